From an optimization exercise on the open Yosys and OpenROAD flow, aimed at a short achievable clock period and few clock cycles per item; shortcuts taken in it are not production practice.
Function was checked by simulation only, so behaviour that the tests miss may differ from the original.
Runs are listed by start time; runs that overlapped did not see each other's results, and the first one shown may already differ from the original design.
Not every run is shown, and edits may drop behaviour that the tests do not exercise.
No activity file was given, so power comes from the tool's default toggle rates.

File: design/flow/run.sh
#!/bin/bash
# synth_recipe.tcl (not shown) runs the flow's synth.tcl, then flattens the netlist and writes it again
# the make line also repeats each setting of config.mk as NAME=value (left out here)
make -C /OpenROAD-flow-scripts/flow DESIGN_CONFIG=/design/flow/config.mk WORK_HOME=/design/flow/orfs CLKGATE_MAP_FILE= SYNTH_SCRIPT=/design/flow/synth_recipe.tcl finish
File: design/flow/config.mk
export PLATFORM = sky130hd
export DESIGN_NAME = muldiv_iter
export DESIGN_NICKNAME = muldiv_iter
export VERILOG_FILES = /design/flow/design.v
export SDC_FILE = /design/flow/constraint.sdc
export NUM_CORES = 4
export LEC_CHECK = 0
export CAP_MARGIN = 20
export CORE_MARGIN = 2
export CORE_UTILIZATION = 40
export SLEW_MARGIN = 20
File: design/flow/constraint.sdc
create_clock -name core_clock -period 10.0 [get_ports {clk}]
set_input_delay 2.0000 -clock core_clock [delete_from_list [all_inputs] [get_ports {clk}]]
set_output_delay 2.0000 -clock core_clock [all_outputs]
set_load 0.01 [all_outputs]
File: design/flow/design.v
package muldiv_pkg;
    typedef enum logic [3:0] {
        OP_MUL    = 4'd0,
        OP_MULH   = 4'd1,
        OP_MULHSU = 4'd2,
        OP_MULHU  = 4'd3,
        OP_DIV    = 4'd4,
        OP_DIVU   = 4'd5,
        OP_REM    = 4'd6,
        OP_REMU   = 4'd7,
        OP_MULW   = 4'd8,
        OP_DIVW   = 4'd9,
        OP_DIVUW  = 4'd10,
        OP_REMW   = 4'd11,
        OP_REMUW  = 4'd12
    } op_e;
    typedef enum logic [1:0] {
        S_IDLE = 2'd0,
        S_CALC = 2'd1,
        S_DONE = 2'd2
    } state_e;
    localparam int WORD_ITERS = 32;
    function automatic logic is_word(input logic [3:0] op);
        is_word = (op >= 4'd8) && (op <= 4'd12);
    endfunction
    function automatic logic is_illegal(input logic [3:0] op);
        is_illegal = op > 4'd12;
    endfunction
    function automatic logic is_div(input logic [3:0] op);
        is_div = ((op >= 4'd4) && (op <= 4'd7)) || ((op >= 4'd9) && (op <= 4'd12));
    endfunction
    function automatic logic is_rem(input logic [3:0] op);
        is_rem = (op == 4'd6) || (op == 4'd7) || (op == 4'd11) || (op == 4'd12);
    endfunction
    function automatic logic is_signed_a(input logic [3:0] op);
        is_signed_a = (op == 4'd1) || (op == 4'd2) || (op == 4'd4) || (op == 4'd6)
            || (op == 4'd9) || (op == 4'd11);
    endfunction
    function automatic logic is_signed_b(input logic [3:0] op);
        is_signed_b = (op == 4'd1) || (op == 4'd4) || (op == 4'd6)
            || (op == 4'd9) || (op == 4'd11);
    endfunction
endpackage
module muldiv_prep
#(
    parameter int XLEN     = 64,
    parameter bit WORD_OPS = 1
) (
    input  logic [3:0]      op,
    input  logic [XLEN-1:0] rs1,
    input  logic [XLEN-1:0] rs2,
    output logic [XLEN-1:0] mag_a,
    output logic [XLEN-1:0] mag_b,
    output logic            neg,
    output logic            special,
    output logic [XLEN-1:0] special_res
);
    localparam logic [XLEN-1:0] MOST_NEG = {1'b1, {(XLEN-1){1'b0}}};
    function automatic logic [XLEN-1:0] fit(input logic [XLEN-1:0] x, input logic word);
        if (word) fit = XLEN'($signed(x[31:0]));
        else      fit = x;
    endfunction
    logic            word;
    logic            illegal;
    logic            a_neg;
    logic            b_neg;
    logic            div0;
    logic            ovf;
    logic [XLEN-1:0] a_ext;
    logic [XLEN-1:0] b_ext;
    always_comb begin
        word    = muldiv_pkg::is_word(op);
        illegal = muldiv_pkg::is_illegal(op) || (word && !WORD_OPS);
        a_ext = rs1;
        b_ext = rs2;
        if (word) begin
            if (muldiv_pkg::is_signed_a(op)) a_ext = XLEN'($signed(rs1[31:0]));
            else                 a_ext = XLEN'(rs1[31:0]);
            if (muldiv_pkg::is_signed_b(op)) b_ext = XLEN'($signed(rs2[31:0]));
            else                 b_ext = XLEN'(rs2[31:0]);
        end
        a_neg = muldiv_pkg::is_signed_a(op) && a_ext[XLEN-1];
        b_neg = muldiv_pkg::is_signed_b(op) && b_ext[XLEN-1];
        mag_a = a_neg ? -a_ext : a_ext;
        mag_b = b_neg ? -b_ext : b_ext;
        neg   = muldiv_pkg::is_rem(op) ? a_neg : (a_neg ^ b_neg);
        div0 = (b_ext == '0);
        if (word) ovf = (rs1[31:0] == 32'h8000_0000) && (rs2[31:0] == 32'hFFFF_FFFF);
        else      ovf = (rs1 == MOST_NEG) && (rs2 == '1);
        ovf = ovf && muldiv_pkg::is_signed_a(op);
        special     = illegal || (muldiv_pkg::is_div(op) && (div0 || ovf));
        special_res = '0;
        if (!illegal && div0)     special_res = muldiv_pkg::is_rem(op) ? fit(rs1, word) : '1;
        else if (!illegal && ovf) special_res = muldiv_pkg::is_rem(op) ? '0 : fit(rs1, word);
    end
endmodule
module muldiv_iter
#(
    parameter int XLEN     = 64,
    parameter bit WORD_OPS = 1
) (
    input  logic            clk,
    input  logic            rst,
    input  logic            flush,
    input  logic            in_valid,
    output logic            in_ready,
    input  logic [3:0]      op,
    input  logic [XLEN-1:0] rs1,
    input  logic [XLEN-1:0] rs2,
    output logic            out_valid,
    input  logic            out_ready,
    output logic [XLEN-1:0] result,
    output logic            busy
);
    localparam int CW = $clog2(XLEN);
    muldiv_pkg::state_e          state;
    logic [CW-1:0]   iter;
    logic [3:0]      cur_op;
    logic            cur_neg;
    logic [XLEN-1:0] acc_hi;
    logic [XLEN-1:0] acc_lo;
    logic [XLEN-1:0] opnd_b;
    logic [XLEN-1:0] mag_a;
    logic [XLEN-1:0] mag_b;
    logic            neg;
    logic            special;
    logic [XLEN-1:0] special_res;
    logic              load;
    logic [CW-1:0]     last_iter;
    logic [XLEN:0]     mul_sum;
    logic [XLEN:0]     div_shift;
    logic [XLEN-1:0]   div_diff;
    logic              div_ge;
    logic [XLEN-1:0]   nxt_hi;
    logic [XLEN-1:0]   nxt_lo;
    logic [2*XLEN-1:0] prod;
    logic [XLEN-1:0]   dv;
    logic [XLEN-1:0]   final_res;
    muldiv_prep #(
        .XLEN    (XLEN),
        .WORD_OPS(WORD_OPS)
    ) u_prep (
        .op         (op),
        .rs1        (rs1),
        .rs2        (rs2),
        .mag_a      (mag_a),
        .mag_b      (mag_b),
        .neg        (neg),
        .special    (special),
        .special_res(special_res)
    );
    assign in_ready = (state == muldiv_pkg::S_IDLE);
    assign busy     = (state != muldiv_pkg::S_IDLE);
    assign load     = (state == muldiv_pkg::S_IDLE) && in_valid && !flush && !special;
    always_comb begin
        last_iter = muldiv_pkg::is_word(cur_op) ? CW'(muldiv_pkg::WORD_ITERS - 1) : CW'(XLEN - 1);
        mul_sum   = {1'b0, acc_hi} + (acc_lo[0] ? {1'b0, opnd_b} : '0);
        div_shift = {acc_hi, acc_lo[XLEN-1]};
        div_ge    = (div_shift >= {1'b0, opnd_b});
        div_diff  = div_shift[XLEN-1:0] - opnd_b;
        if (muldiv_pkg::is_div(cur_op)) begin
            nxt_hi = div_ge ? div_diff : div_shift[XLEN-1:0];
            nxt_lo = {acc_lo[XLEN-2:0], div_ge};
        end else begin
            nxt_hi = mul_sum[XLEN:1];
            nxt_lo = {mul_sum[0], acc_lo[XLEN-1:1]};
        end
        prod = {nxt_hi, nxt_lo};
        if (cur_neg) prod = -prod;
        dv = muldiv_pkg::is_rem(cur_op) ? nxt_hi : nxt_lo;
        if (cur_neg) dv = -dv;
        if (muldiv_pkg::is_div(cur_op)) begin
            if (muldiv_pkg::is_word(cur_op)) final_res = XLEN'($signed(dv[31:0]));
            else                 final_res = dv;
        end else if (muldiv_pkg::is_word(cur_op)) begin
            final_res = XLEN'($signed(nxt_lo[XLEN-1 -: 32]));
        end else if (cur_op == muldiv_pkg::OP_MUL) begin
            final_res = prod[XLEN-1:0];
        end else begin
            final_res = prod[2*XLEN-1:XLEN];
        end
    end
    always_ff @(posedge clk) begin
        if (load) begin
            cur_op  <= op;
            cur_neg <= neg;
            acc_hi  <= '0;
            if (muldiv_pkg::is_div(op)) begin
                acc_lo <= muldiv_pkg::is_word(op) ? (mag_a << (XLEN - muldiv_pkg::WORD_ITERS)) : mag_a;
                opnd_b <= mag_b;
            end else begin
                acc_lo <= mag_b;
                opnd_b <= mag_a;
            end
        end else if (state == muldiv_pkg::S_CALC) begin
            acc_hi <= nxt_hi;
            acc_lo <= nxt_lo;
        end
    end
    always_ff @(posedge clk) begin
        if (rst) begin
            state     <= muldiv_pkg::S_IDLE;
            iter      <= '0;
            out_valid <= 1'b0;
            result    <= '0;
        end else if (flush) begin
            state     <= muldiv_pkg::S_IDLE;
            out_valid <= 1'b0;
        end else begin
            case (state)
                muldiv_pkg::S_IDLE: begin
                    if (in_valid) begin
                        iter <= '0;
                        if (special) begin
                            result    <= special_res;
                            out_valid <= 1'b1;
                            state     <= muldiv_pkg::S_DONE;
                        end else begin
                            state <= muldiv_pkg::S_CALC;
                        end
                    end
                end
                muldiv_pkg::S_CALC: begin
                    if (iter == last_iter) begin
                        result    <= final_res;
                        out_valid <= 1'b1;
                        state     <= muldiv_pkg::S_DONE;
                    end else begin
                        iter <= iter + CW'(1);
                    end
                end
                muldiv_pkg::S_DONE: begin
                    if (out_ready) begin
                        out_valid <= 1'b0;
                        state     <= muldiv_pkg::S_IDLE;
                    end
                end
                default: state <= muldiv_pkg::S_IDLE;
            endcase
        end
    end
endmodule
==> results of run 1 <==
==> Yosys cell counts, drive strengths merged, types with 36 or more instances <==
master  count
nand4     113
a21o       57
o21a       47
inv       106
o31ai      84
nor3      167
or4        36
ha        134
o21ai     481
xor2      128
and3       44
edfxtp    133
or3        76
nor4       71
clkbuf    263
o22ai      62
a211oi    126
nand3     136
o211ai     64
mux2i     120
nand2     610
or2        41
nor2      611
buf       125
xnor2     147
a31oi      94
dfxtp     137
a21oi     588
==> worst max-delay path, stage by stage, from the launching register on <==
cell and delay (ns):
sky130_fd_sc_hd__edfxtp_1 0.37, sky130_fd_sc_hd__inv_1 0.10, sky130_fd_sc_hd__ha_1 0.29, sky130_fd_sc_hd__nand3_1 0.48, sky130_fd_sc_hd__o21bai_1 0.37, sky130_fd_sc_hd__a21o_1 0.35, sky130_fd_sc_hd__a31o_2 0.38, sky130_fd_sc_hd__a211oi_4 0.10
sky130_fd_sc_hd__buf_4 0.20, sky130_fd_sc_hd__nor2_4 0.16, sky130_fd_sc_hd__nand2_1 0.11, sky130_fd_sc_hd__o21ai_0 0.30, sky130_fd_sc_hd__ha_1 0.35, sky130_fd_sc_hd__nand2b_1 0.10, sky130_fd_sc_hd__o41ai_1 0.49, sky130_fd_sc_hd__and3_1 0.25
sky130_fd_sc_hd__buf_4 0.16, sky130_fd_sc_hd__and4_1 0.39, sky130_fd_sc_hd__nand3_1 0.18, sky130_fd_sc_hd__or2_1 0.39, sky130_fd_sc_hd__nor3_2 0.39, sky130_fd_sc_hd__nand3_1 0.50, sky130_fd_sc_hd__nor4_1 1.13, sky130_fd_sc_hd__and3_1 0.29
sky130_fd_sc_hd__mux2_1 0.33, sky130_fd_sc_hd__a22oi_1 0.16, sky130_fd_sc_hd__o21ai_1 0.08, sky130_fd_sc_hd__a211oi_1 0.25
==> per-stage QoR <==
stage	total power [mW]	setup WS (ns)	hold slack, ns
floorplan	3.86	2.70	0.462
global placement	5.34	1.63	0.479
detailed placement	5.33	1.63	0.489
CTS	6.75	1.61	0.498
global route	7.22	0.945	0.522
finish	6.99	1.24	0.492
==> how the worst max path moves through the flow <==
stage                   start  cells after the start          to  slack [ns]
floorplan           cur_op[1]                     32  result[34]        2.70
finish              opnd_b[3]                     27  result[34]        1.24
detailed placement  opnd_b[3]                     27  result[34]        1.63
global placement       rs2[0]                     18  result[45]        1.63
CTS                 opnd_b[3]                     27  result[34]        1.61
global route        opnd_b[3]                     27  result[34]        0.95
==> sequential cells by signal, summed over array words and instances, names as in the netlist <==
name,count
acc_lo,64
opnd_b,64
result,64
acc_hi,64
cur_neg,1
state,2
cur_op,4
iter,6
out_valid,1
==> routing by layer <==
metal | up-vias | track usage [%] | part of all wire (%)
li1 | 20100 | - | -
met1 | 21400 | 55.8 | 40
met2 | 3180 | 62.2 | 41
met3 | 569 | 12.5 | 13
met4 | 6 | 22.2 | 6.3
met5 | - | 0 | 0.021
==> where the power goes <==
group | switching [mW] | internal (mW) | total [mW] | leakage, nW
clock | 0.598 | 0.841 | 1.44 | 0.603
combinational | 2.84 | 1.23 | 4.07 | 11.6
sequential | 0.177 | 1.30 | 1.48 | 2.36
total | 3.61 | 3.38 | 6.99 | 14.6
==> area by class of cell <==
class,count,area (um2),share of cell area [%]
clock buffers,51,1050,2.57
multi-input cells,4592,28100,68.9
well taps,1186,1480,3.63
clock inverters,16,193,0.472
flip-flops and latches,270,6740,16.5
diodes,5,12.5,0.0306
inverters,108,410,1.01
repair buffers,303,2820,6.90
==> kinds of logic after synthesis <==
| family | synth area share (%) |
|---|---|
| AO/OA/AOI/OAI | 34.0 |
| XOR/XNOR | 6.56 |
| adder cells (fa/ha/maj) | 4.67 |
| buffers and inverters | 5.58 |
| flip-flops | 18.3 |
| multiplexers | 3.98 |
| AND/OR/NAND/NOR | 26.9 |
==> results.py, run 1 <==
metrics = {
    "synth": {
        "synthCells": 5358,
        "post-synth-top-area-fraction_pct": 10.9,
        "yosys_warnings": 2,
        "yosys.cell_types.count": 110,
        "syn_avg_cell_area_um2": 6.86,
        "synthTopCellsByArea": "sky130_fd_sc_hd__edfxtp_1 (11%), sky130_fd_sc_hd__a21oi_1 (8.0%), sky130_fd_sc_hd__dfxtp_1 (7.5%), sky130_fd_sc_hd__nand2_1 (6.2%), sky130_fd_sc_hd__nor2_1 (6.2%)",
        "largest_area_contributor_in_the_synthesized_netlist": "sky130_fd_sc_hd__edfxtp_1",
        "synth_nets": 5631,
        "ys_seq_elements": 270,
        "synth_async_sr_flop_share_pct": 0,
        "synth_enable_flop_cells": 133,
        "synth_area_um2": 36700,
        "synth-seq-area-share_pct": 18.3,
        "ys_dominant_reg_cell": "sky130_fd_sc_hd__dfxtp_1",
    },
    "place": {
        "port_buffers": 203,
        "dpl_cell_area_um2": 39600,
        "place.detailed.hpwl_mm": 163,
        "dp_cells": 6459,
        "gp_congestion": 1.06,
    },
    "floorplan": {
        "rows": 111,
        "core-area_um2": 91400,
        "die-width_um": 307,
        "die_area_um2": 94300,
        "io_pins": 204,
        "die_height_um": 307,
        "floorplan.initialDensity_pct": 40.2,
    },
    "clock_network": {
        "number_of_buffers_inserted_by_hold_repair_at_cts": 0,
        "cts.clk_slew.worst_paths_ns": 0.07,
        "post_cts.resized_instances": 0,
        "cts_root_buf": "sky130_fd_sc_hd__clkbuf_16",
        "cts_num_sinks": 270,
        "ctsHtreeMaxLevel": 2,
        "cts_inserted_buffers": 37,
        "post-cts-setup-buffers": 0,
        "clk_latency_ns": 0.61,
        "clock_tree.buffer_depth": 3,
        "cts_tree": "done",
    },
    "global_route": {
        "grt_pass1_wl_mm": 294,
        "globalRoute.totalOverflow": 0,
        "grt_antenna_before_repair": 13,
        "grt.total_usage_pct": 42.3,
        "vias_in_the_first_global_route": 41000,
        "largest_net_degree_at_the_start_of_global_routing": 103,
    },
    "min_path": {
        "worst_hold_path.endpoint": "iter[5]",
        "worst_min_delay_path_category": "reg -> reg",
        "min_delay_path_depth": 2,
        "worst_hold_startpoint": "iter[5]",
    },
    "critical_path": {
        "reg2regPathDepth": 27,
        "endpoint_kind": "register",
        "reg2reg_from": "opnd_b[3]",
        "worst-setup-path-type": "reg -> reg",
        "critical_path.reg2reg.endpoint": "result[34]",
        "crit_path_max_fanout": 10,
        "worst-endpoint-arrival_ns": 9.28,
        "rrSetupSlack_ns": 1.24,
        "worst_ep_required_time_ns": 10.53,
        "crit_path_start_kind": "register",
    },
    "drt": {
        "vias": 45300,
        "viasPerCell": 6.93,
        "initial_detailed_routing_violation_count": 6884,
        "first_pass_iters": 8,
        "drt_drc_violations_left": 0,
        "route.detailed.wl_per_inst_um": 31.9,
        "postRouteAntennaNets": 0,
        "postRouteWirelength_mm": 208,
    },
    "sta": {
        "fin_skew_ns": 0.0406,
        "timing.final.hold_violations": 0,
        "highest_clock_rate_ghz": 0.114,
        "setup-violations-final": 0,
        "rsz0062_at_grt": "no",
        "finalCriticalPeriod_ns": 8.76,
        "worstMarginPinSlew_ns": 1.40,
        "final-max-slew-violation-count": 0,
        "fin_tns_setup_ns": 0,
        "worst_slew_margin_rel_pct": 5.53,
        "final_min_period_over_clock_period_pct": 87.6,
    },
    "flow_run": {
        "cap_violations": 0,
    },
    "power_and_ir_drop": {
        "powerDensity_nw_per_um2": 171,
        "total_leakage_power_nw": 14.6,
        "worst_ir_drop_vdd_v": 0.000102,
    },
    "finish": {
        "layout.filler_cells": 9660,
        "utilization_pct": 44.7,
        "final_layout_size_suffix_gt1_share_pct": 5.90,
        "mostFrequentLayoutCells": "sky130_fd_sc_hd__nor2_1 (606), sky130_fd_sc_hd__nand2_1 (605), sky130_fd_sc_hd__a21oi_1 (588), sky130_fd_sc_hd__o21ai_0 (444), sky130_fd_sc_hd__clkdlybuf4s50_1 (202)",
        "final_nets": 5585,
        "flow.area_growth_from_synthesis_pct": 11.1,
        "commonest_non_fill_non_tap_cell_in_the_layout": "sky130_fd_sc_hd__nor2_1",
        "instances_no_fill": 6531,
        "final_cell_area_um2": 40800,
    },
    "outcome": {
        "outcome": "complete, no violations",
    },
}
Testbench counts, summed over its fixed seeds: cycles 128,608, items 2,400.
==> inputs of run 2 (changes only) <==
==> design/flow/design.v (replaced) <==
package muldiv_pkg;
    typedef enum logic [3:0] {
        OP_MUL    = 4'd0,
        OP_MULH   = 4'd1,
        OP_MULHSU = 4'd2,
        OP_MULHU  = 4'd3,
        OP_DIV    = 4'd4,
        OP_DIVU   = 4'd5,
        OP_REM    = 4'd6,
        OP_REMU   = 4'd7,
        OP_MULW   = 4'd8,
        OP_DIVW   = 4'd9,
        OP_DIVUW  = 4'd10,
        OP_REMW   = 4'd11,
        OP_REMUW  = 4'd12
    } op_e;
    localparam int STEPS   = 2;
    localparam int NSTAGES = 32;
    function automatic logic is_word(input logic [3:0] op);
        is_word = (op >= 4'd8) && (op <= 4'd12);
    endfunction
    function automatic logic is_illegal(input logic [3:0] op);
        is_illegal = op > 4'd12;
    endfunction
    function automatic logic is_div(input logic [3:0] op);
        is_div = ((op >= 4'd4) && (op <= 4'd7)) || ((op >= 4'd9) && (op <= 4'd12));
    endfunction
    function automatic logic is_rem(input logic [3:0] op);
        is_rem = (op == 4'd6) || (op == 4'd7) || (op == 4'd11) || (op == 4'd12);
    endfunction
    function automatic logic is_mulh(input logic [3:0] op);
        is_mulh = (op >= 4'd1) && (op <= 4'd3);
    endfunction
    function automatic logic is_signed_a(input logic [3:0] op);
        is_signed_a = (op == 4'd1) || (op == 4'd2) || (op == 4'd4) || (op == 4'd6)
            || (op == 4'd9) || (op == 4'd11);
    endfunction
    function automatic logic is_signed_b(input logic [3:0] op);
        is_signed_b = (op == 4'd1) || (op == 4'd4) || (op == 4'd6)
            || (op == 4'd9) || (op == 4'd11);
    endfunction
endpackage
module muldiv_prep
#(
    parameter int XLEN     = 64,
    parameter bit WORD_OPS = 1
) (
    input  logic [3:0]      op,
    input  logic [XLEN-1:0] rs1,
    input  logic [XLEN-1:0] rs2,
    output logic [XLEN-1:0] opnd_x,    
    output logic [XLEN-1:0] opnd_l,    
    output logic            div,
    output logic            hi,        
    output logic            word,
    output logic            neg,
    output logic            zero       
);
    logic            a_neg;
    logic            b_neg;
    logic            div0;
    logic [XLEN-1:0] a_ext;
    logic [XLEN-1:0] b_ext;
    logic [XLEN-1:0] mag_a;
    logic [XLEN-1:0] mag_b;
    always_comb begin
        word = muldiv_pkg::is_word(op);
        zero = muldiv_pkg::is_illegal(op) || (word && !WORD_OPS);
        div  = muldiv_pkg::is_div(op);
        hi   = muldiv_pkg::is_rem(op) || muldiv_pkg::is_mulh(op);
        a_ext = rs1;
        b_ext = rs2;
        if (word) begin
            if (muldiv_pkg::is_signed_a(op)) a_ext = XLEN'($signed(rs1[31:0]));
            else                             a_ext = XLEN'(rs1[31:0]);
            if (muldiv_pkg::is_signed_b(op)) b_ext = XLEN'($signed(rs2[31:0]));
            else                             b_ext = XLEN'(rs2[31:0]);
        end
        a_neg = muldiv_pkg::is_signed_a(op) && a_ext[XLEN-1];
        b_neg = muldiv_pkg::is_signed_b(op) && b_ext[XLEN-1];
        mag_a = a_neg ? -a_ext : a_ext;
        mag_b = b_neg ? -b_ext : b_ext;
        div0  = (b_ext == '0);
        if (muldiv_pkg::is_rem(op))  neg = a_neg;
        else if (div && div0)        neg = 1'b0;
        else                         neg = a_neg ^ b_neg;
        if (div) begin
            opnd_x = mag_b;
            opnd_l = mag_a;
        end else begin
            opnd_x = mag_a;
            opnd_l = mag_b;
        end
    end
endmodule
module muldiv_norm
#(
    parameter int XLEN = 64,
    parameter int KHI  = 5,
    parameter int KLO  = 3
) (
    input  logic              clk,
    input  logic              kill,
    input  logic              v,
    input  logic [4:0]        flags,     
    input  logic [5:0]        sh,
    input  logic [XLEN-1:0]   x,
    input  logic [2*XLEN-1:0] l,
    output logic              v_q,
    output logic [4:0]        flags_q,
    output logic [5:0]        sh_q,
    output logic [XLEN-1:0]   x_q,
    output logic [2*XLEN-1:0] l_q
);
    logic [5:0]        s;
    logic [XLEN-1:0]   t;
    logic [2*XLEN-1:0] al;
    logic              shift;
    always_comb begin
        s     = sh;
        t     = x;
        al    = l;
        shift = flags[0] && (x != '0);
        for (int k = KHI; k >= KLO; k--) begin
            if (shift && ((t & ~({XLEN{1'b1}} >> (1 << k))) == '0)) begin
                s[k] = 1'b1;
                t    = t << (1 << k);
                al   = al << (1 << k);
            end
        end
    end
    always_ff @(posedge clk) begin
        v_q     <= v && !kill;
        flags_q <= flags;
        sh_q    <= s;
        x_q     <= t;
        l_q     <= al;
    end
endmodule
module muldiv_stage
#(
    parameter int XLEN  = 64,
    parameter int STEPS = 2
) (
    input  logic            clk,
    input  logic            kill,
    input  logic            v,
    input  logic [4:0]      flags,     
    input  logic [5:0]      sh,
    input  logic [XLEN-1:0] d,
    input  logic [XLEN+2:0] ws,
    input  logic [XLEN+2:0] wc,
    input  logic [XLEN-1:0] lo,
    input  logic [XLEN-1:0] qn,
    output logic            v_q,
    output logic [4:0]      flags_q,
    output logic [5:0]      sh_q,
    output logic [XLEN-1:0] d_q,
    output logic [XLEN+2:0] ws_q,
    output logic [XLEN+2:0] wc_q,
    output logic [XLEN-1:0] lo_q,
    output logic [XLEN-1:0] qn_q
);
    localparam int W = XLEN + 3;
    logic [W-1:0]    s_ws, s_wc;
    logic [XLEN-1:0] s_lo, s_qn;
    logic [W-1:0]    ys, yc, m, d_w;
    logic [3:0]      est;
    logic            qp, qm;
    function automatic logic [W-2:0] cy3(input logic [W-1:0] a, input logic [W-1:0] b,
                                         input logic [W-1:0] c);
        logic [W-1:0] t;
        t   = (a & b) | (a & c) | (b & c);
        cy3 = t[W-2:0];
    endfunction
    always_comb begin
        s_ws = ws;
        s_wc = wc;
        s_lo = lo;
        s_qn = qn;
        d_w  = {3'b0, d};
        for (int k = 0; k < STEPS; k++) begin
            ys  = {s_ws[W-2:0], s_lo[XLEN-1]};
            yc  = {s_wc[W-2:0], 1'b0};
            est = ys[W-1:W-4] + yc[W-1:W-4];
            qp  = !est[3];
            qm  = est[3] && (est != 4'b1111);
            if (qp)      m = ~d_w;
            else if (qm) m = d_w;
            else         m = '0;
            s_ws = ys ^ yc ^ m;
            s_wc = {cy3(ys, yc, m), qp};
            s_lo = {s_lo[XLEN-2:0], qp};
            s_qn = {s_qn[XLEN-2:0], qm};
        end
    end
    always_ff @(posedge clk) begin
        v_q     <= v && !kill;
        flags_q <= flags;
        sh_q    <= sh;
        d_q     <= d;
        ws_q    <= s_ws;
        wc_q    <= s_wc;
        lo_q    <= s_lo;
        qn_q    <= s_qn;
    end
endmodule
module muldiv_post1
#(
    parameter int XLEN = 64
) (
    input  logic            clk,
    input  logic            kill,
    input  logic            v,
    input  logic [4:0]      flags,
    input  logic [5:0]      sh,
    input  logic [XLEN-1:0] d,
    input  logic [XLEN+2:0] ws,
    input  logic [XLEN+2:0] wc,
    input  logic [XLEN-1:0] lo,
    input  logic [XLEN-1:0] qn,
    output logic            v_q,
    output logic [4:0]      flags_q,
    output logic [5:0]      sh_q,
    output logic [XLEN+2:0] w_q,       
    output logic [XLEN-1:0] wd_q,      
    output logic [XLEN-1:0] qa_q,      
    output logic [XLEN-1:0] qb_q,      
    output logic            d0_q       
);
    always_ff @(posedge clk) begin
        v_q     <= v && !kill;
        flags_q <= flags;
        sh_q    <= sh;
        w_q     <= ws + wc;
        wd_q    <= ws[XLEN-1:0] + wc[XLEN-1:0] + d;
        qa_q    <= lo - qn;
        qb_q    <= lo + ~qn;
        d0_q    <= (d == '0);
    end
endmodule
module muldiv_post2
#(
    parameter int XLEN = 64
) (
    input  logic            clk,
    input  logic            kill,
    input  logic            v,
    input  logic [4:0]      flags,
    input  logic [5:0]      sh,
    input  logic [XLEN+2:0] w,
    input  logic [XLEN-1:0] wd,
    input  logic [XLEN-1:0] qa,
    input  logic [XLEN-1:0] qb,
    input  logic            d0,
    output logic            v_q,
    output logic [4:0]      flags_q,
    output logic [XLEN-1:0] val_q
);
    logic [XLEN-1:0] r;
    logic [XLEN-1:0] q;
    always_comb begin
        r = (w[XLEN+2] ? wd : w[XLEN-1:0]) >> sh;
        if (d0)             q = '1;
        else if (w[XLEN+2]) q = qb;
        else                q = qa;
    end
    always_ff @(posedge clk) begin
        v_q     <= v && !kill;
        flags_q <= flags;
        val_q   <= flags[1] ? r : q;
    end
endmodule
module muldiv_csa
#(
    parameter int WID = 128,
    parameter int N   = 3,
    parameter int M   = (N / 3) * 2 + N % 3
) (
    input  logic [N*WID-1:0] rows,
    output logic [M*WID-1:0] out
);
    genvar g;
    generate
        for (g = 0; g < N / 3; g = g + 1) begin : g_fa
            logic [WID-1:0] a, b, c, cy;
            assign a  = rows[(3*g)*WID +: WID];
            assign b  = rows[(3*g+1)*WID +: WID];
            assign c  = rows[(3*g+2)*WID +: WID];
            assign cy = (a & b) | (a & c) | (b & c);
            assign out[(2*g)*WID +: WID]   = a ^ b ^ c;
            assign out[(2*g+1)*WID +: WID] = {cy[WID-2:0], 1'b0};
        end
        if (N % 3 != 0) begin : g_rest
            assign out[(N/3)*2*WID +: (N%3)*WID] = rows[(N/3)*3*WID +: (N%3)*WID];
        end
    endgenerate
endmodule
module muldiv_mul1
#(
    parameter int XLEN = 64
) (
    input  logic              clk,
    input  logic [4:0]        flags,
    input  logic [XLEN-1:0]   x,
    input  logic [XLEN-1:0]   l,
    output logic [4:0]        flags_q,
    output logic [10*2*XLEN-1:0] rows_q
);
    localparam int WID = 2 * XLEN;
    logic [XLEN*WID-1:0] pp;
    logic [43*WID-1:0]   r1;
    logic [29*WID-1:0]   r2;
    logic [20*WID-1:0]   r3;
    logic [14*WID-1:0]   r4;
    logic [10*WID-1:0]   r5;
    always_comb begin
        for (int i = 0; i < XLEN; i++) begin
            pp[i*WID +: WID] = l[i] ? ({{XLEN{1'b0}}, x} << i) : '0;
        end
    end
    muldiv_csa #(.WID(WID), .N(64)) u_l1 (.rows(pp), .out(r1));
    muldiv_csa #(.WID(WID), .N(43)) u_l2 (.rows(r1), .out(r2));
    muldiv_csa #(.WID(WID), .N(29)) u_l3 (.rows(r2), .out(r3));
    muldiv_csa #(.WID(WID), .N(20)) u_l4 (.rows(r3), .out(r4));
    muldiv_csa #(.WID(WID), .N(14)) u_l5 (.rows(r4), .out(r5));
    always_ff @(posedge clk) begin
        flags_q <= flags;
        rows_q  <= r5;
    end
endmodule
module muldiv_mul2
#(
    parameter int XLEN = 64
) (
    input  logic                 clk,
    input  logic [4:0]           flags,
    input  logic [10*2*XLEN-1:0] rows,
    output logic [4:0]           flags_q,
    output logic [2*XLEN-1:0]    s_q,
    output logic [2*XLEN-1:0]    c_q
);
    localparam int WID = 2 * XLEN;
    logic [7*WID-1:0] r6;
    logic [5*WID-1:0] r7;
    logic [4*WID-1:0] r8;
    logic [3*WID-1:0] r9;
    logic [2*WID-1:0] r10;
    muldiv_csa #(.WID(WID), .N(10)) u_l6  (.rows(rows), .out(r6));
    muldiv_csa #(.WID(WID), .N(7))  u_l7  (.rows(r6), .out(r7));
    muldiv_csa #(.WID(WID), .N(5))  u_l8  (.rows(r7), .out(r8));
    muldiv_csa #(.WID(WID), .N(4))  u_l9  (.rows(r8), .out(r9));
    muldiv_csa #(.WID(WID), .N(3))  u_l10 (.rows(r9), .out(r10));
    always_ff @(posedge clk) begin
        flags_q <= flags;
        s_q     <= r10[0 +: WID];
        c_q     <= r10[WID +: WID];
    end
endmodule
module muldiv_mul3
#(
    parameter int XLEN = 64
) (
    input  logic              clk,
    input  logic [4:0]        flags,
    input  logic [2*XLEN-1:0] s,
    input  logic [2*XLEN-1:0] c,
    output logic [4:0]        flags_q,
    output logic [XLEN-1:0]   lo_q,
    output logic              cy_q,
    output logic [XLEN-1:0]   hs_q,
    output logic [XLEN-1:0]   hc_q
);
    always_ff @(posedge clk) begin
        flags_q      <= flags;
        {cy_q, lo_q} <= {1'b0, s[XLEN-1:0]} + {1'b0, c[XLEN-1:0]};
        hs_q         <= s[2*XLEN-1:XLEN];
        hc_q         <= c[2*XLEN-1:XLEN];
    end
endmodule
module muldiv_mul3b
#(
    parameter int XLEN = 64
) (
    input  logic              clk,
    input  logic [4:0]        flags,
    input  logic [XLEN-1:0]   lo,
    input  logic              cy,
    input  logic [XLEN-1:0]   hs,
    input  logic [XLEN-1:0]   hc,
    output logic [4:0]        flags_q,
    output logic [2*XLEN-1:0] p_q
);
    always_ff @(posedge clk) begin
        flags_q <= flags;
        p_q     <= {hs + hc + XLEN'(cy), lo};
    end
endmodule
module muldiv_mul4
#(
    parameter int XLEN = 64
) (
    input  logic              clk,
    input  logic [4:0]        flags,   
    input  logic [2*XLEN-1:0] p,
    output logic [XLEN-1:0]   res_q
);
    logic [XLEN-1:0] lo, hi, val, res;
    always_comb begin
        lo = p[XLEN-1:0];
        hi = p[2*XLEN-1:XLEN];
        if (flags[3]) begin
            lo = ~lo + XLEN'(1);
            hi = ~hi + XLEN'(p[XLEN-1:0] == '0);
        end
        val = flags[1] ? hi : lo;
        if (flags[4])      res = '0;
        else if (flags[2]) res = XLEN'($signed(val[31:0]));
        else               res = val;
    end
    always_ff @(posedge clk) begin
        res_q <= res;
    end
endmodule
module muldiv_iter
#(
    parameter int XLEN     = 64,
    parameter bit WORD_OPS = 1
) (
    input  logic            clk,
    input  logic            rst,
    input  logic            flush,
    input  logic            in_valid,
    output logic            in_ready,
    input  logic [3:0]      op,
    input  logic [XLEN-1:0] rs1,
    input  logic [XLEN-1:0] rs2,
    output logic            out_valid,
    input  logic            out_ready,
    output logic [XLEN-1:0] result,
    output logic            busy
);
    localparam int NST   = muldiv_pkg::NSTAGES;
    localparam int DEPTH = NST + 8;
    localparam int QN    = DEPTH - 1;         
    localparam int QW    = $clog2(QN);
    localparam int CNTW  = $clog2(DEPTH + 1);
    logic kill;
    logic acc;
    logic hand;
    assign kill = rst || flush;
    assign acc  = in_valid && in_ready && !kill;
    assign hand = out_valid && out_ready && !kill;
    logic            v0;
    logic [3:0]      op0;
    logic [XLEN-1:0] a0;
    logic [XLEN-1:0] b0;
    always_ff @(posedge clk) begin
        v0  <= acc;
        op0 <= op;
        a0  <= rs1;
        b0  <= rs2;
    end
    logic [XLEN-1:0] p_x;
    logic [XLEN-1:0] p_l;
    logic            p_div, p_hi, p_word, p_neg, p_zero;
    muldiv_prep #(.XLEN(XLEN), .WORD_OPS(WORD_OPS)) u_prep (
        .op    (op0),
        .rs1   (a0),
        .rs2   (b0),
        .opnd_x(p_x),
        .opnd_l(p_l),
        .div   (p_div),
        .hi    (p_hi),
        .word  (p_word),
        .neg   (p_neg),
        .zero  (p_zero)
    );
    logic            v1;
    logic [4:0]      f1;
    logic [XLEN-1:0] x1;
    logic [XLEN-1:0] l1;
    always_ff @(posedge clk) begin
        v1 <= v0 && !kill;
        f1 <= {p_zero, p_neg, p_word, p_hi, p_div};
        x1 <= p_x;
        l1 <= p_l;
    end
    logic            sv  [NST+1];
    logic [4:0]      sf  [NST+1];
    logic [5:0]      ssh [NST+1];
    logic [XLEN-1:0] sd  [NST+1];
    logic [XLEN+2:0] sws [NST+1];
    logic [XLEN+2:0] swc [NST+1];
    logic [XLEN-1:0] slo [NST+1];
    logic [XLEN-1:0] sqn [NST+1];
    logic              n1v, n2v;
    logic [4:0]        n1f;
    logic [5:0]        n1sh, n2sh;
    logic [XLEN-1:0]   n1x;
    logic [2*XLEN-1:0] n1l, n2l;
    muldiv_norm #(.XLEN(XLEN), .KHI(5), .KLO(3)) u_norm1 (
        .clk    (clk),
        .kill   (kill),
        .v      (v1),
        .flags  (f1),
        .sh     (6'd0),
        .x      (x1),
        .l      ({{XLEN{1'b0}}, l1}),
        .v_q    (n1v),
        .flags_q(n1f),
        .sh_q   (n1sh),
        .x_q    (n1x),
        .l_q    (n1l)
    );
    muldiv_norm #(.XLEN(XLEN), .KHI(2), .KLO(0)) u_norm2 (
        .clk    (clk),
        .kill   (kill),
        .v      (n1v),
        .flags  (n1f),
        .sh     (n1sh),
        .x      (n1x),
        .l      (n1l),
        .v_q    (sv[0]),
        .flags_q(sf[0]),
        .sh_q   (ssh[0]),
        .x_q    (sd[0]),
        .l_q    (n2l)
    );
    assign sws[0] = {3'b0, n2l[2*XLEN-1:XLEN]};
    assign slo[0] = n2l[XLEN-1:0];
    assign swc[0] = '0;
    assign sqn[0] = '0;
    genvar gi;
    generate
        for (gi = 0; gi < NST; gi = gi + 1) begin : g_stage
            muldiv_stage #(.XLEN(XLEN), .STEPS(muldiv_pkg::STEPS)) u_stage (
                .clk    (clk),
                .kill   (kill),
                .v      (sv[gi]),
                .flags  (sf[gi]),
                .sh     (ssh[gi]),
                .d      (sd[gi]),
                .ws     (sws[gi]),
                .wc     (swc[gi]),
                .lo     (slo[gi]),
                .qn     (sqn[gi]),
                .v_q    (sv[gi+1]),
                .flags_q(sf[gi+1]),
                .sh_q   (ssh[gi+1]),
                .d_q    (sd[gi+1]),
                .ws_q   (sws[gi+1]),
                .wc_q   (swc[gi+1]),
                .lo_q   (slo[gi+1]),
                .qn_q   (sqn[gi+1])
            );
        end
    endgenerate
    logic            f1v;
    logic [4:0]      f1f;
    logic [5:0]      f1sh;
    logic [XLEN+2:0] f1w;
    logic [XLEN-1:0] f1wd;
    logic [XLEN-1:0] f1qa;
    logic [XLEN-1:0] f1qb;
    logic            f1d0;
    muldiv_post1 #(.XLEN(XLEN)) u_post1 (
        .clk    (clk),
        .kill   (kill),
        .v      (sv[NST]),
        .flags  (sf[NST]),
        .sh     (ssh[NST]),
        .d      (sd[NST]),
        .ws     (sws[NST]),
        .wc     (swc[NST]),
        .lo     (slo[NST]),
        .qn     (sqn[NST]),
        .v_q    (f1v),
        .flags_q(f1f),
        .sh_q   (f1sh),
        .w_q    (f1w),
        .wd_q   (f1wd),
        .qa_q   (f1qa),
        .qb_q   (f1qb),
        .d0_q   (f1d0)
    );
    logic            pv;
    logic [4:0]      f2f;
    logic [XLEN-1:0] e_val;
    muldiv_post2 #(.XLEN(XLEN)) u_post2 (
        .clk    (clk),
        .kill   (kill),
        .v      (f1v),
        .flags  (f1f),
        .sh     (f1sh),
        .w      (f1w),
        .wd     (f1wd),
        .qa     (f1qa),
        .qb     (f1qb),
        .d0     (f1d0),
        .v_q    (pv),
        .flags_q(f2f),
        .val_q  (e_val)
    );
    localparam int MDLY = NST - 1;    
    logic [4:0]           m1f, m2f, m3f, m4f;
    logic [10*2*XLEN-1:0] m1rows;
    logic [2*XLEN-1:0]    m2s, m2c;
    logic [XLEN-1:0]      m3lo, m3hs, m3hc;
    logic                 m3cy;
    logic [2*XLEN-1:0]    m4p;
    logic [XLEN-1:0]      mres [MDLY+1];
    muldiv_mul1 #(.XLEN(XLEN)) u_mul1 (
        .clk    (clk),
        .flags  (f1),
        .x      (x1),
        .l      (l1),
        .flags_q(m1f),
        .rows_q (m1rows)
    );
    muldiv_mul2 #(.XLEN(XLEN)) u_mul2 (
        .clk    (clk),
        .flags  (m1f),
        .rows   (m1rows),
        .flags_q(m2f),
        .s_q    (m2s),
        .c_q    (m2c)
    );
    muldiv_mul3 #(.XLEN(XLEN)) u_mul3 (
        .clk    (clk),
        .flags  (m2f),
        .s      (m2s),
        .c      (m2c),
        .flags_q(m3f),
        .lo_q   (m3lo),
        .cy_q   (m3cy),
        .hs_q   (m3hs),
        .hc_q   (m3hc)
    );
    muldiv_mul3b #(.XLEN(XLEN)) u_mul3b (
        .clk    (clk),
        .flags  (m3f),
        .lo     (m3lo),
        .cy     (m3cy),
        .hs     (m3hs),
        .hc     (m3hc),
        .flags_q(m4f),
        .p_q    (m4p)
    );
    muldiv_mul4 #(.XLEN(XLEN)) u_mul4 (
        .clk    (clk),
        .flags  (m4f),
        .p      (m4p),
        .res_q  (mres[0])
    );
    genvar gm;
    generate
        for (gm = 0; gm < MDLY; gm = gm + 1) begin : g_mdly
            always_ff @(posedge clk) mres[gm+1] <= mres[gm];
        end
    endgenerate
    logic            e_div, e_word, e_neg, e_zero;
    logic [XLEN-1:0] e_n;
    logic [XLEN-1:0] e_res;
    always_comb begin
        {e_zero, e_neg, e_word} = f2f[4:2];
        e_div = f2f[0];
        e_n   = e_neg ? (~e_val + XLEN'(1)) : e_val;
        if (!e_div)      e_res = mres[MDLY];
        else if (e_word) e_res = XLEN'($signed(e_n[31:0]));
        else             e_res = e_n;
    end
    logic [XLEN-1:0] q_mem [QN];
    logic [QW-1:0]   wptr;
    logic [QW-1:0]   rptr;
    logic [QW:0]     qcnt;
    logic [CNTW-1:0] cnt;
    logic [CNTW-1:0] cnt_n;
    logic            out_free;
    logic            q_some;
    logic            pop;
    assign out_free = !out_valid || out_ready;
    assign q_some   = (qcnt != '0);
    assign pop      = out_free && (q_some || pv);
    always_ff @(posedge clk) begin
        if (pv) q_mem[wptr] <= e_res;
    end
    always_ff @(posedge clk) begin
        if (kill) begin
            wptr      <= '0;
            rptr      <= '0;
            qcnt      <= '0;
            out_valid <= 1'b0;
        end else begin
            if (pv) wptr <= (wptr == QW'(QN - 1)) ? '0 : wptr + QW'(1);
            if (pop) rptr <= (rptr == QW'(QN - 1)) ? '0 : rptr + QW'(1);
            qcnt <= qcnt + (QW+1)'(pv) - (QW+1)'(pop);
            if (out_free) begin
                out_valid <= q_some || pv;
                result    <= q_some ? q_mem[rptr] : e_res;
            end
        end
    end
    always_comb begin
        if (kill) cnt_n = '0;
        else      cnt_n = cnt + CNTW'(acc) - CNTW'(hand);
    end
    always_ff @(posedge clk) begin
        cnt      <= cnt_n;
        in_ready <= (cnt_n < CNTW'(DEPTH));
        busy     <= (cnt_n != '0);
    end
endmodule
--- a/design/flow/config.mk
+++ b/design/flow/config.mk
@@ -5,7 +5,12 @@
 export SDC_FILE = /design/flow/constraint.sdc
 export NUM_CORES = 4
 export LEC_CHECK = 0
+export ABC_CLOCK_PERIOD_IN_PS = 3000
 export CAP_MARGIN = 20
 export CORE_MARGIN = 2
-export CORE_UTILIZATION = 40
+export CORE_UTILIZATION = 35
+export CTS_CLUSTER_DIAMETER = 70
+export CTS_CLUSTER_SIZE = 25
+export SETUP_SLACK_MARGIN = 5
 export SLEW_MARGIN = 20
+export TNS_END_PERCENT = 20
==> results.py, run 2 <==
metrics = {
    "finish": {
        "instances_no_fill": 79300,
        "commonest_non_fill_non_tap_cell_in_the_layout": "sky130_fd_sc_hd__dfxtp_1",
        "largest_register_ff_count": 2496,
        "layout.filler_cells": 183000,
        "final_nets": 62200,
        "final_layout_size_suffix_gt1_share_pct": 7.70,
        "flow.area_growth_from_synthesis_pct": 10.5,
        "registers_with_the_most_flip_flops": "q_mem (2496), g_stage.u_stage.wc_q (2113), g_stage.u_stage.ws_q (2113)",
        "regMostFlops": "q_mem",
        "utilization_pct": 38.7,
        "mostFrequentLayoutCells": "sky130_fd_sc_hd__dfxtp_1 (13,900), sky130_fd_sc_hd__fa_1 (8,020), sky130_fd_sc_hd__inv_1 (4,796), sky130_fd_sc_hd__nand2_1 (4,234), sky130_fd_sc_hd__and2_1 (3,080)",
        "final_cell_area_um2": 752000,
    },
    "sta": {
        "rsz0062_at_grt": "yes",
        "timing.final.hold_violations": 0,
        "fin_tns_setup_ns": 0,
        "highest_clock_rate_ghz": 0.174,
        "fin_skew_ns": 0.172,
        "finalCriticalPeriod_ns": 5.74,
        "worst_slew_margin_rel_pct": 11.0,
        "final_min_period_over_clock_period_pct": 57.4,
        "setup-violations-final": 0,
        "final-max-slew-violation-count": 0,
        "worstMarginPinSlew_ns": 1.33,
    },
    "synth": {
        "post-synth-top-area-fraction_pct": 41.3,
        "synth_simple_gate_area_share_pct": 7.54,
        "combinational_family_with_the_most_area_after_synthesis": "adder cells",
        "yosys_warnings": 27,
        "synthTopCellsByArea": "sky130_fd_sc_hd__dfxtp_1 (41%), sky130_fd_sc_hd__fa_1 (24%), sky130_fd_sc_hd__edfxtp_1 (11%), sky130_fd_sc_hd__and2_1 (2.8%), sky130_fd_sc_hd__inv_1 (2.7%)",
        "synthCells": 53200,
        "ys_seq_elements": 16600,
        "largest_area_contributor_in_the_synthesized_netlist": "sky130_fd_sc_hd__dfxtp_1",
        "synth_nets": 62400,
        "ys_dominant_reg_cell": "sky130_fd_sc_hd__dfxtp_1",
        "synth_xor_xnor_area_share_pct": 1.11,
        "synth_async_sr_flop_share_pct": 0,
        "synth_enable_flop_cells": 2560,
        "syn_avg_cell_area_um2": 12.8,
        "synth_compound_area_share_pct": 5.34,
        "synth-seq-area-share_pct": 52.6,
        "yosys.cell_types.count": 97,
        "synth_area_um2": 681000,
        "netlist_top_cells_count": "sky130_fd_sc_hd__dfxtp_1 (14,000), sky130_fd_sc_hd__fa_1 (8,020), sky130_fd_sc_hd__inv_1 (4,852)",
        "yosys-mux-area-fraction_pct": 3.75,
        "yosysMostFrequentCell": "sky130_fd_sc_hd__dfxtp_1",
        "yosys.area_share.adder_pct": 25.6,
    },
    "drt": {
        "routed.top_layer": "met5",
        "postRouteWirelength_mm": 1720,
        "drt_drc_violations_left": 0,
        "first_pass_iters": 11,
        "detail_route.wirelength.met1_mm": 740,
        "viasPerCell": 4.72,
        "route.detailed.wl_per_inst_um": 21.7,
        "route.met2.wl_mm": 806,
        "met3WireLength_mm": 109,
        "postRouteAntennaNets": 0,
        "initial_detailed_routing_violation_count": 29300,
        "vias": 374000,
    },
    "clock_network": {
        "clock_tree.buffer_depth": 6,
        "cts_num_sinks": 16600,
        "cts.clk_slew.worst_paths_ns": 0.09,
        "cts_inserted_buffers": 902,
        "ctsHtreeMaxLevel": 6,
        "cts_root_buf": "sky130_fd_sc_hd__clkbuf_16",
        "clk_latency_ns": 1.43,
        "cts_tree": "done",
    },
    "global_route": {
        "largest_net_degree_at_the_start_of_global_routing": 185,
        "grt_antenna_before_repair": 174,
        "grt.total_usage_pct": 16.6,
        "vias_in_the_first_global_route": 391000,
        "globalRoute.totalOverflow": 0,
        "grt_pass1_wl_mm": 2500,
    },
    "place": {
        "dp_cells": 77200,
        "gp_congestion": 0.860,
        "port_buffers": 203,
        "place.detailed.hpwl_mm": 1150,
        "dpl_cell_area_um2": 712000,
    },
    "floorplan": {
        "core-area_um2": 1940000,
        "floorplan.initialDensity_pct": 35.1,
        "die_area_um2": 1960000,
        "die-width_mm": 1.40,
        "rows": 512,
        "die_height_mm": 1.40,
        "io_pins": 204,
    },
    "critical_path": {
        "worst_ep_required_time_ns": 11.17,
        "endpoint_kind": "register",
        "worst-setup-path-type": "reg -> reg",
        "reg2regPathDepth": 19,
        "crit_path_max_fanout": 4,
        "crit_path_start_kind": "register",
        "worst-endpoint-arrival_ns": 6.91,
    },
    "min_path": {
        "worst_min_delay_path_category": "reg -> reg",
        "min_delay_path_depth": 0,
    },
    "flow_run": {
        "cap_violations": 0,
    },
    "outcome": {
        "outcome": "complete, no violations",
    },
}
[run 2: changes by cell type after synthesis, moves of 389 or more]
cell,change
sky130_fd_sc_hd__dfxtp_1,+13900
sky130_fd_sc_hd__and2_1,+3048
sky130_fd_sc_hd__nor2_1,+2209
sky130_fd_sc_hd__inv_1,+4747
sky130_fd_sc_hd__edfxtp_1,+2427
sky130_fd_sc_hd__mux4_2,+763
sky130_fd_sc_hd__a21oi_1,+2390
sky130_fd_sc_hd__nand2_1,+3657
sky130_fd_sc_hd__xnor2_1,+389
sky130_fd_sc_hd__o21ai_0,+2024
sky130_fd_sc_hd__ha_1,+964
sky130_fd_sc_hd__fa_1,+8018
sky130_fd_sc_hd__mux2i_1,+585
sky130_fd_sc_hd__clkbuf_1,+1849
[run 2: final timing paths]
kind | from | endpoint | slack [ns]
hold reg to reg | mres[18][26] | mres[19][26] | 0.19
setup / recovery | u_mul3b.p_q[51] | u_mul4.res_q[53] | 4.26
setup reg to reg | u_mul3b.p_q[51] | u_mul4.res_q[53] | 4.26
hold / removal | mres[18][26] | mres[19][26] | 0.19
[run 2: timing repair]
item | in CTS | in global routing
setup endpoints to repair | 4555 | 4380
pin swaps | 64 | 109
cloned | 68 | 164
hold buffers | 0 | 0
gates resized for setup | 438 | 576
setup buffers | 153 | 224
[run 2: kinds of logic (layout without fill, tap and decap cells)]
| logic type | count (synthesis) | count (layout) |
|---|---|---|
| flip-flops | 16600 | 16600 |
| AND/OR/NAND/NOR | 11000 | 11100 |
| adder cells (fa/ha/maj) | 9118 | 9118 |
| buffers and inverters | 7320 | 7459 |
| AO/OA/AOI/OAI | 6654 | 6659 |
| multiplexers | 1581 | 1581 |
| XOR/XNOR | 863 | 863 |
| other | 0 | 232 |
[run 2: per-layer routing]
| metal | vias to the layer above | GRT usage (%) |
|---|---|---|
| li1 | 169000 | - |
| met1 | 192000 | 22.7 |
| met2 | 10600 | 27.2 |
| met3 | 2624 | 2.64 |
| met4 | 28 | 5.08 |
| met5 | - | 0 |
[run 2: area by class of cell]
type,instances,area [um2],area share [%]
Sequential cell,16600,358000,47.6
Multi-Input combinational cell,29300,300000,39.8
Tap cell,25700,32200,4.28
Clock buffer,988,23300,3.10
Inverter,4860,18500,2.45
Timing Repair Buffer,1324,15600,2.07
Clock inverter,287,4120,0.548
Antenna cell,232,581,0.0772
[run 2: worst max-delay path, stage by stage, from the launching register on]
cell                      delay (ns)
sky130_fd_sc_hd__dfxtp_2        0.33
sky130_fd_sc_hd__or4_4          0.53
sky130_fd_sc_hd__or2_4          0.24
sky130_fd_sc_hd__or4_4          0.42
sky130_fd_sc_hd__or2_1          0.25
sky130_fd_sc_hd__or3_4          0.37
sky130_fd_sc_hd__nor4_4         0.23
sky130_fd_sc_hd__ha_2           0.27
sky130_fd_sc_hd__or3b_4         0.38
sky130_fd_sc_hd__or3_4          0.36
sky130_fd_sc_hd__nor3_4         0.25
sky130_fd_sc_hd__nand4_4        0.16
sky130_fd_sc_hd__or2_4          0.31
sky130_fd_sc_hd__or3_4          0.44
sky130_fd_sc_hd__nor3_4         0.23
sky130_fd_sc_hd__nand4_4        0.18
sky130_fd_sc_hd__o31ai_2        0.30
sky130_fd_sc_hd__xnor2_1        0.14
sky130_fd_sc_hd__o21ai_1        0.07
sky130_fd_sc_hd__a21oi_1        0.15
[run 2: metrics by stage]
| step | worst slack (ns) | hold WS (ns) |
|---|---|---|
| finish | 4.26 | 0.187 |
| global route | 4.04 | 0.199 |
| CTS | 4.29 | 0.178 |
| detailed placement | 2.39 | 0.312 |
| global placement | 2.33 | 0.310 |
| floorplan | 4.21 | 0.310 |
Testbench counts for the RTL of run 2, summed over its fixed seeds: cycles 2,712, items 2,400.
Power of run 2 is not shown: default switching activity piles up to over one toggle a cycle in this logic, so the estimate is an artifact.
==> inputs of run 3 (changes only) <==
--- a/design/flow/design.v
+++ b/design/flow/design.v
@@ -93,48 +93,73 @@
         end
     end
 endmodule
+module muldiv_lzc
+#(
+    parameter int XLEN = 64
+) (
+    input  logic            clk,
+    input  logic            kill,
+    input  logic            v,
+    input  logic [4:0]      flags,     
+    input  logic [XLEN-1:0] x,
+    input  logic [XLEN-1:0] l,
+    output logic            v_q,
+    output logic [4:0]      flags_q,
+    output logic [5:0]      sh_q,
+    output logic [XLEN-1:0] x_q,
+    output logic [XLEN-1:0] l_q
+);
+    logic [5:0]  sh;
+    logic [31:0] t5;
+    logic [15:0] t4;
+    logic [7:0]  t3;
+    logic [3:0]  t2;
+    logic [1:0]  t1;
+    always_comb begin
+        sh[5] = (x[63:32] == '0);
+        t5    = sh[5] ? x[31:0] : x[63:32];
+        sh[4] = (t5[31:16] == '0);
+        t4    = sh[4] ? t5[15:0] : t5[31:16];
+        sh[3] = (t4[15:8] == '0);
+        t3    = sh[3] ? t4[7:0] : t4[15:8];
+        sh[2] = (t3[7:4] == '0);
+        t2    = sh[2] ? t3[3:0] : t3[7:4];
+        sh[1] = (t2[3:2] == '0);
+        t1    = sh[1] ? t2[1:0] : t2[3:2];
+        sh[0] = !t1[1];
+        if (!flags[0] || (x == '0)) sh = 6'd0;
+    end
+    always_ff @(posedge clk) begin
+        v_q     <= v && !kill;
+        flags_q <= flags;
+        sh_q    <= sh;
+        x_q     <= x;
+        l_q     <= l;
+    end
+endmodule
 module muldiv_norm
 #(
-    parameter int XLEN = 64,
-    parameter int KHI  = 5,
-    parameter int KLO  = 3
+    parameter int XLEN = 64
 ) (
     input  logic              clk,
     input  logic              kill,
     input  logic              v,
-    input  logic [4:0]        flags,     
+    input  logic [4:0]        flags,
     input  logic [5:0]        sh,
     input  logic [XLEN-1:0]   x,
-    input  logic [2*XLEN-1:0] l,
+    input  logic [XLEN-1:0]   l,
     output logic              v_q,
     output logic [4:0]        flags_q,
     output logic [5:0]        sh_q,
     output logic [XLEN-1:0]   x_q,
     output logic [2*XLEN-1:0] l_q
 );
-    logic [5:0]        s;
-    logic [XLEN-1:0]   t;
-    logic [2*XLEN-1:0] al;
-    logic              shift;
-    always_comb begin
-        s     = sh;
-        t     = x;
-        al    = l;
-        shift = flags[0] && (x != '0);
-        for (int k = KHI; k >= KLO; k--) begin
-            if (shift && ((t & ~({XLEN{1'b1}} >> (1 << k))) == '0)) begin
-                s[k] = 1'b1;
-                t    = t << (1 << k);
-                al   = al << (1 << k);
-            end
-        end
-    end
     always_ff @(posedge clk) begin
         v_q     <= v && !kill;
         flags_q <= flags;
-        sh_q    <= s;
-        x_q     <= t;
-        l_q     <= al;
+        sh_q    <= sh;
+        x_q     <= x << sh;
+        l_q     <= {{XLEN{1'b0}}, l} << sh;
     end
 endmodule
 module muldiv_stage
@@ -162,47 +187,62 @@
     output logic [XLEN-1:0] qn_q
 );
     localparam int W = XLEN + 3;
-    logic [W-1:0]    s_ws, s_wc;
-    logic [XLEN-1:0] s_lo, s_qn;
-    logic [W-1:0]    ys, yc, m, d_w;
-    logic [3:0]      est;
-    logic            qp, qm;
-    function automatic logic [W-2:0] cy3(input logic [W-1:0] a, input logic [W-1:0] b,
+    function automatic logic [1:0] digit(input logic [3:0] a, input logic [3:0] b);
+        logic [3:0] e;
+        e     = a + b;
+        digit = {e[3] && (e != 4'b1111), !e[3]};    
+    endfunction
+    function automatic logic [W-1:0] maj(input logic [W-1:0] a, input logic [W-1:0] b,
                                          input logic [W-1:0] c);
-        logic [W-1:0] t;
-        t   = (a & b) | (a & c) | (b & c);
-        cy3 = t[W-2:0];
+        maj = (a & b) | (a & c) | (b & c);
     endfunction
+    logic [W-1:0] d_w;
+    logic [W-1:0] ys1, yc1, m1, s1, c1;
+    logic [W-1:0] ys2, yc2, m2, s2, c2;
+    logic [1:0]   q1, q2;
+    logic [1:0]   q2c [3];                   
+    logic [W-1:0] m1c [3];
+    logic [W-1:0] t_s, t_c;
     always_comb begin
-        s_ws = ws;
-        s_wc = wc;
-        s_lo = lo;
-        s_qn = qn;
-        d_w  = {3'b0, d};
-        for (int k = 0; k < STEPS; k++) begin
-            ys  = {s_ws[W-2:0], s_lo[XLEN-1]};
-            yc  = {s_wc[W-2:0], 1'b0};
-            est = ys[W-1:W-4] + yc[W-1:W-4];
-            qp  = !est[3];
-            qm  = est[3] && (est != 4'b1111);
-            if (qp)      m = ~d_w;
-            else if (qm) m = d_w;
-            else         m = '0;
-            s_ws = ys ^ yc ^ m;
-            s_wc = {cy3(ys, yc, m), qp};
-            s_lo = {s_lo[XLEN-2:0], qp};
-            s_qn = {s_qn[XLEN-2:0], qm};
+        d_w = {3'b0, d};
+        m1c[0] = ~d_w;
+        m1c[1] = '0;
+        m1c[2] = d_w;
+        ys1 = {ws[W-2:0], lo[XLEN-1]};
+        yc1 = {wc[W-2:0], 1'b0};
+        q1  = digit(ys1[W-1:W-4], yc1[W-1:W-4]);
+        for (int j = 0; j < 3; j++) begin
+            t_s    = ys1 ^ yc1 ^ m1c[j];
+            t_c    = maj(ys1, yc1, m1c[j]);
+            q2c[j] = digit(t_s[W-2:W-5], t_c[W-3:W-6]);
         end
+        if (q1[0])      m1 = m1c[0];
+        else if (q1[1]) m1 = m1c[2];
+        else            m1 = m1c[1];
+        s1  = ys1 ^ yc1 ^ m1;
+        t_c = maj(ys1, yc1, m1);
+        c1  = {t_c[W-2:0], q1[0]};
+        if (q1[0])      q2 = q2c[0];
+        else if (q1[1]) q2 = q2c[2];
+        else            q2 = q2c[1];
+        ys2 = {s1[W-2:0], lo[XLEN-2]};
+        yc2 = {c1[W-2:0], 1'b0};
+        if (q2[0])      m2 = ~d_w;
+        else if (q2[1]) m2 = d_w;
+        else            m2 = '0;
+        s2  = ys2 ^ yc2 ^ m2;
+        t_c = maj(ys2, yc2, m2);
+        c2  = {t_c[W-2:0], q2[0]};
     end
     always_ff @(posedge clk) begin
         v_q     <= v && !kill;
         flags_q <= flags;
         sh_q    <= sh;
         d_q     <= d;
-        ws_q    <= s_ws;
-        wc_q    <= s_wc;
-        lo_q    <= s_lo;
-        qn_q    <= s_qn;
+        ws_q    <= s2;
+        wc_q    <= c2;
+        lo_q    <= {lo[XLEN-3:0], q1[0], q2[0]};
+        qn_q    <= {qn[XLEN-3:0], q1[1], q2[1]};
     end
 endmodule
 module muldiv_post1
@@ -401,19 +441,40 @@
     parameter int XLEN = 64
 ) (
     input  logic              clk,
+    input  logic [4:0]        flags,
+    input  logic [2*XLEN-1:0] p,
+    output logic [4:0]        flags_q,
+    output logic [2*XLEN-1:0] p_q,
+    output logic [XLEN-1:0]   nlo_q,     
+    output logic [XLEN-1:0]   nhi_q,     
+    output logic              lo0_q
+);
+    always_ff @(posedge clk) begin
+        flags_q <= flags;
+        p_q     <= p;
+        nlo_q   <= XLEN'(0) - p[XLEN-1:0];
+        nhi_q   <= XLEN'(0) - p[2*XLEN-1:XLEN];
+        lo0_q   <= (p[XLEN-1:0] == '0);
+    end
+endmodule
+module muldiv_mul5
+#(
+    parameter int XLEN = 64
+) (
+    input  logic              clk,
     input  logic [4:0]        flags,   
     input  logic [2*XLEN-1:0] p,
+    input  logic [XLEN-1:0]   nlo,
+    input  logic [XLEN-1:0]   nhi,
+    input  logic              lo0,
     output logic [XLEN-1:0]   res_q
 );
-    logic [XLEN-1:0] lo, hi, val, res;
+    logic [XLEN-1:0] val, res;
     always_comb begin
-        lo = p[XLEN-1:0];
-        hi = p[2*XLEN-1:XLEN];
-        if (flags[3]) begin
-            lo = ~lo + XLEN'(1);
-            hi = ~hi + XLEN'(p[XLEN-1:0] == '0);
-        end
-        val = flags[1] ? hi : lo;
+        if (!flags[3])     val = flags[1] ? p[2*XLEN-1:XLEN] : p[XLEN-1:0];
+        else if (!flags[1]) val = nlo;
+        else if (lo0)       val = nhi;
+        else                val = ~p[2*XLEN-1:XLEN];
         if (flags[4])      res = '0;
         else if (flags[2]) res = XLEN'($signed(val[31:0]));
         else               res = val;
@@ -494,26 +555,26 @@
     logic [XLEN+2:0] swc [NST+1];
     logic [XLEN-1:0] slo [NST+1];
     logic [XLEN-1:0] sqn [NST+1];
-    logic              n1v, n2v;
+    logic              n1v;
     logic [4:0]        n1f;
-    logic [5:0]        n1sh, n2sh;
+    logic [5:0]        n1sh;
     logic [XLEN-1:0]   n1x;
-    logic [2*XLEN-1:0] n1l, n2l;
-    muldiv_norm #(.XLEN(XLEN), .KHI(5), .KLO(3)) u_norm1 (
+    logic [XLEN-1:0]   n1l;
+    logic [2*XLEN-1:0] n2l;
+    muldiv_lzc #(.XLEN(XLEN)) u_lzc (
         .clk    (clk),
         .kill   (kill),
         .v      (v1),
         .flags  (f1),
-        .sh     (6'd0),
         .x      (x1),
-        .l      ({{XLEN{1'b0}}, l1}),
+        .l      (l1),
         .v_q    (n1v),
         .flags_q(n1f),
         .sh_q   (n1sh),
         .x_q    (n1x),
         .l_q    (n1l)
     );
-    muldiv_norm #(.XLEN(XLEN), .KHI(2), .KLO(0)) u_norm2 (
+    muldiv_norm #(.XLEN(XLEN)) u_norm (
         .clk    (clk),
         .kill   (kill),
         .v      (n1v),
@@ -602,8 +663,11 @@
         .flags_q(f2f),
         .val_q  (e_val)
     );
-    localparam int MDLY = NST - 1;    
-    logic [4:0]           m1f, m2f, m3f, m4f;
+    localparam int MDLY = NST - 2;    
+    logic [4:0]           m1f, m2f, m3f, m4f, m5f;
+    logic [2*XLEN-1:0]    m5p;
+    logic [XLEN-1:0]      m5nlo, m5nhi;
+    logic                 m5lo0;
     logic [10*2*XLEN-1:0] m1rows;
     logic [2*XLEN-1:0]    m2s, m2c;
     logic [XLEN-1:0]      m3lo, m3hs, m3hc;
@@ -651,6 +715,19 @@
         .clk    (clk),
         .flags  (m4f),
         .p      (m4p),
+        .flags_q(m5f),
+        .p_q    (m5p),
+        .nlo_q  (m5nlo),
+        .nhi_q  (m5nhi),
+        .lo0_q  (m5lo0)
+    );
+    muldiv_mul5 #(.XLEN(XLEN)) u_mul5 (
+        .clk    (clk),
+        .flags  (m5f),
+        .p      (m5p),
+        .nlo    (m5nlo),
+        .nhi    (m5nhi),
+        .lo0    (m5lo0),
         .res_q  (mres[0])
     );
     genvar gm;
==> design/flow/flow/run.sh (new file) <==
#!/bin/bash
set -euo pipefail
here=$(pwd)
bash standard.sh SETUP_SLACK_MARGIN=8 FASTROUTE_TCL="$here/flow/fastroute.tcl" finish > standard_flow.log 2>&1
==> design/flow/flow/fastroute.tcl (new file) <==
# Global routing layers for this design: the platform's own setup, except
# that met1 (crowded by the cells' pins and rails) gets far fewer tracks, so
# the global router moves wires up to met2-met4 and the detailed router has
# fewer shorts on met1 to repair.
set_global_routing_layer_adjustment met1 0.7
set_global_routing_layer_adjustment met2-met5 0.2
set_routing_layers -clock met3-met5
set_routing_layers -signal met1-met5
==> design/flow/standard.sh (new file) <==
#!/bin/bash
# synth_recipe.tcl (not shown) runs the flow's synth.tcl, then flattens the netlist and writes it again
# the make line also repeats each setting of config.mk as NAME=value (left out here)
make -C /OpenROAD-flow-scripts/flow DESIGN_CONFIG=/design/flow/config.mk WORK_HOME=/design/flow/orfs CLKGATE_MAP_FILE= SYNTH_SCRIPT=/design/flow/synth_recipe.tcl "${@:-finish}"
--- a/design/flow/config.mk
+++ b/design/flow/config.mk
@@ -8,9 +8,8 @@
 export ABC_CLOCK_PERIOD_IN_PS = 3000
 export CAP_MARGIN = 20
 export CORE_MARGIN = 2
-export CORE_UTILIZATION = 35
+export CORE_UTILIZATION = 45
 export CTS_CLUSTER_DIAMETER = 70
 export CTS_CLUSTER_SIZE = 25
-export SETUP_SLACK_MARGIN = 5
 export SLEW_MARGIN = 20
 export TNS_END_PERCENT = 20
removed: design/flow/run.sh
==> results.py, run 3 <==
metrics = {
    "synth": {
        "yosys_warnings": 30,
        "synthCells": 53900,
        "syn_avg_cell_area_um2": 12.8,
        "ys_seq_elements": 16700,
        "synthTopCellsByArea": "sky130_fd_sc_hd__dfxtp_1 (41%), sky130_fd_sc_hd__fa_1 (24%), sky130_fd_sc_hd__edfxtp_1 (11%), sky130_fd_sc_hd__nand2_1 (3.5%), sky130_fd_sc_hd__mux4_2 (3.0%)",
        "ys_dominant_reg_cell": "sky130_fd_sc_hd__dfxtp_1",
        "netlist_top_cells_count": "sky130_fd_sc_hd__dfxtp_1 (14,200), sky130_fd_sc_hd__fa_1 (8,207), sky130_fd_sc_hd__nand2_1 (6,441)",
        "synth_area_um2": 690000,
        "yosysMostFrequentCell": "sky130_fd_sc_hd__dfxtp_1",
        "synth_nets": 63700,
        "post-synth-top-area-fraction_pct": 41.1,
        "yosys.cell_types.count": 84,
        "synth_async_sr_flop_share_pct": 0,
        "synth-seq-area-share_pct": 52.3,
        "synth_enable_flop_cells": 2560,
        "largest_area_contributor_in_the_synthesized_netlist": "sky130_fd_sc_hd__dfxtp_1",
    },
    "critical_path": {
        "worst-setup-path-type": "reg -> out",
        "worst_ep_required_time_ns": 8.00,
        "worst-endpoint-arrival_ns": 2.40,
        "endpoint_kind": "output port",
        "path_buf_inv": 1,
        "critical-path-slowest-cell": "sky130_fd_sc_hd__edfxtp_1",
        "crit_path_start_kind": "register",
        "critical-path-top-delay-family": "flip-flops",
        "crit_path_max_fanout": 4,
        "critPathMaxStageDelay_ns": 0.82,
        "critical_path.cell_chain": "buf_2",
    },
    "floorplan": {
        "core-area_um2": 1530000,
        "die_area_um2": 1540000,
        "floorplan.initialDensity_pct": 45.1,
        "die-width_mm": 1.24,
        "die_height_mm": 1.24,
        "rows": 455,
        "io_pins": 204,
    },
    "sta": {
        "timing.final.hold_violations": 0,
        "final_min_period_over_clock_period_pct": 44.0,
        "finalCriticalPeriod_ns": 4.40,
        "final-max-slew-violation-count": 173,
        "setup-violations-final": 0,
        "worstMarginPinSlew_ns": 1.82,
        "fin_tns_setup_ns": 0,
        "highest_clock_rate_ghz": 0.227,
        "rsz0062_at_grt": "yes",
        "worst_slew_margin_rel_pct": -21.6,
        "fin_skew_ns": 0.125,
    },
    "global_route": {
        "grt_pass1_wl_mm": 3140,
        "grt.total_usage_pct": 35.7,
        "globalRoute.totalOverflow": 0,
        "largest_net_degree_at_the_start_of_global_routing": 119,
        "vias_in_the_first_global_route": 463000,
        "grt_antenna_before_repair": 300,
    },
    "drt": {
        "drt_drc_violations_left": 0,
        "vias": 422000,
        "route.detailed.wl_per_inst_um": 28.9,
        "postRouteAntennaNets": 1,
        "initial_detailed_routing_violation_count": 22200,
        "postRouteWirelength_mm": 2270,
        "first_pass_iters": 8,
        "viasPerCell": 5.37,
    },
    "place": {
        "place.detailed.hpwl_mm": 1210,
        "port_buffers": 203,
        "gp_congestion": 0.960,
    },
    "min_path": {
        "worst_min_delay_path_category": "reg -> reg",
    },
    "clock_network": {
        "cts_num_sinks": 16700,
        "ctsHtreeMaxLevel": 6,
        "cts_inserted_buffers": 927,
        "clk_latency_ns": 1.31,
        "cts.clk_slew.worst_paths_ns": 0.10,
        "number_of_buffers_inserted_by_hold_repair_at_cts": 0,
        "cts_tree": "done",
        "clock_tree.buffer_depth": 5,
        "cts_root_buf": "sky130_fd_sc_hd__clkbuf_16",
    },
    "finish": {
        "regMostFlops": "q_mem",
        "registers_with_the_most_flip_flops": "q_mem (2496), g_stage.u_stage.wc_q (2113), g_stage.u_stage.ws_q (2113)",
        "mostFrequentLayoutCells": "sky130_fd_sc_hd__dfxtp_1 (13,800), sky130_fd_sc_hd__fa_1 (6,165), sky130_fd_sc_hd__nand2_1 (5,041), sky130_fd_sc_hd__inv_1 (4,133), sky130_fd_sc_hd__edfxtp_1 (2,560)",
        "final_nets": 66600,
        "flow.area_growth_from_synthesis_pct": 22.9,
        "final_layout_size_suffix_gt1_share_pct": 25.5,
        "commonest_non_fill_non_tap_cell_in_the_layout": "sky130_fd_sc_hd__dfxtp_1",
        "largest_register_ff_count": 2496,
    },
    "outcome": {
        "outcome": "finished with violations",
        "so_faults": "antenna violations, max-capacitance violations, max-slew violations",
    },
    "flow_run": {
        "cap_violations": 2,
    },
}
[run 3: cell count changes in the layout (fill, tap and decap cells not counted), sizes merged, moves of 187 or more]
cell / before / now
a21oi: 2979 / 1816
buf: 976 / 3900
inv: 4976 / 4774
diode: 232 / 731
mux2i: 705 / 398
o21ai: 2499 / 3787
nand2: 4299 / 6465
and2: 3081 / 1806
fa: 8020 / 8207
ha: 1098 / 1376
nor2: 2820 / 1931
[run 3: kinds of logic (layout without fill, tap and decap cells)]
kind of cell / after synthesis / in the layout / share of synthesized area [%]
flops: 16700 / 16700 / 52.3
simple gates: 11200 / 11300 / 7.17
fa+ha+maj: 9583 / 9583 / 26.3
buf+inv: 7078 / 10400 / 3.85
compound gates: 6897 / 6986 / 5.48
mux: 1396 / 1396 / 3.70
xor+xnor: 989 / 989 / 1.25
other cells: 0 / 731 / 0
[run 3: cell type report]
type                            instances  area (um2)
Antenna cell                          731        1830
Clock inverter                        436        6640
Clock buffer                         1026       24000
Timing Repair Buffer                 4342       68800
Multi-Input combinational cell      30200      342000
Fill cell                          122000      683000
Tap cell                            20300       25400
Sequential cell                     16700      362000
Inverter                             4612       17600
[run 3: path summary, 6_finish.rpt]
path,startpoint,end,slack [ns],cells past startpoint
max reg2reg,u_mul3b.p_q[21],u_mul4.nlo_q[51],5.79,11
max,result[50],result[50],5.60,1
min,mres[29][63],mres[30][63],0.25,0
min reg2reg,mres[29][63],mres[30][63],0.25,0
[run 3: routing by layer]
metal,share of wire [%],track usage [%],up-vias
li1,-,-,180000
met1,26,56.4,202000
met2,45,44.9,30500
met3,19,26.4,8513
met4,9.7,19.9,451
met5,0.72,7.89,-
[run 3: metrics by stage]
step / setup WS [ns] / instances / util, % / cell area [um2] / hold slack [ns]
2_1_floorplan: 6.05 / 53900 / - / 691000 / 0.310
3_3_place_gp: 3.80 / 72600 / 46.7 / 715000 / 0.310
3_5_place_dp: 3.92 / 72600 / 46.7 / 716000 / 0.312
4_1_cts: 5.60 / 76500 / 53.1 / 814000 / 0.241
5_1_grt: 5.56 / 78300 / 55.4 / 848000 / 0.249
6_report: 5.60 / 78500 / 55.4 / 849000 / 0.254
[run 3: repair_timing]
action	CTS	global route
endpoints found under the setup margin	11300	11300
setup buffers	1817	879
gates cloned	678	325
hold endpoints to repair	0	0
pin swaps	3734	1634
resized for setup	9685	4798
Testbench counts for the RTL of run 3, summed over its fixed seeds: cycles 2,712, items 2,400.
Power of run 3 is left out for the same reason.
==> inputs of run 4 (changes only) <==
--- a/design/flow/design.v
+++ b/design/flow/design.v
@@ -445,36 +445,39 @@
     input  logic [2*XLEN-1:0] p,
     output logic [4:0]        flags_q,
     output logic [2*XLEN-1:0] p_q,
-    output logic [XLEN-1:0]   nlo_q,     
-    output logic [XLEN-1:0]   nhi_q,     
-    output logic              lo0_q
+    output logic [2*XLEN-1:0] bn_q,      
+    output logic [2*XLEN/8-1:0] bz_q     
 );
     always_ff @(posedge clk) begin
         flags_q <= flags;
         p_q     <= p;
-        nlo_q   <= XLEN'(0) - p[XLEN-1:0];
-        nhi_q   <= XLEN'(0) - p[2*XLEN-1:XLEN];
-        lo0_q   <= (p[XLEN-1:0] == '0);
+        for (int i = 0; i < 2 * XLEN / 8; i++) begin
+            bn_q[8*i +: 8] <= 8'd0 - p[8*i +: 8];
+            bz_q[i]        <= (p[8*i +: 8] == 8'd0);
+        end
     end
 endmodule
 module muldiv_mul5
 #(
     parameter int XLEN = 64
 ) (
-    input  logic              clk,
-    input  logic [4:0]        flags,   
-    input  logic [2*XLEN-1:0] p,
-    input  logic [XLEN-1:0]   nlo,
-    input  logic [XLEN-1:0]   nhi,
-    input  logic              lo0,
-    output logic [XLEN-1:0]   res_q
+    input  logic                clk,
+    input  logic [4:0]          flags,   
+    input  logic [2*XLEN-1:0]   p,
+    input  logic [2*XLEN-1:0]   bn,
+    input  logic [2*XLEN/8-1:0] bz,
+    output logic [XLEN-1:0]     res_q
 );
-    logic [XLEN-1:0] val, res;
+    localparam int NB = 2 * XLEN / 8;
+    logic [2*XLEN-1:0] np;
+    logic [NB-1:0]     below;    
+    logic [XLEN-1:0]   val, res;
     always_comb begin
-        if (!flags[3])     val = flags[1] ? p[2*XLEN-1:XLEN] : p[XLEN-1:0];
-        else if (!flags[1]) val = nlo;
-        else if (lo0)       val = nhi;
-        else                val = ~p[2*XLEN-1:XLEN];
+        below[0] = 1'b1;
+        for (int i = 1; i < NB; i++) below[i] = below[i-1] && bz[i-1];
+        for (int i = 0; i < NB; i++) np[8*i +: 8] = below[i] ? bn[8*i +: 8] : ~p[8*i +: 8];
+        if (flags[3]) val = flags[1] ? np[2*XLEN-1:XLEN] : np[XLEN-1:0];
+        else          val = flags[1] ? p[2*XLEN-1:XLEN] : p[XLEN-1:0];
         if (flags[4])      res = '0;
         else if (flags[2]) res = XLEN'($signed(val[31:0]));
         else               res = val;
@@ -666,8 +669,8 @@
     localparam int MDLY = NST - 2;    
     logic [4:0]           m1f, m2f, m3f, m4f, m5f;
     logic [2*XLEN-1:0]    m5p;
-    logic [XLEN-1:0]      m5nlo, m5nhi;
-    logic                 m5lo0;
+    logic [2*XLEN-1:0]    m5bn;
+    logic [2*XLEN/8-1:0]  m5bz;
     logic [10*2*XLEN-1:0] m1rows;
     logic [2*XLEN-1:0]    m2s, m2c;
     logic [XLEN-1:0]      m3lo, m3hs, m3hc;
@@ -717,17 +720,15 @@
         .p      (m4p),
         .flags_q(m5f),
         .p_q    (m5p),
-        .nlo_q  (m5nlo),
-        .nhi_q  (m5nhi),
-        .lo0_q  (m5lo0)
+        .bn_q   (m5bn),
+        .bz_q   (m5bz)
     );
     muldiv_mul5 #(.XLEN(XLEN)) u_mul5 (
         .clk    (clk),
         .flags  (m5f),
         .p      (m5p),
-        .nlo    (m5nlo),
-        .nhi    (m5nhi),
-        .lo0    (m5lo0),
+        .bn     (m5bn),
+        .bz     (m5bz),
         .res_q  (mres[0])
     );
     genvar gm;
--- a/design/flow/config.mk
+++ b/design/flow/config.mk
@@ -8,7 +8,7 @@
 export ABC_CLOCK_PERIOD_IN_PS = 3000
 export CAP_MARGIN = 20
 export CORE_MARGIN = 2
-export CORE_UTILIZATION = 45
+export CORE_UTILIZATION = 50
 export CTS_CLUSTER_DIAMETER = 70
 export CTS_CLUSTER_SIZE = 25
 export SLEW_MARGIN = 20
==> results.py, run 4 <==
metrics = {
    "synth": {
        "synth_async_sr_flop_share_pct": 0,
        "synthCells": 53800,
        "yosys.cell_types.count": 92,
        "post-synth-top-area-fraction_pct": 41.1,
        "yosys_warnings": 30,
        "ys_dominant_reg_cell": "sky130_fd_sc_hd__dfxtp_1",
        "yosysMostFrequentCell": "sky130_fd_sc_hd__dfxtp_1",
        "syn_avg_cell_area_um2": 12.8,
        "synth_enable_flop_cells": 2560,
        "synthTopCellsByArea": "sky130_fd_sc_hd__dfxtp_1 (41%), sky130_fd_sc_hd__fa_1 (24%), sky130_fd_sc_hd__edfxtp_1 (11%), sky130_fd_sc_hd__nand2_1 (3.4%), sky130_fd_sc_hd__mux4_2 (2.9%)",
        "synth-seq-area-share_pct": 52.2,
        "netlist_top_cells_count": "sky130_fd_sc_hd__dfxtp_1 (14,200), sky130_fd_sc_hd__fa_1 (8,207), sky130_fd_sc_hd__nand2_1 (6,258)",
        "largest_area_contributor_in_the_synthesized_netlist": "sky130_fd_sc_hd__dfxtp_1",
        "synth_area_um2": 692000,
        "ys_seq_elements": 16700,
        "synth_nets": 63600,
    },
    "floorplan": {
        "rows": 432,
        "die-width_mm": 1.18,
        "die_height_mm": 1.18,
        "io_pins": 204,
        "floorplan.initialDensity_pct": 50.1,
    },
    "clock_network": {
        "clock_tree.buffer_depth": 5,
        "cts_inserted_buffers": 932,
        "cts_root_buf": "sky130_fd_sc_hd__clkbuf_16",
        "cts_num_sinks": 16700,
        "number_of_buffers_inserted_by_hold_repair_at_cts": 0,
        "ctsHtreeMaxLevel": 6,
    },
    "outcome": {
        "flow.stopped_at": "global routing (5_1_grt)",
        "outcome": "stopped before the end",
        "firstError": "[ERROR GRT-0232] Routing congestion too high. Check the congestion heatmap in the GUI.",
    },
    "global_route": {
        "grt.total_usage_pct": 43.6,
        "globalRoute.totalOverflow": 2,
        "largest_net_degree_at_the_start_of_global_routing": 158,
    },
    "place": {
        "port_buffers": 203,
        "place.detailed.hpwl_mm": 1330,
        "gp_congestion": 0.961,
    },
}
run 4: changes by cell type after synthesis, sizes merged, moves of 23 or more:
cell,delta
xnor2,-39
nand2b,-29
mux4,-25
inv,+25
a21oi,-40
o22ai,-29
nand2,-185
nand3,+23
o21ai,-224
nor2,-57
o211ai,+31
mux2i,+338
a211oi,+24
run 4: worst min path at each step:
| stage | startpoint | cells past startpoint | end |
|---|---|---|---|
| after detailed placement | g_stage[20].u_stage.lo_q[3] | 0 | g_stage[21].u_stage.lo_q[5] |
| after floorplan | u_mul2.flags_q[0] | 0 | g_stage[0].u_stage.flags_q[0] |
| after CTS | g_stage[5].u_stage.lo_q[5] | 0 | g_stage[6].u_stage.lo_q[7] |
| after global placement | mres[5][60] | 0 | mres[6][60] |
run 4: routing by layer:
metal | GRT overflow | track usage (%)
met4 | 0 | 27.0
met5 | 0 | 8.66
met2 | 0 | 55.3
met1 | 2 | 66.8
met3 | 0 | 31.4
run 4: repair_timing:
| item | CTS |
|---|---|
| setup buffers | 1378 |
| endpoints found under the setup margin | 11200 |
| pin swaps | 2571 |
| gates resized for setup | 7967 |
| cloned | 581 |
run 4: cells by family after synthesis:
| family | count (synthesis) | share of synthesized area, % |
|---|---|---|
| simple gates | 11000 | 6.99 |
| flops | 16700 | 52.2 |
| compound gates | 6722 | 5.40 |
| xor+xnor | 957 | 1.21 |
| buf+inv | 7133 | 3.88 |
| fa+ha+maj | 9597 | 26.3 |
| mux | 1700 | 4.08 |
run 4: through the flow:
stage | hold slack [ns] | worst slack, ns | instance area (um2) | cells
4_1_cts | 0.230 | 5.81 | 804000 | 74000
3_5_place_dp | 0.312 | 4.30 | 715000 | 70600
3_3_place_gp | 0.309 | 4.22 | 715000 | 70600
2_1_floorplan | 0.310 | 6.04 | 693000 | 53800
Testbench counts for the RTL of run 4, summed over its fixed seeds: cycles 2,712, items 2,400.
==> inputs of run 5 (changes only) <==
--- a/design/flow/design.v
+++ b/design/flow/design.v
@@ -506,7 +506,7 @@
 );
     localparam int NST   = muldiv_pkg::NSTAGES;
     localparam int DEPTH = NST + 8;
-    localparam int QN    = DEPTH - 1;         
+    localparam int QN    = DEPTH;             
     localparam int QW    = $clog2(QN);
     localparam int CNTW  = $clog2(DEPTH + 1);
     logic kill;
@@ -751,15 +751,12 @@
     logic [XLEN-1:0] q_mem [QN];
     logic [QW-1:0]   wptr;
     logic [QW-1:0]   rptr;
+    logic [QW-1:0]   rptr1;               
     logic [QW:0]     qcnt;
+    logic [QW:0]     qleft;               
     logic [CNTW-1:0] cnt;
     logic [CNTW-1:0] cnt_n;
-    logic            out_free;
-    logic            q_some;
-    logic            pop;
-    assign out_free = !out_valid || out_ready;
-    assign q_some   = (qcnt != '0);
-    assign pop      = out_free && (q_some || pv);
+    assign qleft = qcnt - (QW+1)'(hand);
     always_ff @(posedge clk) begin
         if (pv) q_mem[wptr] <= e_res;
     end
@@ -767,18 +764,24 @@
         if (kill) begin
             wptr      <= '0;
             rptr      <= '0;
+            rptr1     <= QW'(1);
             qcnt      <= '0;
             out_valid <= 1'b0;
         end else begin
             if (pv) wptr <= (wptr == QW'(QN - 1)) ? '0 : wptr + QW'(1);
-            if (pop) rptr <= (rptr == QW'(QN - 1)) ? '0 : rptr + QW'(1);
-            qcnt <= qcnt + (QW+1)'(pv) - (QW+1)'(pop);
-            if (out_free) begin
-                out_valid <= q_some || pv;
-                result    <= q_some ? q_mem[rptr] : e_res;
+            if (hand) begin
+                rptr  <= rptr1;
+                rptr1 <= (rptr1 == QW'(QN - 1)) ? '0 : rptr1 + QW'(1);
             end
+            qcnt      <= qleft + (QW+1)'(pv);
+            out_valid <= (qleft != '0) || pv;
         end
     end
+    always_ff @(posedge clk) begin
+        if (qleft == '0) result <= e_res;
+        else if (hand)   result <= q_mem[rptr1];
+        else             result <= q_mem[rptr];
+    end
     always_comb begin
         if (kill) cnt_n = '0;
         else      cnt_n = cnt + CNTW'(acc) - CNTW'(hand);
==> design/flow/flow/run.sh (replaced) <==
#!/bin/bash
set -euo pipefail
bash standard.sh SETUP_SLACK_MARGIN=7 SKIP_GATE_CLONING=1 finish > standard_flow.log 2>&1
--- a/design/flow/config.mk
+++ b/design/flow/config.mk
@@ -8,7 +8,7 @@
 export ABC_CLOCK_PERIOD_IN_PS = 3000
 export CAP_MARGIN = 20
 export CORE_MARGIN = 2
-export CORE_UTILIZATION = 50
+export CORE_UTILIZATION = 40
 export CTS_CLUSTER_DIAMETER = 70
 export CTS_CLUSTER_SIZE = 25
 export SLEW_MARGIN = 20
removed: design/flow/flow/fastroute.tcl
==> results.py, run 5 <==
metrics = {
    "outcome": {
        "outcome": "complete, no violations",
    },
    "critical_path": {
        "endpoint_kind": "register",
        "worst_ep_required_time_ns": 11.05,
        "path_common_cell": "sky130_fd_sc_hd__or3_4",
        "crit_path_start_kind": "register",
        "worst-endpoint-arrival_ns": 5.26,
        "critPathMaxStageDelay_ns": 0.77,
        "critical_path.cell_chain": "or4_4, or3_4, nor4_4, nand4_1, or3_4, o21ai_4, xnor2_2, o211ai_1, o21ai_2, buf_12, buf_16, buf_4",
        "critical-path-slowest-cell": "sky130_fd_sc_hd__o211ai_1",
        "worst-setup-path-type": "reg -> reg",
        "crit_path_max_fanout": 10,
    },
    "place": {
        "gp_congestion": 0.893,
        "dpl_cell_area_um2": 742000,
        "place.detailed.hpwl_mm": 1240,
        "port_buffers": 203,
    },
    "synth": {
        "post-synth-top-area-fraction_pct": 40.0,
        "ys_seq_elements": 16800,
        "yosys.cell_types.count": 106,
        "syn_avg_cell_area_um2": 12.9,
        "netlist_top_cells_count": "sky130_fd_sc_hd__dfxtp_1 (14,300), sky130_fd_sc_hd__fa_1 (8,206), sky130_fd_sc_hd__nand2_1 (6,524)",
        "synth_area_um2": 713000,
        "synth_async_sr_flop_share_pct": 0,
        "synth-seq-area-share_pct": 50.8,
        "yosys_warnings": 30,
        "synth_nets": 65100,
        "largest_area_contributor_in_the_synthesized_netlist": "sky130_fd_sc_hd__dfxtp_1",
        "synthTopCellsByArea": "sky130_fd_sc_hd__dfxtp_1 (40%), sky130_fd_sc_hd__fa_1 (23%), sky130_fd_sc_hd__edfxtp_1 (11%), sky130_fd_sc_hd__mux4_2 (5.5%), sky130_fd_sc_hd__nand2_1 (3.4%)",
        "yosysMostFrequentCell": "sky130_fd_sc_hd__dfxtp_1",
        "synth_enable_flop_cells": 2560,
        "ys_dominant_reg_cell": "sky130_fd_sc_hd__dfxtp_1",
        "synthCells": 55400,
    },
    "finish": {
        "final_layout_size_suffix_gt1_share_pct": 24.4,
        "final_cell_area_um2": 864000,
        "largest_register_ff_count": 2560,
        "commonest_non_fill_non_tap_cell_in_the_layout": "sky130_fd_sc_hd__dfxtp_1",
        "layout.filler_cells": 151000,
        "regMostFlops": "q_mem",
        "final_nets": 67700,
        "mostFrequentLayoutCells": "sky130_fd_sc_hd__dfxtp_1 (13,800), sky130_fd_sc_hd__fa_1 (6,586), sky130_fd_sc_hd__nand2_1 (5,411), sky130_fd_sc_hd__inv_1 (4,107), sky130_fd_sc_hd__edfxtp_1 (2,560)",
        "registers_with_the_most_flip_flops": "q_mem (2560), g_stage.u_stage.wc_q (2113), g_stage.u_stage.ws_q (2113)",
        "flow.area_growth_from_synthesis_pct": 21.2,
    },
    "floorplan": {
        "core-area_um2": 1780000,
        "io_pins": 204,
        "floorplan.initialDensity_pct": 40.1,
        "rows": 490,
        "die_height_mm": 1.34,
        "die-width_mm": 1.34,
        "die_area_um2": 1790000,
    },
    "clock_network": {
        "clk_latency_ns": 1.35,
        "number_of_buffers_inserted_by_hold_repair_at_cts": 0,
        "cts_num_sinks": 16800,
        "cts_tree": "done",
        "ctsHtreeMaxLevel": 6,
        "cts_inserted_buffers": 908,
        "cts.clk_slew.worst_paths_ns": 0.09,
        "cts_root_buf": "sky130_fd_sc_hd__clkbuf_16",
        "clock_tree.buffer_depth": 5,
    },
    "sta": {
        "fin_tns_setup_ns": 0,
        "final_min_period_over_clock_period_pct": 42.1,
        "finalCriticalPeriod_ns": 4.21,
        "setup-violations-final": 0,
        "timing.final.hold_violations": 0,
        "final-max-slew-violation-count": 0,
        "worstMarginPinSlew_ns": 1.28,
        "fin_skew_ns": 0.159,
        "worst_slew_margin_rel_pct": 14.3,
        "highest_clock_rate_ghz": 0.238,
        "rsz0062_at_grt": "yes",
    },
    "drt": {
        "route.detailed.wl_per_inst_um": 28.2,
        "viasPerCell": 5.34,
        "postRouteWirelength_mm": 2330,
        "drt_drc_violations_left": 0,
        "postRouteAntennaNets": 0,
        "first_pass_iters": 9,
        "vias": 440000,
        "initial_detailed_routing_violation_count": 45000,
    },
    "global_route": {
        "grt.total_usage_pct": 21.3,
        "vias_in_the_first_global_route": 427000,
        "grt_pass1_wl_mm": 2870,
        "globalRoute.totalOverflow": 0,
        "grt_antenna_before_repair": 304,
        "largest_net_degree_at_the_start_of_global_routing": 132,
    },
    "flow_run": {
        "cap_violations": 0,
    },
    "min_path": {
        "worst_min_delay_path_category": "reg -> reg",
    },
}
[run 5: cell types whose count changed after synthesis, moves of 74 or more]
cell	delta
sky130_fd_sc_hd__o211ai_1	-86
sky130_fd_sc_hd__mux4_2	+852
sky130_fd_sc_hd__dfxtp_1	+76
sky130_fd_sc_hd__mux2i_1	-272
sky130_fd_sc_hd__a21oi_1	+190
sky130_fd_sc_hd__nor2b_1	+84
sky130_fd_sc_hd__a211oi_1	+93
sky130_fd_sc_hd__o21ai_0	+236
sky130_fd_sc_hd__nand2_1	+266
sky130_fd_sc_hd__a21o_1	-74
sky130_fd_sc_hd__clkbuf_1	+93
[run 5: critical path: cells and delay by family, from the launching register on]
family | cells | cell delay, ns
buf+inv | 3 | 0.51
xor+xnor | 1 | 0.08
simple gates | 5 | 1.96
compound gates | 3 | 1.09
flops | 1 | 0.35
[run 5: through the flow]
step / hold slack (ns) / utilization, % / std cells / worst slack [ns]
2_1_floorplan: 0.310 / - / 55400 / 5.54
5_1_grt: 0.180 / 48.5 / 82200 / 5.83
3_3_place_gp: 0.310 / 41.7 / 77100 / 3.96
6_report: 0.173 / 48.6 / 82500 / 5.79
3_5_place_dp: 0.312 / 41.7 / 77100 / 3.89
4_1_cts: 0.177 / 45.4 / 79700 / 5.90
[run 5: final timing paths]
| path | start | endpoint | slack (ns) | cells after the start |
|---|---|---|---|---|
| worst max-delay path | u_post2.val_q[15] | q_mem[6][60] | 5.79 | 12 |
| worst min-delay path | g_stage[15].u_stage.lo_q[18] | g_stage[16].u_stage.lo_q[20] | 0.17 | 0 |
| worst max register to register | u_post2.val_q[15] | q_mem[6][60] | 5.79 | 12 |
| worst min register to register | g_stage[15].u_stage.lo_q[18] | g_stage[16].u_stage.lo_q[20] | 0.17 | 0 |
[run 5: cells by family after synthesis]
group           share of synthesized area, %
simple gates                            7.01
fa+ha+maj                               25.5
mux                                     6.24
xor+xnor                                1.21
flops                                   50.8
buf+inv                                 3.85
compound gates                          5.45
[run 5: repair_timing]
action / CTS / global route
resized for setup: 6611 / 5961
setup endpoints to repair: 8805 / 9066
setup buffers: 1227 / 2410
pin swaps: 1671 / 2086
hold endpoints to repair: 0 / 0
[run 5: final cells by class]
class | instances | area [um2] | share of cell area [%]
well taps | 23600 | 29500 | 3.42
multi-input cells | 31300 | 354000 | 40.9
diodes | 340 | 851 | 0.0984
repair buffers | 4408 | 69400 | 8.03
inverters | 4614 | 17600 | 2.04
clock buffers | 1005 | 23600 | 2.73
clock inverters | 414 | 6170 | 0.714
flip-flops and latches | 16800 | 364000 | 42.1
[run 5: routing by layer]
| metal | routed length, um | vias up | global-route usage (%) | part of all wire (%) |
|---|---|---|---|---|
| li1 | - | 185000 | - | - |
| met1 | 840000 | 225000 | 27.5 | 36 |
| met2 | 1060000 | 22700 | 35.8 | 46 |
| met3 | 237000 | 6788 | 3.72 | 10 |
| met4 | 188000 | 133 | 8.38 | 8.1 |
| met5 | 1670 | - | 0 | 0.072 |
Testbench counts for the RTL of run 5, summed over its fixed seeds: cycles 2,712, items 2,400.
Power of run 5 is left out for the same reason.
==> inputs of run 6 (changes only) <==
==> design/flow/run.sh (new file) <==
#!/bin/bash
# synth_recipe.tcl (not shown) runs the flow's synth.tcl, then flattens the netlist and writes it again
# the make line also repeats each setting of config.mk as NAME=value (left out here)
make -C /OpenROAD-flow-scripts/flow DESIGN_CONFIG=/design/flow/config.mk WORK_HOME=/design/flow/orfs CLKGATE_MAP_FILE= SYNTH_SCRIPT=/design/flow/synth_recipe.tcl finish
--- a/design/flow/config.mk
+++ b/design/flow/config.mk
@@ -11,5 +11,6 @@
 export CORE_UTILIZATION = 40
 export CTS_CLUSTER_DIAMETER = 70
 export CTS_CLUSTER_SIZE = 25
+export SETUP_SLACK_MARGIN = 5
 export SLEW_MARGIN = 20
 export TNS_END_PERCENT = 20
removed: design/flow/flow/run.sh
removed: design/flow/standard.sh
==> results.py, run 6 <==
metrics = {
    "sta": {
        "setup-violations-final": 0,
        "timing.final.hold_violations": 0,
        "final_min_period_over_clock_period_pct": 51.0,
        "final-max-slew-violation-count": 0,
        "worst_slew_margin_rel_pct": 14.0,
        "fin_skew_ns": 0.175,
        "worst_hold_slack_after_final_layout_ns": 0.182,
        "finalCriticalPeriod_ns": 5.10,
        "worstMarginPinSlew_ns": 1.29,
        "rsz0062_at_grt": "yes",
        "fin_tns_setup_ns": 0,
        "highest_clock_rate_ghz": 0.196,
    },
    "synth": {
        "synth-seq-area-share_pct": 50.8,
        "synthTopCellsByArea": "sky130_fd_sc_hd__dfxtp_1 (40%), sky130_fd_sc_hd__fa_1 (23%), sky130_fd_sc_hd__edfxtp_1 (11%), sky130_fd_sc_hd__mux4_2 (5.5%), sky130_fd_sc_hd__nand2_1 (3.4%)",
        "synth_area_um2": 713000,
        "synthCells": 55400,
        "yosysMostFrequentCell": "sky130_fd_sc_hd__dfxtp_1",
        "netlist_top_cells_count": "sky130_fd_sc_hd__dfxtp_1 (14,300), sky130_fd_sc_hd__fa_1 (8,206), sky130_fd_sc_hd__nand2_1 (6,524)",
        "synth_nets": 65100,
        "synth_compound_area_share_pct": 5.45,
        "synth_enable_flop_cells": 2560,
        "synth_simple_gate_area_share_pct": 7.01,
        "syn_avg_cell_area_um2": 12.9,
        "synth_async_sr_flop_share_pct": 0,
        "combinational_family_with_the_most_area_after_synthesis": "adder cells",
        "ys_seq_elements": 16800,
        "yosys.cell_types.count": 106,
        "post-synth-top-area-fraction_pct": 40.0,
        "ys_dominant_reg_cell": "sky130_fd_sc_hd__dfxtp_1",
        "largest_area_contributor_in_the_synthesized_netlist": "sky130_fd_sc_hd__dfxtp_1",
        "yosys.area_share.adder_pct": 25.5,
        "yosys_warnings": 30,
        "synth_xor_xnor_area_share_pct": 1.21,
        "yosys-mux-area-fraction_pct": 6.24,
    },
    "critical_path": {
        "worst-setup-path-type": "reg -> reg",
        "rrSetupSlack_ns": 4.90,
        "crit_path_max_fanout": 3,
        "crit_path_start_kind": "register",
        "worst-endpoint-arrival_ns": 6.25,
        "reg2regPathDepth": 17,
        "path_common_cell": "sky130_fd_sc_hd__inv_1",
        "worst_ep_required_time_ns": 11.16,
        "critical_path.reg2reg.endpoint": "u_post1.wd_q[63]",
        "reg2reg_from": "g_stage[31].u_stage.wc_q[0]",
        "critPathMaxStageDelay_ns": 0.66,
        "path_buf_inv": 4,
        "critical_path.cell_chain": "buf_4, inv_1, fa_1, inv_1, ha_1, inv_1, fa_1, nor2b_1, o211ai_1, nand4b_1, and4_1, a211o_1, a21o_1, a211o_1, nor4b_1, o31ai_1, xnor2_1",
        "endpoint_kind": "register",
        "critical-path-top-delay-family": "compound AO/OA/AOI/OAI gates",
        "critical-path-slowest-cell": "sky130_fd_sc_hd__nor4b_1",
    },
    "finish": {
        "largest_register_ff_count": 2560,
        "layout.filler_cells": 162000,
        "mostFrequentLayoutCells": "sky130_fd_sc_hd__dfxtp_1 (14,100), sky130_fd_sc_hd__fa_1 (8,206), sky130_fd_sc_hd__nand2_1 (6,521), sky130_fd_sc_hd__inv_1 (4,602), sky130_fd_sc_hd__o21ai_0 (3,786)",
        "registers_with_the_most_flip_flops": "q_mem (2560), g_stage.u_stage.wc_q (2113), g_stage.u_stage.ws_q (2113)",
        "register_area_um2": 363000,
        "regMostFlops": "q_mem",
        "final_nets": 64100,
        "multi_input_comb_area_um2": 326000,
        "final_cell_area_um2": 772000,
        "commonest_non_fill_non_tap_cell_in_the_layout": "sky130_fd_sc_hd__dfxtp_1",
        "flow.area_growth_from_synthesis_pct": 8.21,
        "final_layout_size_suffix_gt1_share_pct": 7.73,
    },
    "flow_run": {
        "cap_violations": 0,
    },
    "floorplan": {
        "die-width_mm": 1.34,
        "die_height_mm": 1.34,
        "die_area_um2": 1790000,
        "rows": 490,
        "floorplan.initialDensity_pct": 40.1,
        "io_pins": 204,
        "core-area_um2": 1780000,
    },
    "global_route": {
        "largest_net_degree_at_the_start_of_global_routing": 130,
        "grt_antenna_before_repair": 128,
        "grt_pass1_wl_mm": 2620,
        "vias_in_the_first_global_route": 411000,
        "globalRoute.totalOverflow": 0,
        "grt.total_usage_pct": 19.0,
    },
    "clock_network": {
        "number_of_buffers_inserted_by_hold_repair_at_cts": 0,
        "cts_root_buf": "sky130_fd_sc_hd__clkbuf_16",
        "ctsHtreeMaxLevel": 6,
        "clock_tree.buffer_depth": 5,
        "cts_num_sinks": 16800,
        "cts.clk_slew.worst_paths_ns": 0.09,
        "cts_inserted_buffers": 899,
        "cts_tree": "done",
        "clk_latency_ns": 1.36,
    },
    "drt": {
        "vias": 395000,
        "viasPerCell": 5.02,
        "drt_drc_violations_left": 0,
        "initial_detailed_routing_violation_count": 33800,
        "postRouteWirelength_mm": 1730,
        "route.detailed.wl_per_inst_um": 22.0,
        "postRouteAntennaNets": 0,
        "first_pass_iters": 8,
    },
    "min_path": {
        "worst_min_delay_path_category": "reg -> reg",
        "worst_hold_startpoint": "g_stage[4].u_stage.lo_q[60]",
        "worst_hold_path.endpoint": "g_stage[5].u_stage.lo_q[62]",
        "min_delay_path_depth": 0,
    },
    "place": {
        "place.detailed.hpwl_mm": 1240,
        "gp_congestion": 0.896,
        "port_buffers": 203,
        "dpl_cell_area_um2": 742000,
    },
    "outcome": {
        "outcome": "complete, no violations",
    },
}
[run 6: cell counts after synthesis]
No cell type changed its count.
[run 6: through the flow]
stage / setup slack (ns) / utilization [%] / instances
CTS: 4.83 / 43.3 / 78500
finish: 4.90 / 43.4 / 78700
global route: 4.77 / 43.4 / 78600
floorplan: 4.01 / - / 55400
global placement: 4.25 / 41.7 / 77100
detailed placement: 4.25 / 41.7 / 77100
[run 6: worst max path at each step]
stage                                       from  slack, ns                           end  depth (start not counted)
floorplan                            u_post2.v_q       4.01                   q_mem[8][0]                          5
finish               g_stage[31].u_stage.wc_q[0]       4.90              u_post1.wd_q[63]                         17
detailed placement  g_stage[13].u_stage.wc_q[63]       4.25  g_stage[14].u_stage.ws_q[26]                         14
CTS                                   result[25]       4.83                    result[25]                          1
global route         g_stage[4].u_stage.wc_q[63]       4.77   g_stage[5].u_stage.ws_q[32]                         14
global placement    g_stage[13].u_stage.wc_q[63]       4.25  g_stage[14].u_stage.ws_q[42]                         14
[run 6: per-layer routing]
layer | up-vias | GRT usage (%) | part of all wire [%]
met3 | 2429 | 3.39 | 7.3
met2 | 12300 | 31.8 | 48
met5 | - | 0 | 0.024
met4 | 52 | 5.37 | 3.1
met1 | 203000 | 25.5 | 42
li1 | 177000 | - | -
[run 6: what timing repair did]
item	in CTS	in global routing
pin swaps	3	3
setup buffers	6	2
endpoints found under the setup margin	1345	2215
cloned	1	2
resized for setup	21	49
[run 6: cell type report]
type	count	share of cell area, %
flip-flops and latches	16800	47.0
multi-input cells	31300	42.2
well taps	23600	3.83
clock buffers	999	3.03
inverters	4614	2.25
repair buffers	793	0.917
clock inverters	385	0.747
diodes	237	0.0768
[run 6: cells by family after synthesis]
| group | Yosys count |
|---|---|
| XOR/XNOR | 982 |
| flip-flops | 16800 |
| AND/OR/NAND/NOR | 11300 |
| adder cells (fa/ha/maj) | 9589 |
| buffers and inverters | 7299 |
| AO/OA/AOI/OAI | 7084 |
| multiplexers | 2264 |
Power of run 6 is left out for the same reason.

==> static timing again, ports no longer ideal <==
How much do the figures lean on ideal ports? The routed layouts below were timed once more, with nothing changed but the port constraints.
Step 1: set_driving_cell puts a clkbuf_16 on clk and a buf_2 on each other input, an assumption about the parent block.
Step 2 times the ports against the registers' clock, not the clock port: input delays grow and output delays shrink by t, the midpoint of the rising clock arrivals with the driver on.
Three values: ideal ports, drivers, drivers and shift; two values: the first two.
| run | shift t [ns] | setup WS [ns] | worst hold slack (ns) | worst data-port slew with drivers (ns) |
|---|---|---|---|---|
| run 1 | 0.651 | 1.245 / 1.245 / 1.245 | 0.492 / 0.492 / 0.492 | 0.07 |
| run 2 | 1.492 | 4.259 / 4.259 / 4.259 | 0.187 / 0.187 / 0.187 | 0.15 |
| run 3 | 1.423 | 5.603 / 5.438 / 4.944 | 0.254 / 0.254 / 0.254 | 0.13 |
| run 5 | 1.462 | 5.792 / 5.780 / 5.246 | 0.173 / 0.173 / 0.173 | 0.12 |
| run 6 | 1.437 | 4.905 / 4.737 / 4.416 | 0.182 / 0.182 / 0.182 | 0.07 |
The setup slack of run 3, which loses most, moves by -0.165 ns with the drivers and by -0.659 ns with both steps.
